This is an optimization exercise on Yosys and OpenROAD, whose aim is small area and a short achievable clock period, not a production implementation. Function was checked by simulation only, so behaviour that the tests miss may differ from the original. Runs are listed by start time; runs that overlapped did not see each other's results, and the first one shown may already differ from the original design. Some runs may be left out. An edit can pass the tests and still lose a function that they never use. Power is estimated from default activity; no workload was simulated.

`design/flow/run.sh`:
```
#!/bin/bash
# synth_recipe.tcl (not shown) runs the flow's synth.tcl, then flattens the netlist and writes it again
# the make line also repeats each setting of config.mk as NAME=value (left out here)
make -C /OpenROAD-flow-scripts/flow DESIGN_CONFIG=/design/flow/config.mk WORK_HOME=/design/flow/orfs CLKGATE_MAP_FILE= SYNTH_SCRIPT=/design/flow/synth_recipe.tcl finish
```
`design/flow/config.mk`:
```
export PLATFORM = sky130hd
export DESIGN_NAME = data_memory_sized
export DESIGN_NICKNAME = data_memory_sized
export VERILOG_FILES = /design/flow/design.v
export SDC_FILE = /design/flow/constraint.sdc
export NUM_CORES = 4
export LEC_CHECK = 0
export CAP_MARGIN = 20
export CORE_MARGIN = 2
export CORE_UTILIZATION = 30
export SLEW_MARGIN = 20
```
`design/flow/design.v`:
```
module data_memory_sized #(
    parameter int DEPTH       = 32,
    parameter int ADDR_W      = 64,
    parameter int WAIT_CYCLES = 1
) (
    input  logic              clk,
    input  logic              reset,
    input  logic              req_valid,
    output logic              req_ready,
    input  logic              req_wr,
    input  logic [ADDR_W-1:0] req_addr,
    input  logic [1:0]        req_size,
    input  logic              req_unsigned,
    input  logic [63:0]       req_wdata,
    output logic              resp_valid,
    output logic [63:0]       resp_rdata,
    output logic              resp_err
);
    localparam int IDX_W = $clog2(DEPTH);
    localparam logic [ADDR_W-1:0] LIMIT = DEPTH * 8;
    localparam logic [3:0] WAIT_LAST = (WAIT_CYCLES > 0) ? (WAIT_CYCLES - 1) : 0;
    localparam bit PRELOAD = 1'b0;
    typedef enum logic [1:0] {
        S_IDLE,
        S_WAIT,
        S_EXEC,
        S_RESP
    } state_t;
    state_t state_q, state_d;
    logic [3:0] cnt_q, cnt_d;
    logic accept;
    logic              wr_q;
    logic [ADDR_W-1:0] addr_q;
    logic [1:0]        size_q;
    logic              uns_q;
    logic [63:0]       wdata_q;
    logic [63:0] mem_q [DEPTH];
    logic [63:0] rdata_q;
    logic        err_q;
    logic [2:0]       off;
    logic [IDX_W-1:0] idx;
    logic             oor;
    logic             mis;
    logic             err;
    function automatic logic [63:0] reset_image(input int i);
        reset_image = (PRELOAD && (i < 5)) ? (i + 1) : 64'd0;
    endfunction
    function automatic logic [63:0] merge_store(input logic [63:0] old,
                                                input logic [63:0] wd,
                                                input logic [2:0]  o,
                                                input logic [1:0]  sz);
        logic [8:0]  mask;
        logic [7:0]  be;
        logic [63:0] sh;
        logic [63:0] res;
        mask = (9'd1 << (4'd1 << sz)) - 9'd1;
        be   = mask[7:0] << o;
        sh   = wd << {o, 3'b000};
        for (int b = 0; b < 8; b++) begin
            res[8*b +: 8] = be[b] ? sh[8*b +: 8] : old[8*b +: 8];
        end
        merge_store = res;
    endfunction
    function automatic logic [63:0] load_extend(input logic [63:0] word,
                                                input logic [2:0]  o,
                                                input logic [1:0]  sz,
                                                input logic        uns);
        logic [63:0] sh;
        logic [63:0] res;
        sh = word >> {o, 3'b000};
        case (sz)
            2'd0:    res = uns ? {56'd0, sh[7:0]}  : {{56{sh[7]}},  sh[7:0]};
            2'd1:    res = uns ? {48'd0, sh[15:0]} : {{48{sh[15]}}, sh[15:0]};
            2'd2:    res = uns ? {32'd0, sh[31:0]} : {{32{sh[31]}}, sh[31:0]};
            default: res = sh;
        endcase
        load_extend = res;
    endfunction
    assign off = addr_q[2:0];
    assign idx = addr_q[IDX_W+2:3];
    assign oor = (addr_q >= LIMIT);
    always_comb begin
        mis = 1'b0;
        case (size_q)
            2'd1:    mis = addr_q[0];
            2'd2:    mis = |addr_q[1:0];
            2'd3:    mis = |addr_q[2:0];
            default: mis = 1'b0;
        endcase
    end
    assign err = oor | mis;
    always_ff @(posedge clk or posedge reset) begin
        if (reset) begin
            state_q <= S_IDLE;
            cnt_q   <= 4'd0;
        end else begin
            state_q <= state_d;
            cnt_q   <= cnt_d;
        end
    end
    always_comb begin
        state_d    = state_q;
        cnt_d      = cnt_q;
        req_ready  = 1'b0;
        resp_valid = 1'b0;
        accept     = 1'b0;
        case (state_q)
            S_IDLE: begin
                req_ready = 1'b1;
                cnt_d     = 4'd0;
                if (req_valid) begin
                    accept  = 1'b1;
                    state_d = (WAIT_CYCLES > 0) ? S_WAIT : S_EXEC;
                end
            end
            S_WAIT: begin
                if (cnt_q == WAIT_LAST) begin
                    cnt_d   = 4'd0;
                    state_d = S_EXEC;
                end else begin
                    cnt_d = cnt_q + 4'd1;
                end
            end
            S_EXEC: begin
                state_d = S_RESP;
            end
            S_RESP: begin
                resp_valid = 1'b1;
                state_d    = S_IDLE;
            end
            default: begin
                state_d = S_IDLE;
            end
        endcase
    end
    always_ff @(posedge clk) begin
        if (accept) begin
            wr_q    <= req_wr;
            addr_q  <= req_addr;
            size_q  <= req_size;
            uns_q   <= req_unsigned;
            wdata_q <= req_wdata;
        end
    end
    always_ff @(posedge clk or posedge reset) begin
        if (reset) begin
            rdata_q <= 64'd0;
            err_q   <= 1'b0;
            for (int i = 0; i < DEPTH; i++) begin
                mem_q[i] <= reset_image(i);
            end
        end else if (state_q == S_EXEC) begin
            err_q <= err;
            if (err) begin
                rdata_q <= 64'd0;
            end else if (wr_q) begin
                rdata_q    <= 64'd0;
                mem_q[idx] <= merge_store(mem_q[idx], wdata_q, off, size_q);
            end else begin
                rdata_q <= load_extend(mem_q[idx], off, size_q, uns_q);
            end
        end
    end
    assign resp_rdata = rdata_q;
    assign resp_err   = err_q;
endmodule
```
`design/flow/constraint.sdc`:
```
create_clock -name core_clock -period 5.5 [get_ports {clk}]
set_input_delay 1.1000 -clock core_clock [delete_from_list [all_inputs] [get_ports {clk}]]
set_output_delay 1.1000 -clock core_clock [all_outputs]
set_load 0.01 [all_outputs]
```
==> results_dict.tcl, run 1 <==
set metrics [dict create \
    ant_nets 0 \
    drt_iter0_markers 10900 \
    clockBufferDepth 4 \
    overflow 0 \
    nNetsFinal 10700 \
    critPathArrivalTime_ns 5.93 \
    cp.required_ns 6.29 \
    ir_worst_vdd_mv 0.283 \
    dp_hpwl_um 233000 \
    power_density_nw_per_um2 344 \
    max_slew_margin_pct 20.7 \
    fin_crit_sh_pct 93.3 \
    syn_area_per_cell_um2 9.10 \
    rows 211 \
    hold_buffers 0 \
    postCtsSetupRepairBufs 0 \
    hold-worst-slack_ns 0.471 \
    port_buffers 201 \
    dpl_cell_area_um2 107000 \
    hold_path.class "register to register" \
    cts_tree "built" \
    synth.area.top_cells "dfrtp_1 (53%), o21ai_0 (11%), nand2_1 (8.3%), nand3_1 (7.9%), edfxtp_1 (4.0%)" \
    clk-insertion-delay-late_ns 0.94 \
    cp-startpoint "addr_q[3]" \
    ys_seq_area_share_pct 57.3 \
    ys_warn_count 2 \
    start_util_pct 30.1 \
    cts_buffers 233 \
    grt_first_pass_wirelength_um 589000 \
    tns_ns 0 \
    regArea_um2 57000 \
    max_cap_violations 0 \
    grt_start_max_net_pins 135 \
    place_congestion 0.980 \
    grt_setup_unrepaired "no" \
    worstSetupPathType "register to register" \
    period_needed_ns 5.13 \
    crit_fanout 32 \
    worst_pin_slew_ns 1.19 \
    synth_seq_cells 2251 \
    r2r_start "addr_q[3]" \
    p_leak_nw 49.1 \
    multiInputGateArea_um2 38600 \
    track_usage_pct 23.6 \
    vias 86500 \
    io_pins 202 \
    status "complete, no violations" \
    clock-sinks 2251 \
    die_h_um 580 \
    drc 0 \
    timing.rr.end "rdata_q[47]" \
    h-tree-depth 4 \
    syn-cell-area_um2 99400 \
    syn_to_final_growth_pct 15.9 \
    reg2reg_depth 13 \
    endpoint "rdata_q[47]" \
    ys_async_sr_fraction_pct 94.1 \
    post_drt_wl_per_cell_um 26.6 \
    core_region_area_um2 330000 \
    synth-edff-count 132 \
    maxSlewViolCount 0 \
    skew_ns 0.0824 \
    synth_top_area_share_pct 53.4 \
    avgViaCountPerCell 5.71 \
    fin_area_um2 115000 \
    max_freq_ghz 0.195 \
    syn_inst 10900 \
    yosys.area.top_type "dfrtp_1" \
    synth_ff_type "dfrtp_1" \
    syn_nets 11100 \
    drive_above_1_share_pct 8.62 \
    wl_um 404000 \
    cp-start-kind "register" \
    fp.dieW_um 580 \
    antenna_found_initial 16 \
    dieArea_um2 336000 \
    clk_pin_slew_ns 0.06 \
    synth.distinct_cells 78 \
    root_buffer "clkbuf_16" \
    end_kind "register" \
    r2r_setup_slack_ns 0.37 \
    grt_pass1_vias 81800 \
    num-fill-cells 33600 \
    setup_violations 0 \
    firstDrtPassIters 9 \
    post_cts_resized 0 \
    hold_violations 0 \
]
-- flip-flops by register name, summed over array words and instances (netlist names) --
signal and cells:
addr_q 64, cnt_q 4, err_q 1, mem_q 2048
rdata_q 64, size_q 2, state_q 2, uns_q 1
wdata_q 64, wr_q 1
-- layout make-up --
cell class	instances	area share, %
flip-flops and latches	2251	49.5
repair buffers	583	5.21
clock buffers	336	5.99
multi-input cells	7507	33.5
clock inverters	81	0.898
diodes	12	0.0261
well taps	4366	4.74
inverters	28	0.0967
-- through the flow --
stage	cells	utilization, %	worst slack [ns]	total power, W
after floorplan	10900	-	-25.03	0.0202
after global placement	14700	32.5	0.519	0.0230
after detailed placement	14700	32.5	0.508	0.0229
after CTS	15100	34.9	0.549	0.0394
after global routing	15200	34.9	0.305	0.0405
final	15200	34.9	0.367	0.0396
-- layout by cell type, fill, tap and decap left out, types with 40 or more instances in the layout --
cell	instances
a21oi_1	100
a22oi_1	94
and3_1	101
buf_12	86
buf_4	292
clkbuf_1	40
clkbuf_16	237
clkbuf_8	59
clkdlybuf4s50_1	201
clkinv_2	43
dfrtp_1	2119
edfxtp_1	132
mux2i_1	116
nand2_1	2156
nand3_1	1565
nand4_1	412
nor2_1	172
nor4_1	134
o21ai_0	2119
-- report_power, final --
group	total, W	switching, W	internal, W	leakage [nW]
Clock	0.0167	0.00700	0.00969	3.93
Combinational	0.00575	0.00464	0.00111	14.4
Sequential	0.0171	0.000188	0.0169	30.8
Total	0.0396	0.0118	0.0277	49.1
-- routing by layer --
layer  vias up  wire (µm)  track usage (%)
li1      37800          -                -
met1     43200     165000             32.2
met2      4547     179000             36.1
met3      1019      38800             4.71
met4         4      20600             10.6
met5         -         32                0
-- cell usage after synthesis, types with 14 or more instances --
library cell,count
a22o_1,20
a21oi_1,108
inv_1,23
a31oi_1,18
nand2_1,2186
mux2i_1,153
nand4_1,412
o21ai_1,21
nor2_1,178
nand3_1,1568
o21ai_0,2131
a22oi_1,94
a211oi_1,16
nor4_1,135
nor3_1,25
and3_1,103
dfrtp_1,2119
a2111oi_0,33
mux2_2,33
buf_1,96
buf_2,67
clkbuf_1,963
a32oi_1,16
edfxtp_1,132
nor2b_1,23
a222oi_1,23
o211ai_1,14
-- cells by family (layout without fill, tap and decap cells) --
group | Yosys count | after routing | synth area share (%)
DFF | 2251 | 2251 | 57.3
adders and majority gates | 6 | 6 | 0.0755
AOI/OAI and AO/OA | 2598 | 2598 | 14.2
and+or+nand+nor | 4712 | 4712 | 21.8
other | 0 | 12 | 0
muxes | 191 | 191 | 2.02
buffers and inverters | 1161 | 1028 | 4.50
-- worst min-delay path by stage --
| stage | start | to | slack [ns] | cells past startpoint |
|---|---|---|---|---|
| global placement | mem_q[25][8] | mem_q[25][8] | 0.45 | 2 |
| finish | mem_q[6][6] | mem_q[6][6] | 0.47 | 2 |
| CTS | mem_q[24][8] | mem_q[24][8] | 0.48 | 2 |
| detailed placement | mem_q[18][54] | mem_q[18][54] | 0.46 | 2 |
| global route | mem_q[10][59] | mem_q[10][59] | 0.49 | 2 |
| floorplan | mem_q[10][21] | mem_q[10][21] | 0.44 | 2 |
-- worst max-delay path: stages (launching register included) --
cell and delay [ns]:
edfxtp_1 0.82, buf_4 0.54, inv_4 0.43, a32oi_1 0.30, nor3_1 0.07, nor4_1 0.86
buf_4 0.27, a21oi_1 0.09, buf_4 0.16, mux2i_2 0.33, o221ai_2 0.24, a221oi_4 0.29
buf_4 0.39, o221ai_1 0.19
==> run 2: changes to the inputs <==
==> design/flow/design.v (replaced) <==
module data_memory_sized #(
    parameter int DEPTH       = 32,
    parameter int ADDR_W      = 64,
    parameter int WAIT_CYCLES = 1
) (
    input  logic              clk,
    input  logic              reset,
    input  logic              req_valid,
    output logic              req_ready,
    input  logic              req_wr,
    input  logic [ADDR_W-1:0] req_addr,
    input  logic [1:0]        req_size,
    input  logic              req_unsigned,
    input  logic [63:0]       req_wdata,
    output logic              resp_valid,
    output logic [63:0]       resp_rdata,
    output logic              resp_err
);
    localparam int IDX_W = $clog2(DEPTH);
    logic idle_q, wait_q, exec_q, resp_q;
    always_ff @(posedge clk or posedge reset) begin
        if (reset) begin
            idle_q <= 1'b1;
            wait_q <= 1'b0;
            exec_q <= 1'b0;
            resp_q <= 1'b0;
        end else begin
            idle_q <= resp_q | (idle_q & ~req_valid);
            wait_q <= idle_q & req_valid;
            exec_q <= wait_q;
            resp_q <= exec_q;
        end
    end
    assign req_ready  = idle_q;
    assign resp_valid = resp_q;
    logic             wr_q;
    logic             uns_q;
    logic             err_q;
    logic [1:0]       size_q;
    logic [2:0]       off_q;
    logic [DEPTH-1:0] sel_q;      
    logic mis_in, oor_in;
    always_comb begin
        case (req_size)
            2'd1:    mis_in = req_addr[0];
            2'd2:    mis_in = |req_addr[1:0];
            2'd3:    mis_in = |req_addr[2:0];
            default: mis_in = 1'b0;
        endcase
    end
    assign oor_in = |req_addr[ADDR_W-1:IDX_W+3];
    always_ff @(posedge clk) begin
        if (idle_q) begin
            wr_q   <= req_wr;
            uns_q  <= req_unsigned;
            err_q  <= oor_in | mis_in;
            size_q <= req_size;
            off_q  <= req_addr[2:0];
            for (int w = 0; w < DEPTH; w++) begin
                sel_q[w] <= (req_addr[IDX_W+2:3] == w[IDX_W-1:0]);
            end
        end
    end
    logic [DEPTH-1:0][63:0] mem_q;
    logic [DEPTH-1:0]       vld_q;
    logic [63:0]            dat_q;
    wire we = exec_q & wr_q & ~err_q;
    always_ff @(posedge clk or posedge reset) begin
        if (reset) begin
            vld_q <= '0;
        end else if (we) begin
            vld_q <= vld_q | sel_q;
        end
    end
    always_ff @(posedge clk) begin
        for (int w = 0; w < DEPTH; w++) begin
            if (we && sel_q[w]) begin
                mem_q[w] <= dat_q;
            end
        end
    end
    logic [63:0] old;
    always_comb begin
        logic [63:0] acc;
        acc = 64'd0;
        for (int w = 0; w < DEPTH; w++) begin
            acc = acc | (mem_q[w] & {64{sel_q[w]}});
        end
        old = acc & {64{|(sel_q & vld_q)}};
    end
    logic [63:0] merged;
    always_comb begin
        for (int j = 0; j < 8; j++) begin
            logic [2:0] src;
            logic       be;
            case (size_q)
                2'd0: begin src = 3'd0;              be = (off_q == j[2:0]);        end
                2'd1: begin src = {2'b00, j[0]};     be = (off_q[2:1] == j[2:1]);   end
                2'd2: begin src = {1'b0, j[1:0]};    be = (off_q[2] == j[2]);       end
                default: begin src = j[2:0];         be = 1'b1;                     end
            endcase
            merged[8*j +: 8] = (wr_q && be) ? dat_q[8*src +: 8] : old[8*j +: 8];
        end
    end
    logic [63:0] loaded;
    always_comb begin
        logic [7:0] b0, b1, b2, b3, fill;
        logic       sgn;
        b0 = dat_q[8*off_q +: 8];
        b1 = dat_q[8*{off_q[2:1], 1'b1} +: 8];
        b2 = dat_q[8*{off_q[2], 2'b10} +: 8];
        b3 = dat_q[8*{off_q[2], 2'b11} +: 8];
        case (size_q)
            2'd0:    sgn = b0[7];
            2'd1:    sgn = b1[7];
            default: sgn = b3[7];
        endcase
        fill = (uns_q || size_q == 2'd3) ? 8'd0 : {8{sgn}};
        loaded[7:0]   = b0;
        loaded[15:8]  = (size_q != 2'd0) ? b1 : fill;
        loaded[31:16] = size_q[1] ? {b3, b2} : {fill, fill};
        loaded[63:32] = (size_q == 2'd3) ? dat_q[63:32] : {4{fill}};
        if (wr_q || err_q) loaded = 64'd0;
    end
    always_ff @(posedge clk) begin
        if (wait_q)      dat_q <= merged;
        else if (exec_q) dat_q <= loaded;
        else             dat_q <= req_wdata;
    end
    assign resp_rdata = dat_q;
    assign resp_err   = err_q;
endmodule
==> results_dict.tcl, run 2 <==
set metrics [dict create \
    ant_nets 0 \
    grt_setup_unrepaired "no" \
    wl_um 317000 \
    fp.dieW_um 521 \
    hold_buffers 0 \
    ys_seq_area_share_pct 81.7 \
    port_buffers 201 \
    max_cap_violations 0 \
    clock-sinks 2188 \
    cp.required_ns 4.40 \
    synth_most_common_cell "edfxtp_1" \
    muxShareOfSynthArea_pct 0.585 \
    root_buffer "clkbuf_16" \
    avgViaCountPerCell 6.01 \
    hold_violations 0 \
    post_cts_resized 0 \
    start_util_pct 30.2 \
    synth_ff_type "edfxtp_1" \
    crit_fanout 17 \
    synth_seq_cells 2188 \
    dieArea_um2 272000 \
    synth_top_area_share_pct 80.5 \
    syn_to_final_growth_pct 17.8 \
    grt_pass1_vias 48600 \
    power_frac_clock_pct 42.9 \
    worstSetupPathType "register to output port" \
    layout_commonest_cell "edfxtp_1" \
    grt_first_pass_wirelength_um 423000 \
    hold_start "resp_q" \
    clk_pin_slew_ns 0.06 \
    max_slew_margin_pct 13.2 \
    r2r_start "size_q[1]" \
    yosys.area.top_type "edfxtp_1" \
    regArea_um2 65500 \
    drc 0 \
    ir_worst_vdd_mv 0.284 \
    post_drt_wl_per_cell_um 37.6 \
    period_needed_ns 3.72 \
    maxSlewViolCount 0 \
    fin_crit_sh_pct 67.6 \
    syn-cell-area_um2 80200 \
    dp_hpwl_um 164000 \
    slowest_stage "edfxtp_1" \
    synth.area.top_cells "edfxtp_1 (81%), a22oi_1 (10%), nand4_1 (2.1%), dfrtp_1 (1.1%), clkbuf_1 (0.82%)" \
    firstDrtPassIters 6 \
    power_density_nw_per_um2 353 \
    nNetsFinal 4854 \
    drive_above_1_share_pct 11.7 \
    synthAdderAreaFrac_pct 0 \
    track_usage_pct 22.6 \
    fin_area_um2 94500 \
    power_frac_comb_pct 2.0 \
    critPathMaxStageDelay_ns 1.03 \
    rows 189 \
    core_region_area_um2 266000 \
    largestRegisters "mem_q (2048), dat_q (64)" \
    h-tree-depth 4 \
    status "complete, no violations" \
    syn_area_per_cell_um2 18.2 \
    antenna_found_initial 14 \
    dpl_cell_area_um2 87800 \
    io_pins 202 \
    hold-worst-slack_ns 0.470 \
    synth.distinct_cells 56 \
    r2r_setup_slack_ns 1.88 \
    p_leak_nw 28.8 \
    overflow 0 \
    path_cells "clkdlybuf4s50_1" \
    synth-compound-area-share_pct 11.8 \
    ys_async_sr_fraction_pct 1.65 \
    vias 50700 \
    place_congestion 0.927 \
    drt_iter0_markers 9778 \
    critPathBufInv 1 \
    syn_inst 4413 \
    crit_family "flip-flops" \
    regMostFlops "mem_q" \
    postCtsSetupRepairBufs 0 \
    power_w 0.0333 \
    cts_tree "built" \
    final_util_pct 35.6 \
    p_sw_share_pct 20.8 \
    worst_pin_slew_ns 1.29 \
    ys_warn_count 1 \
    tns_ns 0 \
    num-fill-cells 24500 \
    hold_path.class "register to register" \
    synthXorXnorAreaFrac_pct 0 \
    cts_buffers 209 \
    grt_start_max_net_pins 94 \
    multiInputGateArea_um2 13700 \
    setup_violations 0 \
    die_h_um 521 \
    internal_power_w 0.0264 \
    synth-edff-count 2152 \
    clockBufferDepth 3 \
    max_freq_ghz 0.269 \
    end_kind "output port" \
    cp-startpoint "dat_q[48]" \
    clk-insertion-delay-late_ns 0.90 \
    critPathArrivalTime_ns 2.62 \
    syn_nets 4548 \
    pwr-share-seq_pct 55.1 \
    largest_reg_flops 2048 \
    cp-start-kind "register" \
    synthSimpleGateAreaFrac_pct 4.50 \
    final_cell_mix "edfxtp_1 (2152), a22oi_1 (1064), nand4_1 (263)" \
    ys_top_cells_by_count "edfxtp_1 (2152), a22oi_1 (1064), nand4_1 (263), clkbuf_1 (176), buf_1 (95)" \
    skew_ns 0.0695 \
    p_sw_w 0.00692 \
    synth_comb_area_leader "compound AO/OA/AOI/OAI gates" \
]
[run 2: per-layer routing]
metal	routed length (µm)	vias up	part of all wire, %	GRT usage, %
met5	35	-	0.011	0.0702
met3	37500	908	12	4.27
met2	147000	4349	46	36.1
met4	23900	4	7.6	14.7
met1	108000	26200	34	28.2
li1	-	19300	-	-
[run 2: power groups by stage]
stage          Combinational (W)  Clock (W)  Sequential (W)
3_3_place_gp            0.000634          0          0.0187
5_1_grt                 0.000679     0.0149          0.0184
2_1_floorplan          0.0000723          0          0.0188
6_report                0.000666     0.0143          0.0184
3_5_place_dp            0.000653          0          0.0187
4_1_cts                 0.000653     0.0143          0.0184
[run 2: kinds of logic after synthesis]
kind of cell    count (synthesis)
flops                        2188
buf+inv                       298
simple gates                  619
mux                            35
compound gates               1273
[run 2: worst paths after layout]
kind                            cells after the start             end
max in group asynchronous                           3          wait_q
worst max-delay path                                1  resp_rdata[48]
worst min register to register                      1          idle_q
worst min-delay path                                1          idle_q
worst max register to register                      5       dat_q[40]
min in group asynchronous                           3          exec_q
[run 2: stage by stage]
| step | setup WS (ns) | cells |
|---|---|---|
| after global placement | 2.15 | 8036 |
| final | 1.78 | 8434 |
| after detailed placement | 2.10 | 8041 |
| after floorplan | 2.29 | 4413 |
| after CTS | 1.77 | 8426 |
| after global routing | 1.74 | 8431 |
[run 2: final cells by class]
class | instances | area share, %
Antenna cell | 8 | 0.0212
Clock buffer | 259 | 5.79
Clock inverter | 126 | 1.32
Inverter | 14 | 0.0556
Multi-Input combinational cell | 1927 | 14.5
Sequential cell | 2188 | 69.3
Tap cell | 3533 | 4.68
Timing Repair Buffer | 379 | 4.32
==> run 3: changes to the inputs <==
==> design/flow/design.v (replaced) <==
module data_memory_sized #(
    parameter int DEPTH       = 32,
    parameter int ADDR_W      = 64,
    parameter int WAIT_CYCLES = 1
) (
    input  logic              clk,
    input  logic              reset,
    input  logic              req_valid,
    output logic              req_ready,
    input  logic              req_wr,
    input  logic [ADDR_W-1:0] req_addr,
    input  logic [1:0]        req_size,
    input  logic              req_unsigned,
    input  logic [63:0]       req_wdata,
    output logic              resp_valid,
    output logic [63:0]       resp_rdata,
    output logic              resp_err
);
    localparam int IDX_W = $clog2(DEPTH);
    logic idle_q, wait_q, exec_q, resp_q, rdy_q;
    always_ff @(posedge clk or posedge reset) begin
        if (reset) begin
            idle_q <= 1'b1;
            wait_q <= 1'b0;
            exec_q <= 1'b0;
            resp_q <= 1'b0;
            rdy_q  <= 1'b1;
        end else begin
            idle_q <= resp_q | (idle_q & ~req_valid);
            wait_q <= idle_q & req_valid;
            exec_q <= wait_q;
            resp_q <= exec_q;
            rdy_q  <= resp_q | (rdy_q & ~req_valid);
        end
    end
    assign req_ready  = rdy_q;
    assign resp_valid = resp_q;
    logic             mis_in;
    logic             oor_in;
    always_comb begin
        case (req_size)
            2'd1:    mis_in = req_addr[0];
            2'd2:    mis_in = |req_addr[1:0];
            2'd3:    mis_in = |req_addr[2:0];
            default: mis_in = 1'b0;
        endcase
    end
    assign oor_in = |req_addr[ADDR_W-1:IDX_W+3];
    logic [63:0]      wd1_q;
    logic [DEPTH-1:0] sel1_q;
    logic [2:0]       off1_q;
    logic [1:0]       size1_q;
    logic             uns1_q;
    logic             wr1_q;
    logic             err1_q;
    always_ff @(posedge clk) begin
        wd1_q   <= req_wdata;
        off1_q  <= req_addr[2:0];
        size1_q <= req_size;
        uns1_q  <= req_unsigned;
        wr1_q   <= req_wr;
        err1_q  <= oor_in | mis_in;
        for (int w = 0; w < DEPTH; w++) begin
            sel1_q[w] <= (req_addr[IDX_W+2:3] == w[IDX_W-1:0]);
        end
    end
    logic [DEPTH-1:0][63:0] mem_q;
    logic [DEPTH-1:0]       vld_q;
    logic [DEPTH-1:0]       wsel_q;    
    logic [63:0]            m_q;       
    always_ff @(posedge clk or posedge reset) begin
        if (reset) begin
            vld_q <= '0;
        end else begin
            vld_q <= vld_q | wsel_q;
        end
    end
    always_ff @(posedge clk) begin
        for (int w = 0; w < DEPTH; w++) begin
            if (wsel_q[w]) begin
                mem_q[w] <= m_q;
            end
        end
    end
    logic [63:0] old;
    always_comb begin
        logic [63:0] acc;
        acc = 64'd0;
        for (int w = 0; w < DEPTH; w++) begin
            acc = acc | (mem_q[w] & {64{sel1_q[w]}});
        end
        old = acc & {64{|(sel1_q & vld_q)}};
    end
    logic [63:0] merged;
    always_comb begin
        for (int j = 0; j < 8; j++) begin
            logic [2:0] src;
            logic       be;
            case (size1_q)
                2'd0:    begin src = 3'd0;           be = (off1_q == j[2:0]);      end
                2'd1:    begin src = {2'b00, j[0]};  be = (off1_q[2:1] == j[2:1]); end
                2'd2:    begin src = {1'b0, j[1:0]}; be = (off1_q[2] == j[2]);     end
                default: begin src = j[2:0];         be = 1'b1;                    end
            endcase
            merged[8*j +: 8] = (wr1_q && be) ? wd1_q[8*src +: 8] : old[8*j +: 8];
        end
    end
    logic [7:0] o8_q;      
    logic [3:0] o4_q;      
    logic       o2_q;      
    logic [1:0] size2_q;
    logic       uns2_q;
    logic       zero2_q;   
    logic       err2_q;
    always_ff @(posedge clk or posedge reset) begin
        if (reset) begin
            wsel_q <= '0;
        end else begin
            wsel_q <= sel1_q & {DEPTH{wait_q & wr1_q & ~err1_q}};
        end
    end
    always_ff @(posedge clk) begin
        m_q     <= merged;
        for (int k = 0; k < 8; k++) o8_q[k] <= (off1_q == k[2:0]);
        for (int k = 0; k < 4; k++) o4_q[k] <= (off1_q[2:1] == k[1:0]);
        o2_q    <= off1_q[2];
        size2_q <= size1_q;
        uns2_q  <= uns1_q;
        zero2_q <= wr1_q | err1_q;
        err2_q  <= err1_q;
    end
    logic [63:0] loaded;
    always_comb begin
        logic [7:0] b0, b1, b2, b3, fill;
        logic       sgn;
        b0 = 8'd0;
        for (int k = 0; k < 8; k++) b0 = b0 | (m_q[8*k +: 8] & {8{o8_q[k]}});
        b1 = 8'd0;
        for (int k = 0; k < 4; k++) b1 = b1 | (m_q[16*k+8 +: 8] & {8{o4_q[k]}});
        b2 = o2_q ? m_q[55:48] : m_q[23:16];
        b3 = o2_q ? m_q[63:56] : m_q[31:24];
        case (size2_q)
            2'd0:    sgn = b0[7];
            2'd1:    sgn = b1[7];
            default: sgn = b3[7];
        endcase
        fill = (uns2_q || size2_q == 2'd3) ? 8'd0 : {8{sgn}};
        loaded[7:0]   = b0;
        loaded[15:8]  = (size2_q != 2'd0) ? b1 : fill;
        loaded[31:16] = size2_q[1] ? {b3, b2} : {fill, fill};
        loaded[63:32] = (size2_q == 2'd3) ? m_q[63:32] : {4{fill}};
        if (zero2_q) loaded = 64'd0;
    end
    logic [63:0] rdata_q;
    logic        rerr_q;
    always_ff @(posedge clk) begin
        rdata_q <= loaded;
        rerr_q  <= err2_q;
    end
    assign resp_rdata = rdata_q;
    assign resp_err   = rerr_q;
endmodule
--- a/design/flow/config.mk
+++ b/design/flow/config.mk
@@ -8,4 +8,6 @@
 export CAP_MARGIN = 20
 export CORE_MARGIN = 2
-export CORE_UTILIZATION = 30
+export CORE_UTILIZATION = 55
+export PLACE_DENSITY = 0.65
+export SETUP_SLACK_MARGIN = 3.0
 export SLEW_MARGIN = 20
==> results_dict.tcl, run 3 <==
set metrics [dict create \
    crit_path_frequent_cell "buf_4" \
    synth_ff_type "edfxtp_1" \
    synth-compound-area-share_pct 11.2 \
    setup_violations 0 \
    max_cap_violations 0 \
    synth_seq_cells 2368 \
    hold_violations 0 \
    root_buffer "clkbuf_16" \
    grt_setup_unrepaired "yes" \
    grt_pass1_vias 49200 \
    worstSetupPathType "register to register" \
    hold-path-cell-count 0 \
    synthSimpleGateAreaFrac_pct 4.20 \
    synthAdderAreaFrac_pct 0 \
    start_util_pct 55.4 \
    ys_async_sr_fraction_pct 2.91 \
    overflow 0 \
    path_cells "buf_4 -> buf_4 -> a22oi_1 -> nand4_1 -> nor4_4 -> nor2_1 -> mux2_2" \
    cp-start-kind "register" \
    skew_ns 0.0369 \
    ys_top_cells_by_count "edfxtp_1 (2048), a22oi_1 (1074), nand4_1 (262), dfxtp_1 (251), clkbuf_1 (105)" \
    cp.required_ns 6.26 \
    h-tree-depth 4 \
    place_congestion 0.934 \
    post_drt_wl_per_cell_um 43.4 \
    r2r_start "sel1_q[26]" \
    final_cell_mix "edfxtp_1 (2048), a22oi_1 (1074), nand4_1 (262)" \
    drive_above_1_share_pct 14.3 \
    grt_first_pass_wirelength_um 406000 \
    clockBufferDepth 3 \
    power_density_nw_per_um2 376 \
    ys_warn_count 1 \
    ant_nets 0 \
    max_slew_margin_pct 14.9 \
    cts_buffers 223 \
    wl_um 310000 \
    critPathMaxStageDelay_ns 0.57 \
    status "complete, no violations" \
    drt_iter0_markers 11100 \
    timing.rr.end "m_q[62]" \
    drc 0 \
    rows 142 \
    die_h_um 392 \
    ys_seq_area_share_pct 82.3 \
    maxSlewViolCount 0 \
    place_ws_ns 2.33 \
    end_kind "register" \
    synth_comb_area_leader "compound AO/OA/AOI/OAI gates" \
    crit_fanout 14 \
    hold_path.class "register to register" \
    layout_commonest_cell "edfxtp_1" \
    synth.area.top_cells "edfxtp_1 (74%), a22oi_1 (9.7%), dfxtp_1 (6.1%), dfrtp_1 (2.0%), nand4_1 (2.0%)" \
    p_leak_nw 34.5 \
    synth.distinct_cells 53 \
    vias 53100 \
    worst_pin_slew_ns 1.28 \
    core_region_area_um2 150000 \
    ir_worst_vdd_mv 0.338 \
    yosys.area.top_type "edfxtp_1" \
    fin_crit_sh_pct 48.5 \
    worstHoldEndpoint "rerr_q" \
    largest_reg_flops 2048 \
    clk-insertion-delay-late_ns 0.87 \
    fp.dieW_um 392 \
    port_buffers 201 \
    dp_hpwl_um 155000 \
    track_usage_pct 39.3 \
    num-fill-cells 10300 \
    syn-cell-area_um2 82900 \
    synthXorXnorAreaFrac_pct 0 \
    dieArea_um2 154000 \
    syn_area_per_cell_um2 18.1 \
    syn_to_final_growth_pct 15.0 \
    r2r_setup_slack_ns 2.83 \
    period_needed_ns 2.67 \
    muxShareOfSynthArea_pct 0.712 \
    syn_nets 4714 \
    slowest_stage "dfxtp_4" \
    syn_inst 4579 \
    clk_pin_slew_ns 0.06 \
    nNetsFinal 5039 \
    firstDrtPassIters 8 \
    hold_start "err2_q" \
    tns_ns 0 \
    hold_buffers 0 \
    synth-edff-count 2048 \
    synth_most_common_cell "edfxtp_1" \
    max_freq_ghz 0.375 \
    avgViaCountPerCell 7.45 \
    antenna_found_initial 18 \
    synth_top_area_share_pct 74.2 \
    regMostFlops "mem_q" \
    grt_start_max_net_pins 65 \
    clock-sinks 2368 \
    setup_ws_ns 2.83 \
    critPathArrivalTime_ns 3.43 \
    io_pins 202 \
    reg2reg_depth 7 \
    cts_tree "built" \
]
[run 3: changes by cell type in the layout (fill, tap and decap cells not counted), sizes merged, moves of 32 or more]
| cell | before | now |
|---|---|---|
| dfxtp | 0 | 251 |
| dfrtp | 35 | 67 |
| clkdlybuf4s50 | 201 | 134 |
| nor3 | 59 | 3 |
| edfxtp | 2152 | 2048 |
| mux2i | 12 | 50 |
| buf | 178 | 245 |
| a21oi | 13 | 46 |
| nand2 | 32 | 71 |
| clkbuf | 259 | 330 |
| o22a | 32 | 0 |
| o21ai | 76 | 36 |
| clkinv | 99 | 67 |
[run 3: layout make-up]
class	count	area, µm²	share of cell area, %
well taps	2016	2520	2.64
diodes	10	25.0	0.0262
multi-input cells	1915	13500	14.2
clock inverters	97	998	1.05
repair buffers	382	3510	3.68
flip-flops and latches	2368	68500	71.8
inverters	14	56.3	0.0590
clock buffers	327	6210	6.51
[run 3: worst max path at each step]
stage	cells after the start	slack [ns]	from	to
after floorplan	0	3.48	wsel_q[0]	mem_q[0]
after global placement	6	2.03	sel1_q[11]	m_q[61]
after detailed placement	6	2.33	sel1_q[27]	m_q[62]
after CTS	1	2.84	rdy_q	req_ready
after global routing	1	2.85	rdy_q	req_ready
final	7	2.83	sel1_q[26]	m_q[62]
[run 3: metal layers]
layer | part of all wire (%) | wire (µm) | global-route usage, %
met3 | 18 | 57000 | 14.3
met5 | 0.033 | 103 | 0
met1 | 34 | 105000 | 54.4
met2 | 42 | 131000 | 56.7
met4 | 5.5 | 17200 | 16.0
[run 3: stage by stage]
step	area (µm²)	utilization, %	power, W	cells	hold slack [ns]
2_1_floorplan	82900	-	0.0203	4579	0.310
3_3_place_gp	87900	58.7	0.0209	6675	0.314
5_1_grt	95300	63.7	0.0365	7119	0.338
3_5_place_dp	87900	58.7	0.0209	6677	0.317
4_1_cts	95000	63.4	0.0357	7106	0.332
6_report	95400	63.7	0.0358	7129	0.327
[run 3: kinds of logic (layout without fill, tap and decap cells)]
group                  Yosys count  after routing
AO/OA/AOI/OAI                 1256           1256
buffers and inverters          296            820
flip-flops                    2368           2368
multiplexers                    58             58
other                            0             10
AND/OR/NAND/NOR                601            601
[run 3: where the power goes]
| group | switching, W | internal (W) | total, W |
|---|---|---|---|
| Combinational | 0.000639 | 0.000229 | 0.000868 |
| Clock | 0.00674 | 0.00848 | 0.0152 |
| Sequential | 0.000207 | 0.0195 | 0.0197 |
[run 3: worst max-delay path, delay by kind of cell, from the launching register on]
kind | cells | cell delay, ns
AO/OA/AOI/OAI | 1 | 0.18
flip-flops | 1 | 0.57
buffers and inverters | 2 | 0.59
AND/OR/NAND/NOR | 3 | 0.91
multiplexers | 1 | 0.28
[run 3: what timing repair did]
action | CTS | global route
pin swaps | 0 | 3
resized for setup | 293 | 21
hold endpoints to repair | 0 | 0
endpoints found under the setup margin | 173 | 27
setup buffers | 5 | 10
cloned | 0 | 3
==> run 4: changes to the inputs <==
--- a/design/flow/config.mk
+++ b/design/flow/config.mk
@@ -8,6 +8,8 @@
 export CAP_MARGIN = 20
 export CORE_MARGIN = 2
-export CORE_UTILIZATION = 55
-export PLACE_DENSITY = 0.65
+export CORE_UTILIZATION = 60
+export CTS_CLUSTER_DIAMETER = 60
+export CTS_CLUSTER_SIZE = 30
+export PLACE_DENSITY = 0.8
 export SETUP_SLACK_MARGIN = 3.0
 export SLEW_MARGIN = 20
==> results_dict.tcl, run 4 <==
set metrics [dict create \
    status "complete, no violations" \
    worstSetupPathType "register to register" \
    hold_buffers 0 \
    ys_async_sr_fraction_pct 2.91 \
    critPathArrivalTime_ns 3.38 \
    cts_buffers 120 \
    fp.dieW_um 376 \
    grt_setup_unrepaired "yes" \
    syn_nets 4714 \
    ir_worst_vdd_mv 0.283 \
    cp-start-kind "register" \
    clk_pin_slew_ns 0.10 \
    start_util_pct 60.4 \
    synth.distinct_cells 53 \
    overflow 0 \
    layout_commonest_cell "edfxtp_1" \
    r2r_start "off1_q[2]" \
    firstDrtPassIters 12 \
    syn_area_per_cell_um2 18.1 \
    drt_iter0_markers 13000 \
    period_needed_ns 2.68 \
    io_pins 202 \
    clockBufferDepth 3 \
    wl_um 301000 \
    timing.rr.end "m_q[31]" \
    clock-sinks 2368 \
    max_slew_margin_pct 16.4 \
    ys_top_cells_by_count "edfxtp_1 (2048), a22oi_1 (1074), nand4_1 (262), dfxtp_1 (251), clkbuf_1 (105)" \
    regArea_um2 68500 \
    core_region_area_um2 137000 \
    hold_violations 0 \
    setup_violations 0 \
    final_cell_mix "edfxtp_1 (2048), a22oi_1 (1074), nand4_1 (262)" \
    dp_hpwl_um 153000 \
    grt_pass1_vias 50300 \
    post_drt_wl_per_cell_um 44.7 \
    grt_start_max_net_pins 65 \
    cp.required_ns 6.20 \
    yosys.area.top_type "edfxtp_1" \
    syn_to_final_growth_pct 12.0 \
    tns_ns 0 \
    reg2reg_depth 5 \
    ant_nets 0 \
    syn-cell-area_um2 82900 \
    grt_first_pass_wirelength_um 397000 \
    nNetsFinal 4946 \
    die_h_um 376 \
    crit_fanout 10 \
    cts_tree "built" \
    r2r_setup_slack_ns 2.82 \
    multiInputGateArea_um2 13800 \
    num-fill-cells 8134 \
    worst_pin_slew_ns 1.25 \
    clk-insertion-delay-late_ns 0.83 \
    synth_ff_type "edfxtp_1" \
    largest_reg_flops 2048 \
    port_buffers 201 \
    dieArea_um2 141000 \
    fin_crit_sh_pct 48.7 \
    ys_warn_count 1 \
    antenna_found_initial 17 \
    power_density_nw_per_um2 340 \
    maxSlewViolCount 0 \
    skew_ns 0.0531 \
    rows 136 \
    track_usage_pct 41.6 \
    synth_seq_cells 2368 \
    vias 54300 \
    power_w 0.0315 \
    hold_path.class "register to register" \
    root_buffer "clkbuf_16" \
    synth.area.top_cells "edfxtp_1 (74%), a22oi_1 (9.7%), dfxtp_1 (6.1%), dfrtp_1 (2.0%), nand4_1 (2.0%)" \
    p_leak_nw 33.2 \
    endpoint "m_q[31]" \
    drive_above_1_share_pct 13.5 \
    cp-startpoint "off1_q[2]" \
    place_congestion 1.07 \
    max_cap_violations 0 \
    avgViaCountPerCell 8.06 \
    drc 0 \
    ys_seq_area_share_pct 82.3 \
    h-tree-depth 3 \
    end_kind "register" \
    synth-edff-count 2048 \
    max_freq_ghz 0.374 \
    synth_top_area_share_pct 74.2 \
    synth_most_common_cell "edfxtp_1" \
    regMostFlops "mem_q" \
    syn_inst 4579 \
]
[run 4: cell counts after synthesis]
No cell type changed its count.
[run 4: per-stage QoR]
stage / cell area (µm²) / std cells / worst slack (ns) / utilization, % / hold slack, ns
floorplan: 82900 / 4579 / 3.48 / - / 0.310
global placement: 87400 / 6443 / 2.30 / 63.7 / 0.315
detailed placement: 87500 / 6445 / 2.53 / 63.7 / 0.315
CTS: 92500 / 6693 / 2.75 / 67.4 / 0.339
global route: 92800 / 6717 / 2.92 / 67.6 / 0.351
finish: 92800 / 6739 / 2.82 / 67.6 / 0.339
[run 4: worst min path at each step]
stage | cells past startpoint | endpoint | slack, ns | from
2_1_floorplan | 0 | rerr_q | 0.31 | err2_q
3_3_place_gp | 0 | uns2_q | 0.32 | uns1_q
3_5_place_dp | 0 | rerr_q | 0.32 | err2_q
4_1_cts | 0 | uns2_q | 0.34 | uns1_q
5_1_grt | 0 | uns2_q | 0.35 | uns1_q
6_report | 0 | uns2_q | 0.34 | uns1_q
[run 4: power by group]
group | total (W) | switching, W | internal, W
registers | 0.0197 | 0.000231 | 0.0195
clock network | 0.0109 | 0.00618 | 0.00473
logic | 0.000887 | 0.000653 | 0.000235
total | 0.0315 | 0.00707 | 0.0245
[run 4: final cells by class]
type                    count  area share, %
clock inverters            92           1.26
inverters                  14         0.0607
well taps                1794           2.42
multi-input cells        1915           14.8
flip-flops and latches   2368           73.8
diodes                     27         0.0728
clock buffers             137           3.46
repair buffers            392           4.06
[run 4: cell families after synthesis]
| family | after synthesis | share of synthesized area, % |
|---|---|---|
| AO/OA/AOI/OAI | 1256 | 11.2 |
| AND/OR/NAND/NOR | 601 | 4.20 |
| flip-flops | 2368 | 82.3 |
| buffers and inverters | 296 | 1.52 |
| multiplexers | 58 | 0.712 |
[run 4: timing repair]
| action | 4_1_cts | 5_1_grt |
|---|---|---|
| resized for setup | 212 | 55 |
| setup endpoints to repair | 152 | 91 |
| pin swaps | 0 | 1 |
| setup buffers | 19 | 18 |
[run 4: worst max-delay path: stages (launching register included)]
cell     delay, ns
dfxtp_1       0.54
nor2b_1       0.85
o21ai_1       0.28
nor2_1        0.58
or3_1         0.20
o21ai_0       0.11
[run 4: routing by layer]
| layer | up-vias | track usage, % | part of all wire, % |
|---|---|---|---|
| li1 | 19400 | - | - |
| met1 | 25900 | 51.5 | 28 |
| met2 | 7099 | 57.1 | 40 |
| met3 | 1798 | 22.5 | 22 |
| met4 | 44 | 25.4 | 8.9 |
| met5 | - | 4.29 | 0.51 |
==> run 5: changes to the inputs <==
--- a/design/flow/design.v
+++ b/design/flow/design.v
@@ -18,5 +18,5 @@
 );
     localparam int IDX_W = $clog2(DEPTH);
-    logic idle_q, wait_q, exec_q, resp_q, rdy_q;
+    logic idle_q, wait_q, exec_q, resp_q, busy_q;
     always_ff @(posedge clk or posedge reset) begin
         if (reset) begin
@@ -25,5 +25,5 @@
             exec_q <= 1'b0;
             resp_q <= 1'b0;
-            rdy_q  <= 1'b1;
+            busy_q <= 1'b0;
         end else begin
             idle_q <= resp_q | (idle_q & ~req_valid);
@@ -31,9 +31,11 @@
             exec_q <= wait_q;
             resp_q <= exec_q;
-            rdy_q  <= resp_q | (rdy_q & ~req_valid);
+            busy_q <= ~resp_q & (busy_q | req_valid);
         end
     end
-    assign req_ready  = rdy_q;
+    assign req_ready  = ~busy_q;
     assign resp_valid = resp_q;
+    logic [DEPTH-1:0][63:0] mem_q;
+    logic [DEPTH-1:0]       vld_q;
     logic             mis_in;
     logic             oor_in;
@@ -47,6 +49,22 @@
     end
     assign oor_in = |req_addr[ADDR_W-1:IDX_W+3];
+    logic [7:0] be_in;
+    logic [3:0] keep_in;
+    always_comb begin
+        for (int j = 0; j < 8; j++) begin
+            case (req_size)
+                2'd0:    be_in[j] = (req_addr[2:0] == j[2:0]);
+                2'd1:    be_in[j] = (req_addr[2:1] == j[2:1]);
+                2'd2:    be_in[j] = (req_addr[2] == j[2]);
+                default: be_in[j] = 1'b1;
+            endcase
+        end
+        for (int g = 0; g < 4; g++) begin
+            keep_in[g] = ~(req_wr & be_in[2*g] & be_in[2*g+1]);
+        end
+    end
     logic [63:0]      wd1_q;
-    logic [DEPTH-1:0] sel1_q;
+    logic [4*DEPTH-1:0] rsel1_q;      
+    logic [IDX_W-1:0] idx1_q;
     logic [2:0]       off1_q;
     logic [1:0]       size1_q;
@@ -61,10 +79,11 @@
         wr1_q   <= req_wr;
         err1_q  <= oor_in | mis_in;
-        for (int w = 0; w < DEPTH; w++) begin
-            sel1_q[w] <= (req_addr[IDX_W+2:3] == w[IDX_W-1:0]);
+        idx1_q  <= req_addr[IDX_W+2:3];
+        for (int g = 0; g < 4; g++) begin
+            for (int w = 0; w < DEPTH; w++) begin
+                rsel1_q[g*DEPTH+w] <= (req_addr[IDX_W+2:3] == w[IDX_W-1:0]) & vld_q[w] & keep_in[g];
+            end
         end
     end
-    logic [DEPTH-1:0][63:0] mem_q;
-    logic [DEPTH-1:0]       vld_q;
     logic [DEPTH-1:0]       wsel_q;    
     logic [63:0]            m_q;       
@@ -88,7 +107,10 @@
         acc = 64'd0;
         for (int w = 0; w < DEPTH; w++) begin
-            acc = acc | (mem_q[w] & {64{sel1_q[w]}});
+            logic [63:0] word, rs;
+            word = mem_q[w];
+            for (int g = 0; g < 4; g++) rs[16*g +: 16] = {16{rsel1_q[g*DEPTH+w]}};
+            acc = acc | (word & rs);
         end
-        old = acc & {64{|(sel1_q & vld_q)}};
+        old = acc;
     end
     logic [63:0] merged;
@@ -117,5 +139,7 @@
             wsel_q <= '0;
         end else begin
-            wsel_q <= sel1_q & {DEPTH{wait_q & wr1_q & ~err1_q}};
+            for (int w = 0; w < DEPTH; w++) begin
+                wsel_q[w] <= wait_q & wr1_q & ~err1_q & (idx1_q == w[IDX_W-1:0]);
+            end
         end
     end
==> results_dict.tcl, run 5 <==
set metrics [dict create \
    crit_fanout 16 \
    fp.dieW_um 382 \
    rows 138 \
    hold-worst-slack_ns 0.330 \
    h-tree-depth 4 \
    overflow 0 \
    syn_to_final_growth_pct 10.9 \
    synth_ff_type "edfxtp_1" \
    max_cap_violations 0 \
    syn_area_per_cell_um2 17.8 \
    period_needed_ns 2.65 \
    postCtsSetupRepairBufs 0 \
    maxSlewViolCount 0 \
    max_slew_margin_pct 11.8 \
    clk_pin_slew_ns 0.10 \
    grt_first_pass_wirelength_um 400000 \
    port_buffers 201 \
    start_util_pct 60.5 \
    cp.required_ns 6.14 \
    ys_warn_count 1 \
    grt_setup_unrepaired "no" \
    root_buffer "clkbuf_16" \
    worst_pin_slew_ns 1.32 \
    ys_seq_area_share_pct 82.0 \
    firstDrtPassIters 13 \
    max_freq_ghz 0.378 \
    ys_top_cells_by_count "edfxtp_1 (2048), a22oi_1 (1060), dfxtp_1 (352), nand4_1 (248), clkbuf_1 (247)" \
    io_pins 202 \
    hold_path.class "register to register" \
    hold_violations 0 \
    regMostFlops "mem_q" \
    end_kind "register" \
    cts_buffers 132 \
    grt_pass1_vias 51000 \
    layout_commonest_cell "edfxtp_1" \
    ir_worst_vdd_mv 0.323 \
    path_cells "a22oi_1 -> nand4_1 -> nor4_1 -> mux2i_1" \
    place_congestion 1.01 \
    yosys.area.top_type "edfxtp_1" \
    core_region_area_um2 142000 \
    wl_met1_um 90400 \
    ant_nets 0 \
    worstSetupPathType "register to register" \
    ys_async_sr_fraction_pct 2.79 \
    cts_tree "built" \
    synth_seq_cells 2469 \
    drt_iter0_markers 12600 \
    nNetsFinal 5183 \
    clk-insertion-delay-late_ns 0.82 \
    cp-start-kind "register" \
    die_h_um 382 \
    largestRegisters "mem_q (2048), rsel1_q (128)" \
    crit_family "simple AND/OR/NAND/NOR gates" \
    drive_above_1_share_pct 13.4 \
    grt_start_max_net_pins 50 \
    wl_um 298000 \
    slowest_stage "nor4_1" \
    power_density_nw_per_um2 343 \
    setup_violations 0 \
    synth.distinct_cells 51 \
    p_leak_nw 34.3 \
    clock-sinks 2469 \
    synth.area.top_cells "edfxtp_1 (72%), a22oi_1 (9.3%), dfxtp_1 (8.2%), dfrtp_1 (2.0%), nand4_1 (1.8%)" \
    track_usage_pct 40.2 \
    met3_length_um 60900 \
    top_layer "met5" \
    tns_ns 0 \
    syn-cell-area_um2 85700 \
    dp_hpwl_um 158000 \
    syn_nets 4955 \
    antenna_found_initial 23 \
    fin_crit_sh_pct 48.1 \
    post_cts_resized 289 \
    hold_buffers 0 \
    avgViaCountPerCell 7.75 \
    largest_reg_flops 2048 \
    critPathArrivalTime_ns 3.29 \
    synth_top_area_share_pct 71.8 \
    clockBufferDepth 3 \
    vias 54700 \
    critPathBufInv 0 \
    synth-edff-count 2048 \
    dr_wl_met2_um 121000 \
    final_cell_mix "edfxtp_1 (2048), a22oi_1 (1060), dfxtp_1 (291)" \
    post_drt_wl_per_cell_um 42.2 \
    skew_ns 0.0397 \
    status "complete, no violations" \
    synth_most_common_cell "edfxtp_1" \
    dieArea_um2 146000 \
    critPathMaxStageDelay_ns 0.97 \
    syn_inst 4820 \
    drc 0 \
]
[run 5: changes by cell type in the layout (fill, tap and decap cells not counted), moves of 19 or more]
| cell | delta |
|---|---|
| o31ai_1 | -29 |
| buf_4 | +62 |
| dfxtp_1 | +98 |
| nor2_1 | +123 |
| and2_1 | -31 |
| nor4_2 | -19 |
| nor4_1 | +24 |
| mux2i_1 | +48 |
| nand3_1 | +32 |
| buf_2 | +32 |
| buf_12 | -28 |
| or3_1 | -28 |
[run 5: cells by family (layout without fill, tap and decap cells)]
family | Yosys count | count (layout) | synth area share (%)
and+or+nand+nor | 703 | 703 | 4.47
DFF | 2469 | 2469 | 82.0
other | 0 | 15 | 0
AOI/OAI and AO/OA | 1204 | 1204 | 10.4
buffers and inverters | 334 | 666 | 1.77
muxes | 110 | 110 | 1.31
[run 5: power by group]
group | switching [W] | internal (W)
sequential | 0.000218 | 0.0203
clock | 0.00639 | 0.00516
combinational | 0.000404 | 0.000188
total | 0.00701 | 0.0256
[run 5: final timing paths]
check	start	end	slack (ns)	cells past startpoint
worst max register to register	rsel1_q[13]	m_q[9]	2.85	4
max in group asynchronous	reset	wsel_q[18]	3.77	3
worst min register to register	err2_q	rerr_q	0.33	0
worst min-delay path	err2_q	rerr_q	0.33	0
min in group asynchronous	reset	wsel_q[1]	0.70	2
worst max-delay path	rsel1_q[13]	m_q[9]	2.85	4
[run 5: through the flow]
stage	instance area [µm²]	instances	setup WS (ns)	total power, W	utilization, %
2_1_floorplan	85700	4820	3.45	0.0210	-
3_3_place_gp	90300	6801	1.46	0.0214	63.8
3_5_place_dp	90400	6802	2.14	0.0214	63.8
4_1_cts	95000	7040	3.00	0.0325	67.1
5_1_grt	95000	7042	3.00	0.0331	67.1
6_report	95000	7057	2.85	0.0326	67.1
[run 5: area by class of cell]
class                           instances  area, µm²
Clock inverter                         91       1100
Sequential cell                      2469      70500
Inverter                               10       41.3
Clock buffer                          147       3550
Multi-Input combinational cell       2017      14000
Tap cell                             1890       2360
Timing Repair Buffer                  418       3450
Antenna cell                           15       37.5
Fill cell                            8841      46500
[run 5: per-layer routing]
| metal | track usage (%) | vias to the layer above |
|---|---|---|
| li1 | - | 20100 |
| met1 | 51.8 | 26300 |
| met2 | 55.8 | 6630 |
| met3 | 18.8 | 1670 |
| met4 | 23.6 | 42 |
| met5 | 3.01 | - |
==> run 6: changes to the inputs <==
--- a/design/flow/design.v
+++ b/design/flow/design.v
@@ -128,11 +128,14 @@
         end
     end
-    logic [7:0] o8_q;      
-    logic [3:0] o4_q;      
-    logic       o2_q;      
-    logic [1:0] size2_q;
-    logic       uns2_q;
-    logic       zero2_q;   
-    logic       err2_q;
+    logic [63:0] l_q;
+    logic [7:0]  s0_q;     
+    logic [3:0]  s1_q;     
+    logic [1:0]  s2_q;     
+    logic        s3_q;     
+    logic [7:0]  sg_q;     
+    logic        e1_q;     
+    logic        e2_q;     
+    logic        e4_q;     
+    logic        err2_q;
     always_ff @(posedge clk or posedge reset) begin
         if (reset) begin
@@ -144,35 +147,35 @@
         end
     end
+    wire       ld  = ~wr1_q & ~err1_q;
+    wire [2:0] top = off1_q | ((3'd1 << size1_q) - 3'd1);    
     always_ff @(posedge clk) begin
-        m_q     <= merged;
-        for (int k = 0; k < 8; k++) o8_q[k] <= (off1_q == k[2:0]);
-        for (int k = 0; k < 4; k++) o4_q[k] <= (off1_q[2:1] == k[1:0]);
-        o2_q    <= off1_q[2];
-        size2_q <= size1_q;
-        uns2_q  <= uns1_q;
-        zero2_q <= wr1_q | err1_q;
-        err2_q  <= err1_q;
+        m_q  <= merged;
+        l_q  <= old;
+        for (int k = 0; k < 8; k++) s0_q[k] <= ld & (off1_q == k[2:0]);
+        for (int k = 0; k < 4; k++) s1_q[k] <= ld & (size1_q != 2'd0) & (off1_q[2:1] == k[1:0]);
+        for (int k = 0; k < 2; k++) s2_q[k] <= ld & size1_q[1] & (off1_q[2] == k[0]);
+        s3_q <= ld & (size1_q == 2'd3);
+        for (int k = 0; k < 8; k++) sg_q[k] <= ld & ~uns1_q & (size1_q != 2'd3) & (top == k[2:0]);
+        e1_q <= (size1_q == 2'd0);
+        e2_q <= ~size1_q[1];
+        e4_q <= (size1_q != 2'd3);
+        err2_q <= err1_q;
     end
     logic [63:0] loaded;
     always_comb begin
-        logic [7:0] b0, b1, b2, b3, fill;
-        logic       sgn;
+        logic [7:0]  b0, b1, msb;
+        logic [15:0] b23;
+        logic        sgn;
         b0 = 8'd0;
-        for (int k = 0; k < 8; k++) b0 = b0 | (m_q[8*k +: 8] & {8{o8_q[k]}});
+        for (int k = 0; k < 8; k++) b0 = b0 | (l_q[8*k +: 8] & {8{s0_q[k]}});
         b1 = 8'd0;
-        for (int k = 0; k < 4; k++) b1 = b1 | (m_q[16*k+8 +: 8] & {8{o4_q[k]}});
-        b2 = o2_q ? m_q[55:48] : m_q[23:16];
-        b3 = o2_q ? m_q[63:56] : m_q[31:24];
-        case (size2_q)
-            2'd0:    sgn = b0[7];
-            2'd1:    sgn = b1[7];
-            default: sgn = b3[7];
-        endcase
-        fill = (uns2_q || size2_q == 2'd3) ? 8'd0 : {8{sgn}};
+        for (int k = 0; k < 4; k++) b1 = b1 | (l_q[16*k+8 +: 8] & {8{s1_q[k]}});
+        b23 = (l_q[31:16] & {16{s2_q[0]}}) | (l_q[63:48] & {16{s2_q[1]}});
+        for (int k = 0; k < 8; k++) msb[k] = l_q[8*k+7];
+        sgn = |(msb & sg_q);
         loaded[7:0]   = b0;
-        loaded[15:8]  = (size2_q != 2'd0) ? b1 : fill;
-        loaded[31:16] = size2_q[1] ? {b3, b2} : {fill, fill};
-        loaded[63:32] = (size2_q == 2'd3) ? m_q[63:32] : {4{fill}};
-        if (zero2_q) loaded = 64'd0;
+        loaded[15:8]  = b1  | {8{sgn & e1_q}};
+        loaded[31:16] = b23 | {16{sgn & e2_q}};
+        loaded[63:32] = (l_q[63:32] & {32{s3_q}}) | {32{sgn & e4_q}};
     end
     logic [63:0] rdata_q;
--- a/design/flow/config.mk
+++ b/design/flow/config.mk
@@ -8,8 +8,8 @@
 export CAP_MARGIN = 20
 export CORE_MARGIN = 2
-export CORE_UTILIZATION = 60
+export CORE_UTILIZATION = 55
 export CTS_CLUSTER_DIAMETER = 60
 export CTS_CLUSTER_SIZE = 30
-export PLACE_DENSITY = 0.8
-export SETUP_SLACK_MARGIN = 3.0
+export PLACE_DENSITY = 0.65
+export SETUP_SLACK_MARGIN = 3.4
 export SLEW_MARGIN = 20
==> results_dict.tcl, run 6 <==
set metrics [dict create \
    hold_violations 0 \
    worst_pin_slew_ns 1.10 \
    cp.required_ns 4.40 \
    hold_buffers 0 \
    final_util_pct 61.1 \
    synth-edff-count 2048 \
    syn-cell-area_um2 88500 \
    rows 147 \
    cp-start-kind "register" \
    critPathBufInv 1 \
    max_slew_margin_pct 26.6 \
    tns_ns 0 \
    p_leak_nw 35.9 \
    ir_worst_vdd_mv 0.374 \
    synth_seq_cells 2542 \
    grt_pass1_vias 49500 \
    core_region_area_um2 160000 \
    track_usage_pct 38.2 \
    overflow 0 \
    clockBufferDepth 3 \
    path_cells "buf_2" \
    final_cell_mix "edfxtp_1 (2048), a22oi_1 (1032), dfxtp_1 (324)" \
    maxSlewViolCount 0 \
    die_h_um 405 \
    firstDrtPassIters 6 \
    clock-sinks 2542 \
    max_cap_violations 0 \
    start_util_pct 55.3 \
    cts_buffers 139 \
    ys_warn_count 1 \
    synth_ff_type "edfxtp_1" \
    clk_pin_slew_ns 0.10 \
    critPathMaxStageDelay_ns 0.40 \
    nNetsFinal 5235 \
    synth_top_area_share_pct 69.5 \
    syn_nets 5048 \
    max_freq_ghz 0.403 \
    antenna_found_initial 25 \
    fin_crit_sh_pct 45.2 \
    critPathArrivalTime_ns 1.38 \
    root_buffer "clkbuf_16" \
    synth_most_common_cell "edfxtp_1" \
    end_kind "output port" \
    avgViaCountPerCell 7.27 \
    drt_iter0_markers 9904 \
    period_needed_ns 2.48 \
    largest_reg_flops 2048 \
    yosys.area.top_type "edfxtp_1" \
    skew_ns 0.0370 \
    worstSetupPathType "register to output port" \
    h-tree-depth 4 \
    slowest_stage "dfrtp_1" \
    port_buffers 201 \
    place_congestion 0.967 \
    vias 53700 \
    setup_violations 0 \
    crit_fanout 3 \
    grt_first_pass_wirelength_um 419000 \
    grt_setup_unrepaired "yes" \
    power_density_nw_per_um2 345 \
    ys_seq_area_share_pct 81.0 \
    clk-insertion-delay-late_ns 0.84 \
    drive_above_1_share_pct 15.9 \
    dp_hpwl_um 167000 \
    syn_area_per_cell_um2 18.0 \
    ant_nets 0 \
    hold_path.class "register to register" \
    cts_tree "built" \
    largestRegisters "mem_q (2048), rsel1_q (128)" \
    syn_to_final_growth_pct 10.6 \
    post_drt_wl_per_cell_um 42.9 \
    num-fill-cells 11400 \
    ys_top_cells_by_count "edfxtp_1 (2048), a22oi_1 (1032), dfxtp_1 (425), nand4_1 (269), nor2_1 (195)" \
    synth.area.top_cells "edfxtp_1 (69%), dfxtp_1 (9.6%), a22oi_1 (8.8%), dfrtp_1 (1.9%), nand4_1 (1.9%)" \
    synth.distinct_cells 51 \
    ys_async_sr_fraction_pct 2.71 \
    dieArea_um2 164000 \
    crit_family "flip-flops" \
    fp.dieW_um 405 \
    regMostFlops "mem_q" \
    io_pins 202 \
    syn_inst 4912 \
    grt_start_max_net_pins 70 \
    wl_um 317000 \
    status "complete, no violations" \
    drc 0 \
    power_w 0.0338 \
    layout_commonest_cell "edfxtp_1" \
]
run 6: cell count changes after synthesis, sizes merged, moves of 21 or more:
cell and change:
a21oi -41, buf +187, clkbuf -190, dfxtp +73, mux2 +52, mux2i -42
nand2 +32, nand4 +21, nor2 +22, nor4 -47, or4 +46
run 6: worst paths after layout:
path	cells after the start	endpoint	slack, ns	start
setup / recovery	1	resp_valid	3.02	resp_q
hold / removal	0	rerr_q	0.33	err2_q
setup reg to reg	1	mem_q[1648]	3.31	wsel_q[25]
hold reg to reg	0	rerr_q	0.33	err2_q
max in group asynchronous	3	wsel_q[30]	3.86	reset
min in group asynchronous	3	wsel_q[13]	0.93	reset
run 6: what timing repair did:
item                       4_1_cts  5_1_grt
pin swaps                        1        0
gates resized for setup        383       53
setup endpoints to repair      941      126
cloned                           1        0
setup buffers                   18        1
run 6: cell type report:
class,count,area [µm²],share of cell area [%]
antenna,16,40.0,0.0409
clock buffer,148,3630,3.70
clock inverter,108,1390,1.42
inverter,17,70.1,0.0715
multi-input combinational,2032,14500,14.8
sequential,2542,72000,73.6
tap,2160,2700,2.76
timing repair buffer,367,3540,3.61
run 6: cells by family after synthesis:
logic type	count (synthesis)	synth area share, %
buf+inv	338	2.74
flops	2542	81.0
simple gates	753	4.72
fa+ha+maj	1	0.0141
mux	120	1.46
compound gates	1158	10.0
run 6: per-layer routing:
metal / vias up / part of all wire (%) / track usage [%] / wire length, µm
met5: - / 0.044 / 0 / 138
met4: 20 / 5.7 / 17.3 / 18100
met3: 988 / 17 / 14.0 / 54100
met2: 5037 / 43 / 55.9 / 137000
met1: 27400 / 34 / 51.3 / 108000
li1: 20300 / - / - / -
run 6: power breakdown:
part	switching (W)	total [W]	internal (W)	leakage, nW
registers	0.000296	0.0211	0.0208	27.2
logic	0.000207	0.000383	0.000176	6.30
clock network	0.00678	0.0124	0.00559	2.43
run 6: through the flow:
stage | worst slack, ns | hold WS, ns | instance area (µm²) | std cells
floorplan | 3.42 | 0.310 | 88500 | 4912
global placement | 2.49 | 0.317 | 92200 | 7097
detailed placement | 2.39 | 0.315 | 92200 | 7098
CTS | 2.96 | 0.336 | 97700 | 7373
global route | 2.97 | 0.354 | 97900 | 7374
finish | 3.02 | 0.334 | 98000 | 7390
==> run 7: changes to the inputs <==
==> design/flow/design.v: back to that of run 5 <==
==> results_dict.tcl, run 7 <==
set metrics [dict create \
    synth_most_common_cell "edfxtp_1" \
    avgViaCountPerCell 7.31 \
    ant_nets 0 \
    grt_first_pass_wirelength_um 418000 \
    syn_nets 4955 \
    max_cap_violations 0 \
    synth_seq_cells 2469 \
    syn_area_per_cell_um2 17.8 \
    synth.area.top_cells "edfxtp_1 (72%), a22oi_1 (9.3%), dfxtp_1 (8.2%), dfrtp_1 (2.0%), nand4_1 (1.8%)" \
    r2r_setup_slack_ns 3.32 \
    critPathMaxStageDelay_ns 0.44 \
    die_h_um 399 \
    track_usage_pct 39.2 \
    io_pins 202 \
    core_region_area_um2 154000 \
    crit_family "flip-flops" \
    drive_above_1_share_pct 16.0 \
    grt_start_max_net_pins 50 \
    hold_path.class "register to register" \
    ys_warn_count 1 \
    worstSetupPathType "register to output port" \
    start_util_pct 55.5 \
    vias 53000 \
    r2r_start "wsel_q[22]" \
    rows 144 \
    num-fill-cells 10900 \
    crit_cells 1 \
    path_cells "buf_6" \
    cp.required_ns 4.40 \
    syn_to_final_growth_pct 12.9 \
    max_slew_margin_pct 17.0 \
    critPathBufInv 1 \
    clk-insertion-delay-late_ns 0.83 \
    fin_crit_sh_pct 45.2 \
    antenna_found_initial 11 \
    timing.rr.end "mem_q[1424]" \
    dieArea_um2 159000 \
    synth-edff-count 2048 \
    power_density_nw_per_um2 345 \
    cp-start-kind "register" \
    fp.dieW_um 399 \
    place_congestion 0.974 \
    crit_fanout 1 \
    clk_pin_slew_ns 0.08 \
    post_drt_wl_per_cell_um 43.2 \
    ir_worst_vdd_mv 0.317 \
    synth.distinct_cells 51 \
    largest_reg_flops 2048 \
    hold_violations 0 \
    hold_buffers 0 \
    worst_pin_slew_ns 1.24 \
    hold_start "err2_q" \
    drc 0 \
    ys_async_sr_fraction_pct 2.79 \
    slowest_stage "dfxtp_4" \
    ys_top_cells_by_count "edfxtp_1 (2048), a22oi_1 (1060), dfxtp_1 (352), nand4_1 (248), clkbuf_1 (247)" \
    ys_seq_area_share_pct 82.0 \
    max_freq_ghz 0.402 \
    tns_ns 0 \
    regMostFlops "mem_q" \
    yosys.area.top_type "edfxtp_1" \
    wl_um 314000 \
    final_cell_mix "edfxtp_1 (2048), a22oi_1 (1055), dfxtp_1 (254)" \
    clock-sinks 2469 \
    synth_top_area_share_pct 71.8 \
    worstHoldEndpoint "rerr_q" \
    regArea_um2 70600 \
    clockBufferDepth 3 \
    syn-cell-area_um2 85700 \
    largestRegisters "mem_q (2048), rsel1_q (128)" \
    period_needed_ns 2.49 \
    hold-path-cell-count 0 \
    dp_hpwl_um 166000 \
    p_leak_nw 34.9 \
    grt_setup_unrepaired "yes" \
    root_buffer "clkbuf_16" \
    status "complete, no violations" \
    final_util_pct 62.7 \
    setup_violations 0 \
    cts_tree "built" \
    synth_ff_type "edfxtp_1" \
    syn_inst 4820 \
    maxSlewViolCount 0 \
    skew_ns 0.0388 \
    port_buffers 201 \
    grt_pass1_vias 49200 \
    end_kind "output port" \
    firstDrtPassIters 8 \
    cts_buffers 139 \
    cp-startpoint "rdata_q[2]" \
    reg2reg_depth 1 \
    multiInputGateArea_um2 14400 \
    critPathArrivalTime_ns 1.39 \
    nNetsFinal 5219 \
    drt_iter0_markers 10100 \
    layout_commonest_cell "edfxtp_1" \
    h-tree-depth 4 \
    overflow 0 \
]
run 7: cell count changes in the layout (fill, tap and decap cells not counted), moves of 16 or more:
cell / before / now
a21oi_1: 20 / 48
nor4_2: 4 / 22
nand4_1: 269 / 248
or4_4: 43 / 4
buf_4: 130 / 204
nor4_1: 17 / 41
dfxtp_1: 324 / 254
nand2_1: 86 / 52
mux2i_1: 56 / 94
a22oi_2: 44 / 6
a221o_1: 16 / 0
nor2_1: 192 / 169
a22oi_1: 1032 / 1055
mux2_2: 61 / 11
run 7: kinds of logic (layout without fill, tap and decap cells):
| family | count (synthesis) | count (layout) | synth area share [%] |
|---|---|---|---|
| AOI/OAI and AO/OA | 1204 | 1205 | 10.4 |
| buffers and inverters | 334 | 716 | 1.77 |
| DFF | 2469 | 2469 | 82.0 |
| muxes | 110 | 110 | 1.31 |
| other | 0 | 4 | 0 |
| and+or+nand+nor | 703 | 703 | 4.47 |
run 7: area by class of cell:
| type | instances | area share, % |
|---|---|---|
| flip-flops and latches | 2469 | 72.9 |
| multi-input cells | 2018 | 14.8 |
| diodes | 4 | 0.0103 |
| clock inverters | 100 | 1.26 |
| clock buffers | 160 | 3.92 |
| inverters | 10 | 0.0440 |
| repair buffers | 446 | 4.38 |
| well taps | 2044 | 2.64 |
run 7: routing by layer:
metal | global-route usage, % | vias to the layer above | wire, µm
met4 | 17.7 | 13 | 17500
met2 | 57.3 | 4892 | 136000
met1 | 54.4 | 27000 | 110000
li1 | - | 20200 | -
met3 | 12.0 | 858 | 50500
met5 | 0 | - | 131
run 7: report_power, final:
group          internal (W)  switching [W]  total (W)  leakage, nW
Combinational      0.000207       0.000411   0.000617         6.10
Sequential           0.0203       0.000219     0.0205         26.4
Clock               0.00558        0.00668     0.0123         2.41
Total                0.0260        0.00731     0.0333         34.9
run 7: repair_timing:
| item | 4_1_cts | 5_1_grt |
|---|---|---|
| pin swaps | 2 | 5 |
| setup endpoints to repair | 1074 | 157 |
| gates cloned | 1 | 1 |
| gates resized for setup | 459 | 68 |
| setup buffers | 18 | 5 |
run 7: stage by stage:
step / cells / hold WS, ns / worst slack, ns / power (W) / cell area (µm²)
6_report: 7251 / 0.351 / 3.01 / 0.0333 / 96800
5_1_grt: 7248 / 0.353 / 3.00 / 0.0340 / 96800
4_1_cts: 7241 / 0.345 / 2.98 / 0.0333 / 96400
3_5_place_dp: 6962 / 0.328 / 2.21 / 0.0214 / 90700
3_3_place_gp: 6960 / 0.315 / 2.22 / 0.0214 / 90600
2_1_floorplan: 4820 / 0.310 / 3.45 / 0.0210 / 85700
run 7: how the worst max path moves through the flow:
stage,to,slack [ns]
3_5_place_dp,m_q[18],2.21
2_1_floorplan,err1_q,3.45
3_3_place_gp,rsel1_q[69],2.22
4_1_cts,req_ready,2.98
5_1_grt,req_ready,3.00
6_report,resp_rdata[2],3.01
==> run 8: changes to the inputs <==
--- a/design/flow/design.v
+++ b/design/flow/design.v
@@ -27,9 +27,9 @@
             busy_q <= 1'b0;
         end else begin
-            idle_q <= resp_q | (idle_q & ~req_valid);
+            idle_q <= ~(wait_q | exec_q | (idle_q & req_valid));
             wait_q <= idle_q & req_valid;
             exec_q <= wait_q;
             resp_q <= exec_q;
-            busy_q <= ~resp_q & (busy_q | req_valid);
+            busy_q <= wait_q | exec_q | (~busy_q & req_valid);
         end
     end
@@ -128,11 +128,14 @@
         end
     end
-    logic [7:0] o8_q;      
-    logic [3:0] o4_q;      
-    logic       o2_q;      
-    logic [1:0] size2_q;
-    logic       uns2_q;
-    logic       zero2_q;   
-    logic       err2_q;
+    logic [63:0] l_q;
+    logic [7:0]  s0_q;     
+    logic [3:0]  s1_q;     
+    logic [1:0]  s2_q;     
+    logic        s3_q;     
+    logic [7:0]  sg_q;     
+    logic        e1_q;     
+    logic        e2_q;     
+    logic        e4_q;     
+    logic        err2_q;
     always_ff @(posedge clk or posedge reset) begin
         if (reset) begin
@@ -144,35 +147,35 @@
         end
     end
+    wire       ld  = ~wr1_q & ~err1_q;
+    wire [2:0] top = off1_q | ((3'd1 << size1_q) - 3'd1);    
     always_ff @(posedge clk) begin
-        m_q     <= merged;
-        for (int k = 0; k < 8; k++) o8_q[k] <= (off1_q == k[2:0]);
-        for (int k = 0; k < 4; k++) o4_q[k] <= (off1_q[2:1] == k[1:0]);
-        o2_q    <= off1_q[2];
-        size2_q <= size1_q;
-        uns2_q  <= uns1_q;
-        zero2_q <= wr1_q | err1_q;
-        err2_q  <= err1_q;
+        m_q  <= merged;
+        l_q  <= old;
+        for (int k = 0; k < 8; k++) s0_q[k] <= ld & (off1_q == k[2:0]);
+        for (int k = 0; k < 4; k++) s1_q[k] <= ld & (size1_q != 2'd0) & (off1_q[2:1] == k[1:0]);
+        for (int k = 0; k < 2; k++) s2_q[k] <= ld & size1_q[1] & (off1_q[2] == k[0]);
+        s3_q <= ld & (size1_q == 2'd3);
+        for (int k = 0; k < 8; k++) sg_q[k] <= ld & ~uns1_q & (size1_q != 2'd3) & (top == k[2:0]);
+        e1_q <= (size1_q == 2'd0);
+        e2_q <= ~size1_q[1];
+        e4_q <= (size1_q != 2'd3);
+        err2_q <= err1_q;
     end
     logic [63:0] loaded;
     always_comb begin
-        logic [7:0] b0, b1, b2, b3, fill;
-        logic       sgn;
+        logic [7:0]  b0, b1, msb;
+        logic [15:0] b23;
+        logic        sgn;
         b0 = 8'd0;
-        for (int k = 0; k < 8; k++) b0 = b0 | (m_q[8*k +: 8] & {8{o8_q[k]}});
+        for (int k = 0; k < 8; k++) b0 = b0 | (l_q[8*k +: 8] & {8{s0_q[k]}});
         b1 = 8'd0;
-        for (int k = 0; k < 4; k++) b1 = b1 | (m_q[16*k+8 +: 8] & {8{o4_q[k]}});
-        b2 = o2_q ? m_q[55:48] : m_q[23:16];
-        b3 = o2_q ? m_q[63:56] : m_q[31:24];
-        case (size2_q)
-            2'd0:    sgn = b0[7];
-            2'd1:    sgn = b1[7];
-            default: sgn = b3[7];
-        endcase
-        fill = (uns2_q || size2_q == 2'd3) ? 8'd0 : {8{sgn}};
+        for (int k = 0; k < 4; k++) b1 = b1 | (l_q[16*k+8 +: 8] & {8{s1_q[k]}});
+        b23 = (l_q[31:16] & {16{s2_q[0]}}) | (l_q[63:48] & {16{s2_q[1]}});
+        for (int k = 0; k < 8; k++) msb[k] = l_q[8*k+7];
+        sgn = |(msb & sg_q);
         loaded[7:0]   = b0;
-        loaded[15:8]  = (size2_q != 2'd0) ? b1 : fill;
-        loaded[31:16] = size2_q[1] ? {b3, b2} : {fill, fill};
-        loaded[63:32] = (size2_q == 2'd3) ? m_q[63:32] : {4{fill}};
-        if (zero2_q) loaded = 64'd0;
+        loaded[15:8]  = b1  | {8{sgn & e1_q}};
+        loaded[31:16] = b23 | {16{sgn & e2_q}};
+        loaded[63:32] = (l_q[63:32] & {32{s3_q}}) | {32{sgn & e4_q}};
     end
     logic [63:0] rdata_q;
==> results_dict.tcl, run 8 <==
set metrics [dict create \
    hold_path.class "register to register" \
    fp.dieW_um 405 \
    skew_ns 0.0411 \
    avgViaCountPerCell 7.27 \
    nNetsFinal 5246 \
    tns_ns 0 \
    die_h_um 405 \
    overflow 0 \
    hold_violations 0 \
    crit_fanout 2 \
    place_congestion 1.00 \
    max_freq_ghz 0.407 \
    synth_top_area_share_pct 69.5 \
    worst_pin_slew_ns 1.22 \
    critPathMaxStageDelay_ns 0.38 \
    slowest_stage "dfrtp_1" \
    yosys.area.top_type "edfxtp_1" \
    clk_pin_slew_ns 0.10 \
    syn_inst 4913 \
    path_cells "inv_2 -> buf_6" \
    worstSetupPathType "register to output port" \
    vias 53800 \
    ys_top_cells_by_count "edfxtp_1 (2048), a22oi_1 (1032), dfxtp_1 (425), nand4_1 (269), nor2_1 (197)" \
    end_kind "output port" \
    grt_first_pass_wirelength_um 421000 \
    rows 147 \
    wl_um 318000 \
    synth_most_common_cell "edfxtp_1" \
    ys_async_sr_fraction_pct 2.71 \
    period_needed_ns 2.46 \
    synth-edff-count 2048 \
    p_sw_w 0.00721 \
    core_region_area_um2 160000 \
    fin_crit_sh_pct 44.7 \
    clockBufferDepth 3 \
    clk-insertion-delay-late_ns 0.84 \
    cp.required_ns 4.40 \
    power_frac_comb_pct 1.3 \
    dp_hpwl_um 168000 \
    post_drt_wl_per_cell_um 43.0 \
    power_w 0.0336 \
    drive_above_1_share_pct 16.0 \
    synth_seq_cells 2542 \
    antenna_found_initial 31 \
    final_cell_mix "edfxtp_1 (2048), a22oi_1 (1031), dfxtp_1 (328)" \
    synth.area.top_cells "edfxtp_1 (69%), dfxtp_1 (9.6%), a22oi_1 (8.8%), dfrtp_1 (1.9%), nand4_1 (1.9%)" \
    internal_power_w 0.0264 \
    ir_worst_vdd_mv 0.369 \
    port_buffers 201 \
    synth.distinct_cells 52 \
    firstDrtPassIters 6 \
    hold-path-cell-count 0 \
    grt_start_max_net_pins 58 \
    layout_commonest_cell "edfxtp_1" \
    clock-sinks 2542 \
    synth_ff_type "edfxtp_1" \
    p_leak_nw 35.9 \
    cts_buffers 137 \
    cts_tree "built" \
    ys_seq_area_share_pct 81.0 \
    drc 0 \
    syn_to_final_growth_pct 10.6 \
    drt_iter0_markers 10100 \
    ant_nets 0 \
    grt_setup_unrepaired "yes" \
    cp-start-kind "register" \
    track_usage_pct 38.4 \
    power_density_nw_per_um2 344 \
    reg2reg_depth 1 \
    max_cap_violations 0 \
    dieArea_um2 164000 \
    p_sw_share_pct 21.4 \
    largest_reg_flops 2048 \
    io_pins 202 \
    syn-cell-area_um2 88500 \
    maxSlewViolCount 0 \
    max_slew_margin_pct 18.6 \
    status "complete, no violations" \
    regMostFlops "mem_q" \
    hold_buffers 0 \
    grt_pass1_vias 49500 \
    h-tree-depth 4 \
    root_buffer "clkbuf_16" \
    ys_warn_count 1 \
    pwr-share-seq_pct 62.6 \
    fin_area_um2 97900 \
    setup_violations 0 \
    dpl_cell_area_um2 92200 \
    largestRegisters "mem_q (2048), rsel1_q (128)" \
    syn_area_per_cell_um2 18.0 \
    critPathArrivalTime_ns 1.36 \
    syn_nets 5049 \
    power_frac_clock_pct 36.1 \
    start_util_pct 55.3 \
]
==> run 8: kinds of logic (layout without fill, tap and decap cells) <==
group,after synthesis,after routing,share of synthesized area [%]
multiplexers,120,120,1.46
AND/OR/NAND/NOR,756,756,4.72
flip-flops,2542,2542,81.0
other,0,15,0
AO/OA/AOI/OAI,1157,1159,10.0
adder cells (fa/ha/maj),1,1,0.0141
buffers and inverters,337,647,2.73
==> run 8: final cells by class <==
type	instances	area (µm²)
Timing Repair Buffer	377	3550
Sequential cell	2542	72000
Tap cell	2160	2700
Clock buffer	155	3670
Multi-Input combinational cell	2036	14700
Fill cell	11500	62300
Inverter	16	66.3
Antenna cell	15	37.5
Clock inverter	99	1210
==> run 8: path summary, 6_finish.rpt <==
path | from | to | slack [ns]
min | err2_q | rerr_q | 0.33
max reg2reg | wsel_q[18] | mem_q[1212] | 3.33
max | busy_q | req_ready | 3.04
min in group asynchronous | reset | wsel_q[12] | 0.54
min reg2reg | err2_q | rerr_q | 0.33
max in group asynchronous | reset | wsel_q[7] | 3.78
==> run 8: critical path: cells and delay by family (launching register included) <==
family | cells | cell delay (ns)
buf+inv | 2 | 0.15
flops | 1 | 0.38
==> run 8: what timing repair did <==
action / CTS / global route
cloned: 2 / 0
setup endpoints to repair: 864 / 186
pin swaps: 5 / 3
gates resized for setup: 410 / 55
setup buffers: 19 / 4
==> run 8: per-stage QoR <==
step	hold WS (ns)	setup WS (ns)	utilization [%]	cells
after floorplan	0.310	3.42	-	4913
after global placement	0.319	1.81	57.6	7105
after detailed placement	0.319	2.11	57.6	7106
after CTS	0.333	2.99	60.9	7381
after global routing	0.343	2.99	61.1	7388
final	0.332	3.04	61.1	7400
==> run 8: metal layers <==
metal  part of all wire (%)  vias to the layer above  global-route usage, %
met5                  0.081                        -                      0
met4                    4.9                       38                   16.2
met3                     17                      873                   14.7
met2                     43                     4893                   54.8
met1                     35                    27700                   53.1
li1                       -                    20300                      -
==> run 8: power groups by stage <==
stage               clock network (W)  registers, W  logic (W)
detailed placement                  0        0.0215   0.000363
global placement                    0        0.0215   0.000361
finish                         0.0121        0.0211   0.000424
global route                   0.0128        0.0211   0.000434
floorplan                           0        0.0214   0.000170
CTS                            0.0121        0.0211   0.000402
==> run 9: changes to the inputs <==
--- a/design/flow/design.v
+++ b/design/flow/design.v
@@ -128,14 +128,11 @@
         end
     end
-    logic [63:0] l_q;
-    logic [7:0]  s0_q;     
-    logic [3:0]  s1_q;     
-    logic [1:0]  s2_q;     
-    logic        s3_q;     
-    logic [7:0]  sg_q;     
-    logic        e1_q;     
-    logic        e2_q;     
-    logic        e4_q;     
-    logic        err2_q;
+    logic [7:0] o8_q;      
+    logic [3:0] o4_q;      
+    logic       o2_q;      
+    logic [1:0] size2_q;
+    logic       uns2_q;
+    logic       zero2_q;   
+    logic       err2_q;
     always_ff @(posedge clk or posedge reset) begin
         if (reset) begin
@@ -147,35 +144,35 @@
         end
     end
-    wire       ld  = ~wr1_q & ~err1_q;
-    wire [2:0] top = off1_q | ((3'd1 << size1_q) - 3'd1);    
     always_ff @(posedge clk) begin
-        m_q  <= merged;
-        l_q  <= old;
-        for (int k = 0; k < 8; k++) s0_q[k] <= ld & (off1_q == k[2:0]);
-        for (int k = 0; k < 4; k++) s1_q[k] <= ld & (size1_q != 2'd0) & (off1_q[2:1] == k[1:0]);
-        for (int k = 0; k < 2; k++) s2_q[k] <= ld & size1_q[1] & (off1_q[2] == k[0]);
-        s3_q <= ld & (size1_q == 2'd3);
-        for (int k = 0; k < 8; k++) sg_q[k] <= ld & ~uns1_q & (size1_q != 2'd3) & (top == k[2:0]);
-        e1_q <= (size1_q == 2'd0);
-        e2_q <= ~size1_q[1];
-        e4_q <= (size1_q != 2'd3);
-        err2_q <= err1_q;
+        m_q     <= merged;
+        for (int k = 0; k < 8; k++) o8_q[k] <= (off1_q == k[2:0]);
+        for (int k = 0; k < 4; k++) o4_q[k] <= (off1_q[2:1] == k[1:0]);
+        o2_q    <= off1_q[2];
+        size2_q <= size1_q;
+        uns2_q  <= uns1_q;
+        zero2_q <= wr1_q | err1_q;
+        err2_q  <= err1_q;
     end
     logic [63:0] loaded;
     always_comb begin
-        logic [7:0]  b0, b1, msb;
-        logic [15:0] b23;
-        logic        sgn;
+        logic [7:0] b0, b1, b2, b3, fill;
+        logic       sgn;
         b0 = 8'd0;
-        for (int k = 0; k < 8; k++) b0 = b0 | (l_q[8*k +: 8] & {8{s0_q[k]}});
+        for (int k = 0; k < 8; k++) b0 = b0 | (m_q[8*k +: 8] & {8{o8_q[k]}});
         b1 = 8'd0;
-        for (int k = 0; k < 4; k++) b1 = b1 | (l_q[16*k+8 +: 8] & {8{s1_q[k]}});
-        b23 = (l_q[31:16] & {16{s2_q[0]}}) | (l_q[63:48] & {16{s2_q[1]}});
-        for (int k = 0; k < 8; k++) msb[k] = l_q[8*k+7];
-        sgn = |(msb & sg_q);
+        for (int k = 0; k < 4; k++) b1 = b1 | (m_q[16*k+8 +: 8] & {8{o4_q[k]}});
+        b2 = o2_q ? m_q[55:48] : m_q[23:16];
+        b3 = o2_q ? m_q[63:56] : m_q[31:24];
+        case (size2_q)
+            2'd0:    sgn = b0[7];
+            2'd1:    sgn = b1[7];
+            default: sgn = b3[7];
+        endcase
+        fill = (uns2_q || size2_q == 2'd3) ? 8'd0 : {8{sgn}};
         loaded[7:0]   = b0;
-        loaded[15:8]  = b1  | {8{sgn & e1_q}};
-        loaded[31:16] = b23 | {16{sgn & e2_q}};
-        loaded[63:32] = (l_q[63:32] & {32{s3_q}}) | {32{sgn & e4_q}};
+        loaded[15:8]  = (size2_q != 2'd0) ? b1 : fill;
+        loaded[31:16] = size2_q[1] ? {b3, b2} : {fill, fill};
+        loaded[63:32] = (size2_q == 2'd3) ? m_q[63:32] : {4{fill}};
+        if (zero2_q) loaded = 64'd0;
     end
     logic [63:0] rdata_q;
--- a/design/flow/config.mk
+++ b/design/flow/config.mk
@@ -8,8 +8,8 @@
 export CAP_MARGIN = 20
 export CORE_MARGIN = 2
-export CORE_UTILIZATION = 55
+export CORE_UTILIZATION = 60
 export CTS_CLUSTER_DIAMETER = 60
 export CTS_CLUSTER_SIZE = 30
-export PLACE_DENSITY = 0.65
+export PLACE_DENSITY = 0.7
 export SETUP_SLACK_MARGIN = 3.4
 export SLEW_MARGIN = 20
==> results_dict.tcl, run 9 <==
set metrics [dict create \
    fin_crit_sh_pct 45.1 \
    synthSimpleGateAreaFrac_pct 4.52 \
    critPathBufInv 2 \
    root_buffer "clkbuf_16" \
    synth_top_area_share_pct 71.6 \
    drc 0 \
    skew_ns 0.0440 \
    largestRegisters "mem_q (2048), rsel1_q (128)" \
    muxShareOfSynthArea_pct 1.27 \
    track_usage_pct 41.6 \
    max_cap_violations 0 \
    cp-startpoint "busy_q" \
    nNetsFinal 5210 \
    cts_buffers 140 \
    rows 138 \
    wl_um 306000 \
    overflow 0 \
    period_needed_ns 2.48 \
    crit_fanout 2 \
    ir_worst_vdd_mv 0.324 \
    clockBufferDepth 3 \
    end_kind "output port" \
    synth_comb_area_leader "compound AO/OA/AOI/OAI gates" \
    synth-compound-area-share_pct 10.5 \
    path_cells "inv_2 -> buf_6" \
    firstDrtPassIters 9 \
    ys_warn_count 1 \
    synthAdderAreaFrac_pct 0 \
    r2r_start "size1_q[0]" \
    power_density_nw_per_um2 345 \
    critPathMaxStageDelay_ns 0.39 \
    max_slew_margin_pct 22.4 \
    place_ws_ns 2.10 \
    core_region_area_um2 142000 \
    place_congestion 1.00 \
    clock-sinks 2469 \
    worstSetupPathType "register to output port" \
    maxSlewViolCount 0 \
    synthXorXnorAreaFrac_pct 0 \
    vias 53600 \
    antenna_found_initial 17 \
    syn_to_final_growth_pct 12.6 \
    post_drt_wl_per_cell_um 43.1 \
    avgViaCountPerCell 7.56 \
    critPathArrivalTime_ns 1.38 \
    slowest_stage "dfrtp_1" \
    drive_above_1_share_pct 16.3 \
    num-fill-cells 9230 \
    synth.distinct_cells 53 \
    synth_most_common_cell "edfxtp_1" \
    syn_area_per_cell_um2 17.8 \
    grt_setup_unrepaired "yes" \
    synth_seq_cells 2469 \
    start_util_pct 60.6 \
    drt_iter0_markers 10600 \
    largest_reg_flops 2048 \
    ys_async_sr_fraction_pct 2.79 \
    synth_ff_type "edfxtp_1" \
    ys_seq_area_share_pct 81.8 \
    status "complete, no violations" \
    worst_pin_slew_ns 1.16 \
    syn-cell-area_um2 85900 \
    dp_hpwl_um 164000 \
    clk-insertion-delay-late_ns 0.85 \
    clk_pin_slew_ns 0.09 \
    synth.area.top_cells "edfxtp_1 (72%), a22oi_1 (9.2%), dfxtp_1 (8.2%), dfrtp_1 (2.0%), nand4_1 (1.8%)" \
    ys_top_cells_by_count "edfxtp_1 (2048), a22oi_1 (1053), dfxtp_1 (352), nand4_1 (246), clkbuf_1 (238)" \
    yosys.area.top_type "edfxtp_1" \
    regMostFlops "mem_q" \
    ant_nets 0 \
    grt_start_max_net_pins 50 \
    grt_pass1_vias 50000 \
    syn_nets 4955 \
    crit_family "flip-flops" \
    max_freq_ghz 0.403 \
    hold_violations 0 \
    p_leak_nw 35.1 \
    cp.required_ns 4.40 \
    grt_first_pass_wirelength_um 410000 \
    power_w 0.0334 \
    dieArea_um2 146000 \
    layout_commonest_cell "edfxtp_1" \
    final_cell_mix "edfxtp_1 (2048), a22oi_1 (1048), dfxtp_1 (254)" \
    tns_ns 0 \
    h-tree-depth 4 \
    hold_path.class "register to register" \
    die_h_um 382 \
    syn_inst 4820 \
    setup_violations 0 \
    cts_tree "built" \
    hold_start "err2_q" \
    setup_ws_ns 3.02 \
    fp.dieW_um 382 \
    cp-start-kind "register" \
    io_pins 202 \
    synth-edff-count 2048 \
    port_buffers 201 \
]
run 9: cell count changes after synthesis, moves of 28 or more:
| cell | change |
|---|---|
| clkbuf_1 | +173 |
| buf_6 | -92 |
| dfxtp_1 | -73 |
| buf_2 | -68 |
| mux2_2 | -54 |
| nor4_1 | +48 |
| mux2i_1 | +41 |
| or4_4 | -38 |
| nand2_1 | -34 |
| a22oi_2 | -32 |
| a21oi_1 | +31 |
| nor2_1 | -28 |
run 9: layout make-up:
cell class	instances	area, µm²	area share (%)
clock inverter	106	1240	1.28
inverter	9	42.5	0.0440
clock buffer	155	3840	3.97
sequential	2469	70600	73.0
antenna	14	35.0	0.0362
tap	1890	2360	2.45
multi-input combinational	2018	14400	14.9
timing repair buffer	437	4160	4.31
run 9: worst reg2reg max path: stages, from the launching register on:
cell and delay (ns):
dfxtp_2 0.40, buf_6 0.41, mux2i_1 0.84, nor2_1 0.11, a21oi_1 0.20, mux2i_1 0.10
run 9: metrics by stage:
step | instances | hold slack [ns] | instance area (µm²) | utilization, %
final | 7098 | 0.344 | 96700 | 68.2
after global routing | 7084 | 0.349 | 96700 | 68.2
after CTS | 7080 | 0.341 | 96300 | 67.9
after detailed placement | 6808 | 0.316 | 90500 | 63.9
after global placement | 6807 | 0.317 | 90500 | 63.8
after floorplan | 4820 | 0.310 | 85900 | -
run 9: cell families after synthesis:
group | Yosys count
DFF | 2469
AOI/OAI and AO/OA | 1204
and+or+nand+nor | 707
buffers and inverters | 333
muxes | 107
run 9: where the power goes:
| part | total [W] | internal, W | switching, W |
|---|---|---|---|
| clock network | 0.0122 | 0.00552 | 0.00673 |
| logic | 0.000639 | 0.000208 | 0.000431 |
| registers | 0.0205 | 0.0203 | 0.000221 |
run 9: path summary, 6_finish.rpt:
check,to,cells after the start,slack (ns)
setup / recovery,req_ready,2,3.02
hold / removal,rerr_q,0,0.34
setup reg to reg,m_q[50],5,3.29
hold reg to reg,rerr_q,0,0.34
max in group asynchronous,wsel_q[4],3,3.86
min in group asynchronous,wsel_q[31],2,0.63
run 9: timing repair:
action	in CTS	in global routing
resized for setup	487	82
hold buffers	0	0
pin swaps	8	24
cloned	0	0
setup buffers	11	4
endpoints found under the setup margin	1184	181
run 9: per-layer routing:
layer	up-vias	routed length, µm	GRT usage (%)
met1	26800	102000	56.3
met3	1155	53200	15.5
met5	-	551	0.827
li1	20200	-	-
met4	26	20100	21.5
met2	5416	131000	59.4
==> run 10: changes to the inputs <==
--- a/design/flow/config.mk
+++ b/design/flow/config.mk
@@ -8,8 +8,8 @@
 export CAP_MARGIN = 20
 export CORE_MARGIN = 2
-export CORE_UTILIZATION = 60
+export CORE_UTILIZATION = 55
 export CTS_CLUSTER_DIAMETER = 60
 export CTS_CLUSTER_SIZE = 30
-export PLACE_DENSITY = 0.7
+export PLACE_DENSITY = 0.65
 export SETUP_SLACK_MARGIN = 3.4
 export SLEW_MARGIN = 20
==> results_dict.tcl, run 10 <==
set metrics [dict create \
    status "complete, no violations" \
    fin_crit_sh_pct 44.1 \
    ys_async_sr_fraction_pct 2.79 \
    reg2reg_depth 1 \
    syn_area_per_cell_um2 17.8 \
    clockBufferDepth 3 \
    syn_inst 4820 \
    post_drt_wl_per_cell_um 43.4 \
    synth_ff_type "edfxtp_1" \
    cp-startpoint "rdata_q[27]" \
    grt_start_max_net_pins 70 \
    avgViaCountPerCell 7.37 \
    p_sw_share_pct 21.9 \
    synth-edff-count 2048 \
    period_needed_ns 2.42 \
    power_frac_comb_pct 1.8 \
    final_cell_mix "edfxtp_1 (2048), a22oi_1 (1048), dfxtp_1 (252)" \
    max_slew_margin_pct 18.0 \
    io_pins 202 \
    cp.required_ns 4.40 \
    largest_reg_flops 2048 \
    syn-cell-area_um2 85900 \
    regMostFlops "mem_q" \
    slowest_stage "dfxtp_4" \
    drc 0 \
    antenna_found_initial 13 \
    start_util_pct 55.2 \
    power_frac_clock_pct 36.7 \
    rows 145 \
    pwr-share-seq_pct 61.5 \
    hold_buffers 0 \
    worstSetupPathType "register to output port" \
    syn_nets 4955 \
    clock-sinks 2469 \
    num-fill-cells 11100 \
    tns_ns 0 \
    nNetsFinal 5215 \
    clk-insertion-delay-late_ns 0.81 \
    track_usage_pct 39.3 \
    place_congestion 0.979 \
    ys_top_cells_by_count "edfxtp_1 (2048), a22oi_1 (1053), dfxtp_1 (352), nand4_1 (246), clkbuf_1 (238)" \
    synth_seq_cells 2469 \
    firstDrtPassIters 7 \
    cts_buffers 138 \
    yosys.area.top_type "edfxtp_1" \
    cts_tree "built" \
    timing.rr.end "mem_q[582]" \
    grt_setup_unrepaired "yes" \
    syn_to_final_growth_pct 12.5 \
    largestRegisters "mem_q (2048), rsel1_q (128)" \
    max_cap_violations 0 \
    internal_power_w 0.0260 \
    setup_violations 0 \
    power_density_nw_per_um2 345 \
    die_h_um 399 \
    dieArea_um2 159000 \
    maxSlewViolCount 0 \
    end_kind "output port" \
    ys_seq_area_share_pct 81.8 \
    clk_pin_slew_ns 0.10 \
    ir_worst_vdd_mv 0.370 \
    hold_violations 0 \
    cp-start-kind "register" \
    dp_hpwl_um 168000 \
    ys_warn_count 1 \
    critPathMaxStageDelay_ns 0.40 \
    wl_um 315000 \
    vias 53600 \
    p_sw_w 0.00731 \
    synth_top_area_share_pct 71.6 \
    overflow 0 \
    path_cells "buf_6" \
    r2r_start "wsel_q[9]" \
    regArea_um2 70600 \
    skew_ns 0.0390 \
    core_region_area_um2 156000 \
    synth.distinct_cells 53 \
    drive_above_1_share_pct 16.7 \
    fp.dieW_um 399 \
    synth.area.top_cells "edfxtp_1 (72%), a22oi_1 (9.2%), dfxtp_1 (8.2%), dfrtp_1 (2.0%), nand4_1 (1.8%)" \
    root_buffer "clkbuf_16" \
    crit_fanout 1 \
    layout_commonest_cell "edfxtp_1" \
    grt_pass1_vias 49200 \
    endpoint "resp_rdata[27]" \
    p_leak_nw 34.9 \
    synth_most_common_cell "edfxtp_1" \
    critPathBufInv 1 \
    ant_nets 0 \
    final_util_pct 62.1 \
    crit_family "flip-flops" \
    hold_path.class "register to register" \
    port_buffers 201 \
    grt_first_pass_wirelength_um 419000 \
    worst_pin_slew_ns 1.23 \
    h-tree-depth 4 \
    max_freq_ghz 0.412 \
    crit_cells 1 \
    multiInputGateArea_um2 14400 \
    r2r_setup_slack_ns 3.33 \
    drt_iter0_markers 10400 \
    critPathArrivalTime_ns 1.32 \
]
-- run 10: cell counts after synthesis --
Identical to the previous run, type by type.
-- run 10: metal layers --
metal  vias to the layer above  global-route usage (%)  share of wire, %
li1                      20200                       -                 -
met1                     27500                    54.4                35
met2                      4999                    56.5                43
met3                       907                    14.2                17
met4                        18                    16.9               5.4
met5                         -                   0.242             0.072
-- run 10: logic make-up after synthesis --
group	share of synthesized area (%)
DFF	81.8
AOI/OAI and AO/OA	10.5
and+or+nand+nor	4.52
buffers and inverters	1.89
muxes	1.27
-- run 10: layout make-up --
class,instances,area share (%)
antenna,16,0.0414
clock buffer,155,3.86
clock inverter,101,1.28
inverter,9,0.0440
multi-input combinational,2018,14.9
sequential,2469,73.0
tap,2058,2.66
timing repair buffer,444,4.17
-- run 10: worst min path at each step --
stage                       from  endpoint  depth (start not counted)
after floorplan           err2_q    rerr_q                          0
after global placement    err2_q    rerr_q                          0
after detailed placement  err2_q    rerr_q                          0
after CTS                 err2_q    rerr_q                          0
after global routing      err2_q    rerr_q                          0
final                     err2_q    rerr_q                          0
-- run 10: power by group through the flow --
stage / Clock, W / Sequential (W) / Combinational (W)
after floorplan: 0 / 0.0208 / 0.000202
after global placement: 0 / 0.0209 / 0.000550
after detailed placement: 0 / 0.0209 / 0.000564
after CTS: 0.0122 / 0.0205 / 0.000569
after global routing: 0.0128 / 0.0205 / 0.000623
final: 0.0122 / 0.0205 / 0.000604
-- run 10: stage by stage --
step	std cells	area [µm²]	hold WS (ns)	setup slack (ns)	power, W
floorplan	4820	85900	0.310	3.45	0.0210
global placement	6981	90800	0.319	1.82	0.0215
detailed placement	6982	90800	0.314	1.87	0.0215
CTS	7251	96400	0.354	3.02	0.0332
global route	7254	96600	0.348	3.04	0.0340
finish	7270	96700	0.348	3.08	0.0333
-- run 10: repair_timing --
| item | CTS | global route |
|---|---|---|
| endpoints found under the setup margin | 1011 | 223 |
| setup buffers | 12 | 3 |
| gates resized for setup | 587 | 84 |
| cloned | 1 | 0 |
| pin swaps | 22 | 15 |
==> run 11: changes to the inputs <==
--- a/design/flow/config.mk
+++ b/design/flow/config.mk
@@ -12,4 +12,4 @@
 export CTS_CLUSTER_SIZE = 30
 export PLACE_DENSITY = 0.65
-export SETUP_SLACK_MARGIN = 3.4
+export SETUP_SLACK_MARGIN = 3.6
 export SLEW_MARGIN = 20
==> results_dict.tcl, run 11 <==
set metrics [dict create \
    status "complete, no violations" \
    cts_buffers 137 \
    syn-cell-area_um2 85900 \
    die_h_um 399 \
    max_cap_violations 0 \
    syn_nets 4955 \
    avgViaCountPerCell 7.42 \
    worstSetupPathType "register to output port" \
    setup_violations 0 \
    syn_area_per_cell_um2 17.8 \
    worst_pin_slew_ns 0.997 \
    end_kind "output port" \
    grt_start_max_net_pins 51 \
    synth_seq_cells 2469 \
    critPathArrivalTime_ns 1.42 \
    hold_violations 0 \
    path_cells "buf_6" \
    synth-edff-count 2048 \
    drive_above_1_share_pct 19.5 \
    critPathBufInv 1 \
    antenna_found_initial 18 \
    fin_crit_sh_pct 45.8 \
    dp_hpwl_um 171000 \
    post_drt_wl_per_cell_um 44.1 \
    final_util_pct 63.5 \
    power_density_nw_per_um2 332 \
    wl_um 324000 \
    largestRegisters "mem_q (2048), rsel1_q (128)" \
    critPathMaxStageDelay_ns 0.46 \
    h-tree-depth 4 \
    p_leak_nw 35.6 \
    syn_inst 4820 \
    slowest_stage "dfxtp_4" \
    yosys.area.top_type "edfxtp_1" \
    synth_most_common_cell "edfxtp_1" \
    vias 54500 \
    synth-compound-area-share_pct 10.5 \
    synthAdderAreaFrac_pct 0 \
    rows 145 \
    drt_iter0_markers 11200 \
    grt_setup_unrepaired "yes" \
    skew_ns 0.0476 \
    synth_comb_area_leader "compound AO/OA/AOI/OAI gates" \
    synth.distinct_cells 53 \
    port_buffers 201 \
    final_cells 7352 \
    clock-sinks 2469 \
    fp.dieW_um 399 \
    hold_path.class "register to register" \
    start_util_pct 55.2 \
    clockBufferDepth 3 \
    overflow 0 \
    crit_family "flip-flops" \
    largest_reg_flops 2048 \
    clk_pin_slew_ns 0.10 \
    grt_pass1_vias 49300 \
    cp-start-kind "register" \
    drc 0 \
    firstDrtPassIters 8 \
    ys_warn_count 1 \
    synth_top_area_share_pct 71.6 \
    clk-insertion-delay-late_ns 0.83 \
    synth_ff_type "edfxtp_1" \
    cp.required_ns 4.40 \
    period_needed_ns 2.52 \
    nNetsFinal 5312 \
    synthXorXnorAreaFrac_pct 0 \
    grt_first_pass_wirelength_um 428000 \
    ant_nets 0 \
    ys_async_sr_fraction_pct 2.79 \
    crit_fanout 1 \
    dieArea_um2 159000 \
    place_congestion 0.998 \
    layout_commonest_cell "edfxtp_1" \
    synth.area.top_cells "edfxtp_1 (72%), a22oi_1 (9.2%), dfxtp_1 (8.2%), dfrtp_1 (2.0%), nand4_1 (1.8%)" \
    syn_to_final_growth_pct 15.0 \
    synthSimpleGateAreaFrac_pct 4.52 \
    dp_cells 6966 \
    ir_worst_vdd_mv 0.368 \
    ys_top_cells_by_count "edfxtp_1 (2048), a22oi_1 (1053), dfxtp_1 (352), nand4_1 (246), clkbuf_1 (238)" \
    root_buffer "clkbuf_16" \
    core_region_area_um2 156000 \
    max_freq_ghz 0.397 \
    final_cell_mix "edfxtp_1 (2048), a22oi_1 (996), nand4_1 (246)" \
    regMostFlops "mem_q" \
    tns_ns 0 \
    cts_tree "built" \
    hold_buffers 0 \
    ys_seq_area_share_pct 81.8 \
    io_pins 202 \
    max_slew_margin_pct 33.4 \
    track_usage_pct 40.2 \
    maxSlewViolCount 0 \
    muxShareOfSynthArea_pct 1.27 \
]
run 11: kinds of logic after synthesis:
group	count (synthesis)
flops	2469
compound gates	1204
simple gates	707
buf+inv	333
mux	107
run 11: power by group:
part	switching [W]	internal, W	leakage [nW]
Combinational	0.000447	0.000233	6.94
Clock	0.00654	0.00518	2.26
Sequential	0.000189	0.0203	26.4
run 11: layer usage:
metal,track usage (%),share of wire (%)
met1,55.3,34
met2,57.9,42
met3,12.5,17
met4,21.1,7.0
met5,0.969,0.14
run 11: what timing repair did:
| action | 4_1_cts | 5_1_grt |
|---|---|---|
| hold endpoints to repair | 0 | 0 |
| pin swaps | 33 | 38 |
| setup buffers | 60 | 65 |
| resized for setup | 631 | 175 |
| setup endpoints to repair | 1239 | 237 |
| gates cloned | 2 | 3 |
run 11: area by class of cell:
type,count,area (µm²)
sequential,2469,70700
fill,10800,56900
multi-input combinational,2019,15000
timing repair buffer,541,5840
clock buffer,147,3540
tap,2058,2570
clock inverter,102,1090
inverter,9,42.5
antenna,7,17.5
run 11: worst paths after layout:
path / slack (ns) / cells after the start / to / start
min in group asynchronous: 0.61 / 2 / busy_q / reset
hold / removal: 0.33 / 0 / rerr_q / err2_q
max in group asynchronous: 3.82 / 3 / wsel_q[6] / reset
setup reg to reg: 3.50 / 5 / m_q[12] / rsel1_q[24]
hold reg to reg: 0.33 / 0 / rerr_q / err2_q
setup / recovery: 2.98 / 1 / resp_rdata[24] / rdata_q[24]
run 11: through the flow:
| stage | cell area (µm²) | total power [W] | setup slack, ns | hold WS, ns |
|---|---|---|---|---|
| 6_report | 98800 | 0.0328 | 2.98 | 0.334 |
| 5_1_grt | 98800 | 0.0335 | 2.97 | 0.343 |
| 4_1_cts | 97400 | 0.0327 | 2.98 | 0.342 |
| 3_5_place_dp | 90800 | 0.0215 | 2.21 | 0.319 |
| 3_3_place_gp | 90700 | 0.0214 | 2.30 | 0.315 |
| 2_1_floorplan | 86000 | 0.0211 | 3.47 | 0.310 |

## separate check: timing with driven ports
In the flow no input, the clock included, has a driving cell. The finished layouts below were timed again as built, in two steps. Step 1 sets driving cells, clkbuf_16 on the clock port and buf_2 on the other inputs (assumed; they add their load-dependent delay and slew). Step 2 adds t to the input delays and takes it off the output delays; t is the mean of the earliest and latest rising clock arrival at the registers after step 1. Input paths then give back, and output paths get back, about the clock's delay inside the block. Slacks: ideal / step 1 / step 2; pairs: ideal / step 1.
run	t, ns	slack for setup (ns)	worst hold slack (ns)	worst setup path after step 2	latest minus earliest clock arrival (ns)
run 1	1.012	0.367 / 0.367 / 0.367	0.471 / 0.471 / 0.471	register to register	0.090 / 0.089
run 2	0.953	1.782 / 1.689 / 1.881	0.470 / 0.470 / 0.470	register to register	0.076 / 0.076
run 3	0.942	2.831 / 2.784 / 2.679	0.327 / 0.327 / 0.327	input, reset recovery	0.039 / 0.039
run 4	0.891	2.824 / 2.824 / 2.590	0.339 / 0.339 / 0.339	input to register	0.057 / 0.058
run 5	0.898	2.853 / 2.853 / 2.108	0.330 / 0.330 / 0.330	input to register	0.056 / 0.056
run 6	0.901	3.016 / 2.935 / 2.523	0.334 / 0.334 / 0.334	input to register	0.040 / 0.040
run 7	0.883	3.014 / 2.934 / 2.590	0.351 / 0.351 / 0.351	input to register	0.050 / 0.050
run 8	0.906	3.042 / 2.959 / 2.456	0.332 / 0.332 / 0.332	input to register	0.048 / 0.048
run 9	0.907	3.017 / 2.933 / 2.455	0.344 / 0.344 / 0.344	input to register	0.045 / 0.045
run 10	0.879	3.075 / 2.992 / 2.549	0.348 / 0.348 / 0.348	input to register	0.042 / 0.042
run 11	0.891	2.982 / 2.898 / 2.683	0.334 / 0.334 / 0.334	input to register	0.054 / 0.053
After both steps setup and hold are still met in every run listed. For run 5, which loses most, drivers alone change the setup slack by 0.000 ns; drivers and shift together by -0.745 ns. Setup slack includes reset recovery checks.
